This is an optimization exercise on Yosys and OpenROAD, whose aim is small area, a short achievable clock period and few clock cycles per item, not a production implementation. In this exercise RTL edits were held to simulation tests only and were not proved equivalent to the original. Runs are listed by start time; runs that overlapped did not see each other's results, and the first one shown may already differ from the original design. Not every run is shown, and edits may drop behaviour that the tests do not exercise.

## flow/design.v

```verilog
`timescale 1ns/1ps
module adjacency_list
(
    input  logic    clk,
    input  logic    reset,
    input  logic    clear,
    input  logic    load_en,
    input  logic [4-1:0]   load_src,
    input  logic [4-1:0]   load_dst,
    input  logic [4-1:0] load_weight,
    input  logic [4-1:0]   rd_node,
    input  logic [3-1:0]   rd_slot,
    output logic [4-1:0]   rd_neighbor,
    output logic [4-1:0] rd_weight,
    output logic [3-1:0]   rd_degree
);
    logic [4-1:0]   nbr_tab [16][6];
    logic [4-1:0] wt_tab  [16][6];
    logic [3-1:0]   degree  [16];
    logic [3-1:0]   src_deg;
    logic [3-1:0]   dst_deg;
    assign src_deg = clear ? '0 : degree[load_src];
    assign dst_deg = clear ? '0 : degree[load_dst];
    always_ff @(posedge clk) begin
        if (!reset) begin
            for (int i = 0; i < 16; i++) begin
                degree[i] <= '0;
            end
        end else begin
            if (clear) begin
                for (int i = 0; i < 16; i++) begin
                    degree[i] <= '0;
                end
            end
            if (load_en) begin
                degree[load_src] <= src_deg + 1'b1;
                degree[load_dst] <= dst_deg + 1'b1;
            end
        end
    end
    always_ff @(posedge clk) begin
        if (load_en) begin
            nbr_tab[load_src][src_deg] <= load_dst;
            wt_tab[load_src][src_deg]  <= load_weight;
            nbr_tab[load_dst][dst_deg] <= load_src;
            wt_tab[load_dst][dst_deg]  <= load_weight;
        end
    end
    assign rd_neighbor = nbr_tab[rd_node][rd_slot];
    assign rd_weight   = wt_tab[rd_node][rd_slot];
    assign rd_degree   = degree[rd_node];
endmodule
`timescale 1ns/1ps
module min_heap
(
    input  logic  clk,
    input  logic  reset,
    input  logic  clear,
    input  logic  push,
    input  logic [8-1:0] push_dist,
    input  logic [4-1:0] push_node,
    input  logic  pop,
    output logic [8-1:0] top_dist,
    output logic [4-1:0] top_node,
    output logic  empty,
    output logic  busy
);
    logic [8-1:0]     heap_dist [1:64];
    logic [4-1:0]     heap_node [1:64];
    logic [7-1:0] len;
    logic [7-1:0] idx;                 
    logic      sift_up;
    logic [7-1:0]  parent_idx;
    logic [7-1:0]  child_idx;
    logic [7:0] left_idx;           
    logic [7:0] right_idx;
    logic       left_ok;
    logic       right_ok;
    logic       up_swap;
    logic       down_swap;
    logic       start_push;
    logic       start_pop;
    assign start_push = !clear && !busy && push;
    assign start_pop  = !clear && !busy && !push && pop;
    assign parent_idx = idx >> 1;
    assign left_idx   = {idx, 1'b0};
    assign right_idx  = {idx, 1'b1};
    assign left_ok    = left_idx <= {1'b0, len};
    assign right_ok   = right_idx <= {1'b0, len};
    always_comb begin
        up_swap   = (idx > 1) && (heap_dist[parent_idx] > heap_dist[idx]);
        child_idx = left_idx[6:0];
        if (right_ok && (heap_dist[right_idx[6:0]] < heap_dist[left_idx[6:0]])) begin
            child_idx = right_idx[6:0];   
        end
        down_swap = left_ok && (heap_dist[child_idx] < heap_dist[idx]);
    end
    always_ff @(posedge clk) begin
        if (!reset) begin
            len     <= '0;
            idx     <= 7'd1;
            sift_up <= 1'b0;
            busy    <= 1'b0;
        end else if (clear) begin
            len  <= '0;
            busy <= 1'b0;
        end else if (start_push) begin
            len     <= len + 1'b1;
            idx     <= len + 1'b1;
            sift_up <= 1'b1;
            busy    <= 1'b1;
        end else if (start_pop) begin
            len     <= len - 1'b1;
            idx     <= 7'd1;
            sift_up <= 1'b0;
            busy    <= 1'b1;
        end else if (busy) begin
            if (sift_up) begin
                if (up_swap) idx <= parent_idx;
                else         busy <= 1'b0;
            end else begin
                if (down_swap) idx <= child_idx;
                else           busy <= 1'b0;
            end
        end
    end
    always_ff @(posedge clk) begin
        if (start_push) begin
            heap_dist[len + 1'b1] <= push_dist;
            heap_node[len + 1'b1] <= push_node;
        end else if (start_pop) begin
            heap_dist[1] <= heap_dist[len];    
            heap_node[1] <= heap_node[len];
        end else if (busy && sift_up && up_swap) begin
            heap_dist[idx]        <= heap_dist[parent_idx];
            heap_node[idx]        <= heap_node[parent_idx];
            heap_dist[parent_idx] <= heap_dist[idx];
            heap_node[parent_idx] <= heap_node[idx];
        end else if (busy && !sift_up && down_swap) begin
            heap_dist[idx]       <= heap_dist[child_idx];
            heap_node[idx]       <= heap_node[child_idx];
            heap_dist[child_idx] <= heap_dist[idx];
            heap_node[child_idx] <= heap_node[idx];
        end
    end
    assign top_dist = heap_dist[1];
    assign top_node = heap_node[1];
    assign empty    = (len == '0);
endmodule
`timescale 1ns/1ps
module dijkstra_ctrl
(
    input  logic    clk,
    input  logic    reset,
    input  logic    edge_valid,
    input  logic [4-1:0]   node_count,
    input  logic [4-1:0]   edge_src,
    input  logic [4-1:0]   edge_dst,
    input  logic [4-1:0] edge_weight,
    input  logic    edge_last,
    input  logic    dist_ready,
    input  logic [4-1:0]   rd_neighbor,
    input  logic [4-1:0] rd_weight,
    input  logic [3-1:0]   rd_degree,
    input  logic [8-1:0]   top_dist,
    input  logic [4-1:0]   top_node,
    input  logic    empty,
    input  logic    busy,
    output logic    edge_ready,
    output logic    dist_valid,
    output logic [4-1:0]   dist_node,
    output logic [8-1:0]   dist_value,
    output logic    dist_last,
    output logic    load_en,
    output logic [4-1:0]   load_src,
    output logic [4-1:0]   load_dst,
    output logic [4-1:0] load_weight,
    output logic    adj_clear,
    output logic [4-1:0]   rd_node,
    output logic [3-1:0]   rd_slot,
    output logic    push,
    output logic [8-1:0]   push_dist,
    output logic [4-1:0]   push_node,
    output logic    pop,
    output logic    heap_clear
);
    localparam logic [3:0] IDLE      = 4'd0;   
    localparam logic [3:0] LOAD      = 4'd1;   
    localparam logic [3:0] INIT      = 4'd2;   
    localparam logic [3:0] POP       = 4'd3;
    localparam logic [3:0] WAIT_POP  = 4'd4;
    localparam logic [3:0] CHECK     = 4'd5;   
    localparam logic [3:0] RELAX     = 4'd6;   
    localparam logic [3:0] WAIT_PUSH = 4'd7;
    localparam logic [3:0] STREAM    = 4'd8;   
    logic [3:0]  state;
    logic [4-1:0]       last_node;         
    logic [4:0]  edge_cnt;
    logic [4-1:0]       cur_node;
    logic [8-1:0]       cur_dist;
    logic [3-1:0]       slot;
    logic [4-1:0]       stream_node;
    logic [8-1:0]       dist_tab [16];
    logic        visited  [16];
    logic        edge_fire;
    logic        job_start;
    logic        slot_ok;
    logic [8-1:0]       cand;
    logic        relax_hit;
    assign edge_ready = (state == IDLE) || (state == LOAD);
    assign edge_fire  = edge_valid && edge_ready;
    assign job_start  = edge_fire && (state == IDLE);
    assign load_en     = edge_fire;
    assign load_src    = edge_src;
    assign load_dst    = edge_dst;
    assign load_weight = edge_weight;
    assign adj_clear   = job_start;
    assign heap_clear  = job_start;
    assign rd_node   = cur_node;
    assign rd_slot   = slot;
    assign slot_ok   = slot < rd_degree;
    assign cand      = cur_dist + {{(8-4){1'b0}}, rd_weight};
    assign relax_hit = slot_ok && !visited[rd_neighbor] && (dist_tab[rd_neighbor] > cand);
    assign push      = (state == INIT) || ((state == RELAX) && relax_hit);
    assign push_dist = (state == INIT) ? '0 : cand;    
    assign push_node = (state == INIT) ? '0 : rd_neighbor;
    assign pop       = (state == POP) && !busy && !empty;
    assign dist_valid = (state == STREAM);
    assign dist_node  = stream_node;
    assign dist_value = dist_tab[stream_node];
    assign dist_last  = (state == STREAM) && (stream_node == last_node);
    always_ff @(posedge clk) begin
        if (!reset) begin
            state       <= IDLE;
            last_node   <= '0;
            edge_cnt    <= '0;
            slot        <= '0;
            stream_node <= '0;
        end else begin
            case (state)
                IDLE: if (job_start) begin
                    last_node <= node_count - 1'b1;
                    edge_cnt  <= 5'd1;
                    state     <= edge_last ? INIT : LOAD;
                end
                LOAD: if (edge_fire) begin
                    edge_cnt <= edge_cnt + 1'b1;
                    if (edge_last) state <= INIT;
                end
                INIT: state <= POP;
                POP: if (!busy) begin
                    if (empty) begin
                        stream_node <= '0;
                        state       <= STREAM;
                    end else begin
                        state <= WAIT_POP;
                    end
                end
                WAIT_POP: if (!busy) state <= CHECK;
                CHECK: begin
                    slot  <= '0;
                    state <= visited[cur_node] ? POP : RELAX;   
                end
                RELAX: begin
                    if (!slot_ok) begin
                        state <= POP;
                    end else begin
                        slot <= slot + 1'b1;
                        if (relax_hit) state <= WAIT_PUSH;
                    end
                end
                WAIT_PUSH: if (!busy) state <= RELAX;
                STREAM: if (dist_ready) begin
                    if (dist_last) state <= IDLE;
                    else           stream_node <= stream_node + 1'b1;
                end
                default: state <= IDLE;
            endcase
        end
    end
    always_ff @(posedge clk) begin
        if (state == INIT) begin
            for (int i = 0; i < 16; i++) begin
                dist_tab[i] <= 8'(255);
                visited[i]  <= 1'b0;
            end
            dist_tab[0] <= '0;
        end
        if (state == POP && !busy && !empty) begin
            cur_node <= top_node;    
            cur_dist <= top_dist;
        end
        if (state == CHECK) visited[cur_node] <= 1'b1;
        if (state == RELAX && relax_hit) dist_tab[rd_neighbor] <= cand;
    end
endmodule
`timescale 1ns/1ps
module dijkstra_top
(
    input  logic    clk,
    input  logic    reset,
    input  logic    edge_valid,
    input  logic [4-1:0]   node_count,
    input  logic [4-1:0]   edge_src,
    input  logic [4-1:0]   edge_dst,
    input  logic [4-1:0] edge_weight,
    input  logic    edge_last,
    input  logic    dist_ready,
    output logic    edge_ready,
    output logic    dist_valid,
    output logic [4-1:0]   dist_node,
    output logic [8-1:0]   dist_value,
    output logic    dist_last
);
    logic    load_en;
    logic [4-1:0]   load_src;
    logic [4-1:0]   load_dst;
    logic [4-1:0] load_weight;
    logic    adj_clear;
    logic [4-1:0]   rd_node;
    logic [3-1:0]   rd_slot;
    logic [4-1:0]   rd_neighbor;
    logic [4-1:0] rd_weight;
    logic [3-1:0]   rd_degree;
    logic    push;
    logic [8-1:0]   push_dist;
    logic [4-1:0]   push_node;
    logic    pop;
    logic    heap_clear;
    logic [8-1:0]   top_dist;
    logic [4-1:0]   top_node;
    logic    empty;
    logic    busy;
    adjacency_list u_adjacency_list (
        .clk         (clk),
        .reset       (reset),
        .clear       (adj_clear),
        .load_en     (load_en),
        .load_src    (load_src),
        .load_dst    (load_dst),
        .load_weight (load_weight),
        .rd_node     (rd_node),
        .rd_slot     (rd_slot),
        .rd_neighbor (rd_neighbor),
        .rd_weight   (rd_weight),
        .rd_degree   (rd_degree)
    );
    min_heap u_min_heap (
        .clk       (clk),
        .reset     (reset),
        .clear     (heap_clear),
        .push      (push),
        .push_dist (push_dist),
        .push_node (push_node),
        .pop       (pop),
        .top_dist  (top_dist),
        .top_node  (top_node),
        .empty     (empty),
        .busy      (busy)
    );
    dijkstra_ctrl u_dijkstra_ctrl (
        .clk         (clk),
        .reset       (reset),
        .edge_valid  (edge_valid),
        .node_count  (node_count),
        .edge_src    (edge_src),
        .edge_dst    (edge_dst),
        .edge_weight (edge_weight),
        .edge_last   (edge_last),
        .dist_ready  (dist_ready),
        .rd_neighbor (rd_neighbor),
        .rd_weight   (rd_weight),
        .rd_degree   (rd_degree),
        .top_dist    (top_dist),
        .top_node    (top_node),
        .empty       (empty),
        .busy        (busy),
        .edge_ready  (edge_ready),
        .dist_valid  (dist_valid),
        .dist_node   (dist_node),
        .dist_value  (dist_value),
        .dist_last   (dist_last),
        .load_en     (load_en),
        .load_src    (load_src),
        .load_dst    (load_dst),
        .load_weight (load_weight),
        .adj_clear   (adj_clear),
        .rd_node     (rd_node),
        .rd_slot     (rd_slot),
        .push        (push),
        .push_dist   (push_dist),
        .push_node   (push_node),
        .pop         (pop),
        .heap_clear  (heap_clear)
    );
endmodule
```

## flow/run.sh

```bash
#!/bin/bash
# synth_recipe.tcl (not shown) runs the flow's synth.tcl, then flattens the netlist and writes it again
# the make line also repeats each setting of config.mk as NAME=value (left out here)
make -C /OpenROAD-flow-scripts/flow DESIGN_CONFIG=/design/flow/config.mk WORK_HOME=/design/flow/orfs CLKGATE_MAP_FILE= SYNTH_SCRIPT=/design/flow/synth_recipe.tcl finish
```

## flow/config.mk

```make
export PLATFORM = sky130hd
export DESIGN_NAME = dijkstra_top
export DESIGN_NICKNAME = dijkstra_top
export VERILOG_FILES = /design/flow/design.v
export SDC_FILE = /design/flow/constraint.sdc
export NUM_CORES = 4
export LEC_CHECK = 0
export CAP_MARGIN = 20
export CORE_MARGIN = 2
export CORE_UTILIZATION = 40
export SLEW_MARGIN = 20
```

## flow/constraint.sdc

```tcl
create_clock -name core_clock -period 12.0 [get_ports {clk}]
set_input_delay 2.4000 -clock core_clock [delete_from_list [all_inputs] [get_ports {clk}]]
set_output_delay 2.4000 -clock core_clock [all_outputs]
set_load 0.01 [all_outputs]
```

==> results.py, run 1 <==
metrics = {
    "critical_path": {
        "path_cells": "buf_4 > ha_1 > fa_1 > xor2_4 > mux2i_1 > mux4_2 > nand2b_1 > o31a_1 > a21o_4 > buf_4 > mux2_2 > nand2_1 > o21ai_0 > a211oi_1 > a21oi_1 > ha_1 > nand3_1 > o21bai_1 > a211oi_1 > o2111ai_1 > a211oi_4 > nand2b_1 > o32a_1 > o21bai_2",
        "slowest_stage": "a211oi_4",
        "path_max_fanout": 42,
        "cp.required_ns": 12.48,
        "start_kind": "flip-flop",
        "crit_type": "flip-flop to flip-flop",
        "cp_slowest_stage_delay_ns": 1.01,
        "critPathCaptureType": "flip-flop",
        "crit_family": "compound AO/OA/AOI/OAI gates",
        "arrival_ns": 11.61,
        "cp_num_buf_inv": 2,
    },
    "sta": {
        "period_needed_ns": 11.14,
        "drv_slew": 0,
        "finalSetupViolCount": 0,
        "rsz0062_at_grt": "no",
        "fin_skew_ns": 0.0874,
        "tightest_slew_ns": 1.20,
        "finalCritPeriodShare": 0.928,
        "finalHoldViolCount": 0,
        "fmax_mhz": 89.8,
        "finalSetupTns_ns": 0,
        "timing.final.ws_setup_ns": 0.865,
        "slew_headroom": 0.200,
    },
    "clock_tree": {
        "htreeDepth": 4,
        "cts_hold_buf": 0,
        "cts.path.max_buffers": 4,
        "cts_root_buf": "clkbuf_16",
        "cts-resized-gates": 0,
        "worstSkewPairLatency_ns": 0.93,
        "cts_setup_buffers": 0,
        "cts_buffers": 205,
        "cts_sinks": 1788,
        "cts.clk_slew.worst_paths_ns": 0.06,
        "cts_tree": "done",
    },
    "final_layout": {
        "syn2layout_area_growth_pct": 11.1,
        "fill_cells": 24500,
        "nets": 7573,
        "seq_area_mm2": 0.0531,
        "multi_input_area_mm2": 0.0568,
        "layout-drive-gt1-share": 0.331,
    },
    "synthesis": {
        "synth_edf_count": 1724,
        "synthCells": 7612,
        "synth_ff_type": "edfxtp_1",
        "yosys_warnings": 3,
        "ys_ff_latch": 1788,
        "synth_nets": 7727,
        "synth_top_cell_area_share": 0.459,
        "synth_seq_area_share": 0.470,
        "synthesis.area_mm2": 0.113,
        "async_reset_ff_frac": 0,
        "yosysTopAreaCell": "edfxtp_1",
        "synth.distinct_cells": 107,
        "synth.most_common_cell": "edfxtp_1",
        "synth_common_cells": "1724 x edfxtp_1, 1427 x mux4_2, 823 x nand2_1",
        "synth_area_per_cell_um2": 14.8,
        "synthTopCellsByArea": "edfxtp_1 46%, mux4_2 28%, mux2i_1 7.0%, nand2_1 2.7%, o21ai_0 2.6%",
    },
    "global_routing": {
        "grt_max_degree": 98,
        "antenna_found_initial": 25,
        "first_global_vias": 75600,
        "grt_pass1_wl_um": 594000,
        "grt_overflow": 0,
        "grt_use_total": 0.290,
    },
    "drt": {
        "routedWlPerCell_um": 37.0,
        "drtPass1Iterations": 8,
        "post-route-drc-count": 0,
        "avgViaCountPerCell": 6.89,
        "ant_nets": 0,
        "wl_um": 421000,
        "vias": 78400,
        "drt_iter0_markers": 10900,
    },
    "placed_design": {
        "place_congestion": 0.963,
        "place_ws_ns": 1.26,
        "dp_hpwl_um": 288000,
        "portBuffers": 35,
    },
    "die": {
        "fp.dieH_um": 535,
        "die_w_um": 535,
        "start_util": 0.401,
        "pin_count": 36,
        "die-area_mm2": 0.287,
        "core_area_mm2": 0.282,
        "num_rows": 195,
    },
    "job": {
        "maxCapViolCount": 0,
    },
    "run_status": {
        "status": "complete, no violations",
    },
    "worst_hold_path": {
        "hp-class": "flip-flop to flip-flop",
    },
}
## cell usage in the layout (no fill, tap or decap), types with 23 or more instances in the layout
master	instances
a31oi_1	23
mux4_2	1427
clkinv_1	41
clkbuf_1	32
edfxtp_1	1724
a211oi_1	36
nand4_1	29
buf_12	27
o21bai_2	46
nor2b_1	25
mux2_2	137
buf_4	404
clkbuf_16	210
nand2b_1	28
and2_1	34
a22oi_1	40
nor3_1	37
nor2_1	130
nand3_1	117
nor3_4	25
mux2i_1	786
clkinv_2	37
nand2_1	822
a21oi_1	126
inv_1	53
clkdlybuf4s50_1	27
ha_1	86
dfxtp_1	49
xnor2_1	27
o21ai_0	565
## registers in the layout, indices dropped and copies added (netlist names), named ones only
register and count:
u_dijkstra_ctrl.visited 16, u_dijkstra_ctrl.cur_dist 8, u_adjacency_list.degree 48, u_min_heap.idx 7, u_adjacency_list.nbr_tab 384, u_dijkstra_ctrl.stream_node 4
u_min_heap.heap_dist 512, u_dijkstra_ctrl.cur_node 4, u_dijkstra_ctrl.last_node 4, u_min_heap.len 7, u_min_heap.heap_node 256, u_dijkstra_ctrl.dist_tab 128
u_dijkstra_ctrl.state 4, u_min_heap.busy 1, u_min_heap.sift_up 1, u_adjacency_list.wt_tab 384, u_dijkstra_ctrl.slot 3
## final cells by class
class | count | share of cell area
clock inverters | 125 | 0.00972
inverters | 65 | 0.00196
well taps | 3743 | 0.0373
clock buffers | 251 | 0.0438
flip-flops and latches | 1788 | 0.423
multi-input cells | 4935 | 0.453
repair buffers | 463 | 0.0312
diodes | 5 | 0.0000997
## path summary, 6_finish.rpt
kind                               start                           to  slack, ns  depth (start not counted)
max          u_dijkstra_ctrl.cur_node[0]  u_min_heap.heap_dist[20][7]       0.86                         24
min          u_dijkstra_ctrl.visited[13]  u_dijkstra_ctrl.visited[13]       0.51                          1
max reg2reg  u_dijkstra_ctrl.cur_node[0]  u_min_heap.heap_dist[20][7]       0.86                         24
min reg2reg  u_dijkstra_ctrl.visited[13]  u_dijkstra_ctrl.visited[13]       0.51                          1
## layer usage
layer	up-vias	global-route usage	share of wire
li1	30800	-	-
met1	40700	0.381	0.37
met2	5796	0.445	0.46
met3	1112	0.0877	0.12
met4	20	0.130	0.055
met5	-	0	0.00032
## metrics by stage
step                      hold slack (ns)  area, um2   util  instances
after floorplan                     0.460     113000      -       7612
after global placement              0.476     119000  0.421      11000
after detailed placement            0.486     119000  0.422      11000
after CTS                           0.503     125000  0.445      11400
after global routing                0.519     125000  0.446      11400
final                               0.505     125000  0.446      11400
## cells by family after synthesis
kind of cell	share of synthesized area
buf+inv	0.0341
simple gates	0.0548
mux	0.370
compound gates	0.0566
flops	0.470
xor+xnor	0.00339
fa+ha+maj	0.0109
Testbench counts, summed over its fixed seeds: cycles 56,930, jobs 320.
Power of run 1 is not shown: the default activity estimate is doubtful for this run.
==> inputs of run 2 (changes only) <==
==> flow/design.v (replaced) <==
`timescale 1ns/1ps
module dijkstra_top
(
    input  logic    clk,
    input  logic    reset,
    input  logic    edge_valid,
    input  logic [4-1:0]   node_count,
    input  logic [4-1:0]   edge_src,
    input  logic [4-1:0]   edge_dst,
    input  logic [4-1:0] edge_weight,
    input  logic    edge_last,
    input  logic    dist_ready,
    output logic    edge_ready,
    output logic    dist_valid,
    output logic [4-1:0]   dist_node,
    output logic [8-1:0]   dist_value,
    output logic    dist_last
);
    localparam int NE = 24;
    localparam int NN = 16;
    localparam logic [7:0] INF = 8'd255;
    logic       in_v, in_last;
    logic [3:0] in_a, in_b, in_w, in_last_node;
    logic [3:0] ea [NE];           
    logic [3:0] eb [NE];           
    logic [3:0] ew [NE];           
    logic [NE-1:0] evalid;
    logic [NE-1:0] dirty;
    logic [4:0] cnt;               
    logic       loaded;            
    logic [3:0] load_last_node;
    logic       active;            
    logic       dfree;             
    logic [7:0] d [NN];
    logic       pk_v;
    logic [4:0] pk_k;
    logic [3:0] pk_a, pk_b, pk_w;
    logic [4:0] rr;                
    logic [3:0] s_idx, s_last_node;
    logic [NE-1:0] hi_mask, cand_hi;
    logic          any_dirty, any_hi;
    logic [4:0]    pick_lo, pick_hi, pick;
    always_comb begin
        for (int j = 0; j < NE; j++) hi_mask[j] = (5'(j) >= rr);
        cand_hi   = dirty & hi_mask;
        any_dirty = |dirty;
        any_hi    = |cand_hi;
        pick_lo = '0;
        for (int j = NE-1; j >= 0; j--) if (dirty[j]) pick_lo = 5'(j);
        pick_hi = '0;
        for (int j = NE-1; j >= 0; j--) if (cand_hi[j]) pick_hi = 5'(j);
        pick = any_hi ? pick_hi : pick_lo;
    end
    wire do_pick = active && any_dirty;
    logic [7:0] da, db;
    logic [8:0] ca, cb;            
    logic       upd_a, upd_b;
    logic [3:0] chg_node;
    logic       chg;
    always_comb begin
        da = d[pk_a];
        db = d[pk_b];
        cb = {1'b0, da} + {5'b0, pk_w};
        ca = {1'b0, db} + {5'b0, pk_w};
        upd_b = pk_v && (cb < {1'b0, db});
        upd_a = pk_v && !upd_b && (ca < {1'b0, da});
        chg      = upd_a || upd_b;
        chg_node = upd_b ? pk_b : pk_a;
    end
    logic [NE-1:0] mark;
    always_comb begin
        for (int j = 0; j < NE; j++)
            mark[j] = chg && evalid[j] && (ea[j] == chg_node || eb[j] == chg_node) && !(pk_k == 5'(j));
    end
    logic [NN-1:0] reached;
    always_comb for (int i = 0; i < NN; i++) reached[i] = (d[i] != INF);
    wire act_now = dfree;           
    logic new_dirty;
    always_comb begin
        if (act_now)      new_dirty = (in_a == 4'd0) || (in_b == 4'd0);
        else if (active)  new_dirty = reached[in_a] || reached[in_b] ||
                                      (chg && (in_a == chg_node || in_b == chg_node));
        else              new_dirty = 1'b0;
    end
    wire done = active && loaded && !any_dirty && !pk_v;
    wire s_fire = dist_valid && dist_ready;
    wire s_end  = s_fire && dist_last;
    always_ff @(posedge clk) begin
        if (!reset) begin
            in_v       <= 1'b0;
            edge_ready <= 1'b1;
            evalid     <= '0;
            dirty      <= '0;
            cnt        <= '0;
            loaded     <= 1'b0;
            active     <= 1'b0;
            dfree      <= 1'b1;
            pk_v       <= 1'b0;
            rr         <= '0;
            dist_valid <= 1'b0;
        end else begin
            in_v <= edge_valid && edge_ready;
            if (edge_valid && edge_ready && edge_last) edge_ready <= 1'b0;
            if (in_v) begin
                evalid[cnt] <= 1'b1;
                cnt         <= cnt + 1'b1;
                if (in_last) loaded <= 1'b1;
            end
            for (int j = 0; j < NE; j++) begin
                if (act_now)
                    dirty[j] <= evalid[j] && (ea[j] == 4'd0 || eb[j] == 4'd0);
                else if (mark[j])
                    dirty[j] <= 1'b1;
                else if (do_pick && pick == 5'(j))
                    dirty[j] <= 1'b0;
            end
            if (in_v) dirty[cnt] <= new_dirty;
            pk_v <= do_pick;
            if (do_pick) rr <= (pick == 5'(NE-1)) ? 5'd0 : pick + 1'b1;
            if (act_now) begin
                dfree  <= 1'b0;
                active <= 1'b1;
            end
            if (done) begin
                active      <= 1'b0;
                loaded      <= 1'b0;
                evalid      <= '0;
                dirty       <= '0;
                cnt         <= '0;
                edge_ready  <= 1'b1;
                dist_valid  <= 1'b1;
                s_idx       <= '0;
                s_last_node <= load_last_node;
                dist_last   <= 1'b0;
            end else if (s_fire) begin
                if (dist_last) begin
                    dist_valid <= 1'b0;
                    dfree      <= 1'b1;
                end
                s_idx     <= s_idx + 1'b1;
                dist_last <= (s_idx + 1'b1) == s_last_node;
            end
        end
    end
    always_ff @(posedge clk) begin
        in_a    <= edge_src;
        in_b    <= edge_dst;
        in_w    <= edge_weight;
        in_last <= edge_last;
        in_last_node <= node_count - 1'b1;
        if (in_v) begin
            ea[cnt] <= in_a;
            eb[cnt] <= in_b;
            ew[cnt] <= in_w;
            load_last_node <= in_last_node;
        end
        if (do_pick) begin
            pk_k <= pick;
            pk_a <= ea[pick];
            pk_b <= eb[pick];
            pk_w <= ew[pick];
        end
        if (act_now) begin
            for (int i = 0; i < NN; i++) d[i] <= (i == 0) ? 8'd0 : INF;
        end else begin
            if (upd_b) d[pk_b] <= cb[7:0];
            if (upd_a) d[pk_a] <= ca[7:0];
        end
    end
    assign dist_node  = s_idx;
    assign dist_value = d[s_idx];
endmodule
==> results.py, run 2 <==
metrics = {
    "worst_hold_path": {
        "hold-path-endpoint": "load_last_node[0]",
        "worstHoldStart": "in_last_node[0]",
        "hp-class": "flip-flop to flip-flop",
        "worstHoldPathCells": 0,
    },
    "drt": {
        "routedWlPerCell_um": 32.3,
        "drt_iter0_markers": 4149,
        "wl_um": 127000,
        "ant_nets": 0,
        "drtPass1Iterations": 10,
        "vias": 26900,
        "post-route-drc-count": 0,
        "avgViaCountPerCell": 6.83,
    },
    "die": {
        "num_rows": 103,
        "pin_count": 36,
        "die_w_um": 287,
        "core_area_mm2": 0.0790,
        "start_util": 0.405,
        "fp.dieH_um": 287,
        "die-area_mm2": 0.0822,
    },
    "synthesis": {
        "synth_top_cell_area_share": 0.424,
        "synth_area_per_cell_um2": 11.1,
        "synth_edf_count": 452,
        "synth.distinct_cells": 85,
        "yosysTopAreaCell": "edfxtp_1",
        "synth_seq_area_share": 0.478,
        "yosys_warnings": 1,
        "synth_ff_type": "edfxtp_1",
        "synthTopCellsByArea": "edfxtp_1 42%, mux4_2 8.9%, dfxtp_1 5.4%, mux2i_1 4.4%, xor2_1 3.8%",
        "synthCells": 2883,
        "async_reset_ff_frac": 0,
        "synth_common_cells": "452 x edfxtp_1, 258 x nand2_1, 213 x nor2_1",
        "ys_ff_latch": 538,
        "synthesis.area_mm2": 0.0320,
        "synth.most_common_cell": "edfxtp_1",
        "synth_nets": 2941,
    },
    "final_layout": {
        "regMostFlops": "d",
        "layout-drive-gt1-share": 0.135,
        "nets": 2904,
        "mostFrequentLayoutCells": "452 x edfxtp_1, 258 x nand2_1, 201 x nor2_1",
        "syn2layout_area_growth_pct": 10.6,
        "largestRegisters": "d (128), ea (100), eb (98)",
        "final_common_cell": "edfxtp_1",
        "final_cell_count_no_fill": 3947,
        "largest_register_ff_count": 128,
        "fill_cells": 7201,
    },
    "sta": {
        "drv_slew": 0,
        "finalSetupTns_ns": 0,
        "tightest_slew_ns": 1.14,
        "period_needed_ns": 7.58,
        "fin_skew_ns": 0.0429,
        "finalSetupViolCount": 0,
        "rsz0062_at_grt": "no",
        "fmax_mhz": 132,
        "slew_headroom": 0.228,
        "finalCritPeriodShare": 0.632,
        "finalHoldViolCount": 0,
    },
    "critical_path": {
        "cp-startpoint": "pk_a[0]",
        "path_max_fanout": 43,
        "reg2reg_from": "pk_a[0]",
        "crit_family": "compound AO/OA/AOI/OAI gates",
        "start_kind": "flip-flop",
        "cpMostUsedCell": "a21o_1",
        "arrival_ns": 8.12,
        "reg2reg_slack_ns": 4.42,
        "rr_worst_depth": 19,
        "worstReg2RegEnd": "dirty[15]",
        "critPathCaptureType": "flip-flop",
        "slowest_stage": "buf_4",
        "cp_slowest_stage_delay_ns": 0.82,
        "cp.required_ns": 12.53,
        "crit_type": "flip-flop to flip-flop",
        "path_cells": "buf_4 > buf_4 > mux4_2 > mux4_2 > ha_1 > a21o_1 > a21o_1 > xor2_1 > ha_1 > a21o_1 > a21o_1 > a21o_1 > a221o_1 > or2_2 > a21oi_4 > nand2_1 > or3_1 > o32a_1 > o41ai_1",
        "cp_num_buf_inv": 2,
    },
    "clock_tree": {
        "cts_tree": "done",
        "htreeDepth": 2,
        "cts.clk_slew.worst_paths_ns": 0.07,
        "cts_setup_buffers": 0,
        "cts.path.max_buffers": 3,
        "cts-resized-gates": 0,
        "cts_root_buf": "clkbuf_16",
        "worstSkewPairLatency_ns": 0.67,
        "cts_hold_buf": 0,
        "cts_sinks": 538,
        "cts_buffers": 59,
    },
    "global_routing": {
        "antenna_found_initial": 3,
        "grt_overflow": 0,
        "grt_max_degree": 59,
        "first_global_vias": 25700,
        "grt_pass1_wl_um": 183000,
        "grt_use_total": 0.304,
    },
    "run_status": {
        "status": "complete, no violations",
    },
    "placed_design": {
        "place_congestion": 1.01,
        "portBuffers": 35,
        "place_inst": 3833,
        "dp_hpwl_um": 86100,
    },
    "job": {
        "maxCapViolCount": 0,
    },
}
[run 2: how the worst max path moves through the flow]
| stage | depth (start not counted) | to |
|---|---|---|
| after floorplan | 24 | d[12][0] |
| after global placement | 19 | dirty[15] |
| after detailed placement | 19 | dirty[15] |
| after CTS | 19 | dirty[15] |
| after global routing | 23 | d[9][1] |
| final | 19 | dirty[15] |
[run 2: routing by layer]
layer,global-route usage,vias up,part of all wire
li1,-,11100,-
met1,0.417,13300,0.39
met2,0.443,2093,0.42
met3,0.0784,433,0.13
met4,0.152,2,0.060
met5,0.00930,-,0.00082
[run 2: worst reg2reg max path, stage by stage, from the launching register on]
cell and delay, ns:
edfxtp_1 0.33, buf_4 0.38, buf_4 0.83, mux4_2 0.60, mux4_2 0.50, ha_1 0.34, a21o_1 0.20, a21o_1 0.21
xor2_1 0.16, ha_1 0.30, a21o_1 0.17, a21o_1 0.17, a21o_1 0.18, a221o_1 0.44, or2_2 0.54, a21oi_4 0.71
nand2_1 0.64, or3_1 0.53, o32a_1 0.16, o41ai_1 0.06
[run 2: area by class of cell]
type	count	area [um2]	area share
multi-input cells	2048	15600	0.441
clock inverters	29	214	0.00605
flip-flops and latches	538	15300	0.433
inverters	81	305	0.00864
repair buffers	118	973	0.0275
diodes	1	2.50	0.0000708
clock buffers	82	1660	0.0471
well taps	1050	1310	0.0372
[run 2: cells by family (layout without fill, tap and decap cells)]
logic type | Yosys count | in the layout | synth area share
AO/OA/AOI/OAI | 645 | 645 | 0.146
XOR/XNOR | 174 | 174 | 0.0477
adder cells (fa/ha/maj) | 37 | 37 | 0.0149
buffers and inverters | 297 | 310 | 0.0389
flip-flops | 538 | 538 | 0.478
multiplexers | 280 | 280 | 0.138
other | 0 | 1 | 0
AND/OR/NAND/NOR | 912 | 912 | 0.136
[run 2: stage by stage]
step                      setup slack [ns]  hold WS [ns]  cell area [um2]  utilization
after floorplan                       5.35         0.386            32000            -
after global placement                4.20         0.401            33400        0.423
after detailed placement              4.16         0.391            33400        0.423
after CTS                             4.10         0.413            35300        0.447
after global routing                  4.13         0.421            35400        0.448
final                                 4.42         0.409            35400        0.448
Testbench counts for the RTL of run 2, summed over its fixed seeds: cycles 13,390, jobs 320.
Power of run 2 is not shown: the default activity estimate is doubtful for this run.
==> inputs of run 3 (changes only) <==
==> flow/design.v (replaced) <==
`timescale 1ns/1ps
module dijkstra_top
(
    input  logic    clk,
    input  logic    reset,
    input  logic    edge_valid,
    input  logic [4-1:0]   node_count,
    input  logic [4-1:0]   edge_src,
    input  logic [4-1:0]   edge_dst,
    input  logic [4-1:0] edge_weight,
    input  logic    edge_last,
    input  logic    dist_ready,
    output logic    edge_ready,
    output logic    dist_valid,
    output logic [4-1:0]   dist_node,
    output logic [8-1:0]   dist_value,
    output logic    dist_last
);
    localparam int NE = 24;
    localparam int NN = 16;
    localparam logic [7:0] INF = 8'd255;
    logic       in_v, in_last;
    logic [3:0] in_a, in_b, in_w, in_last_node;
    logic [3:0] ea [NE];           
    logic [3:0] eb [NE];           
    logic [3:0] ew [NE];           
    logic [NE-1:0] evalid;         
    logic [NE-1:0] dirty;
    logic [4:0] cnt;               
    logic       loaded;            
    logic [3:0] load_last_node;
    logic       dinit;             
    logic [7:0] d [NN];
    logic       fv;
    logic [4:0] fk;
    logic [3:0] fa, fb, fw;
    logic       rv, rok;
    logic [4:0] rk;
    logic [3:0] ra, rb, rw;
    logic [7:0] rda, rdb;
    logic [4:0] rr;                
    logic [3:0] s_idx, s_last_node;
    logic [NN-1:0] own;
    always_comb for (int i = 0; i < NN; i++) own[i] = (i == 0) || !dist_valid || (4'(i) < s_idx);
    logic [NE-1:0] hi_mask, cand_hi;
    logic          any_dirty, any_hi;
    logic [4:0]    pick_lo, pick_hi, pick;
    always_comb begin
        for (int j = 0; j < NE; j++) hi_mask[j] = (5'(j) >= rr);
        cand_hi   = dirty & hi_mask;
        any_dirty = |dirty;
        any_hi    = |cand_hi;
        pick_lo = '0;
        for (int j = NE-1; j >= 0; j--) if (dirty[j]) pick_lo = 5'(j);
        pick_hi = '0;
        for (int j = NE-1; j >= 0; j--) if (cand_hi[j]) pick_hi = 5'(j);
        pick = any_hi ? pick_hi : pick_lo;
    end
    wire do_pick = any_dirty;
    function automatic logic improves(input logic [7:0] dto, input logic [7:0] dfrom,
                                      input logic [3:0] w);
        logic [9:0] x, y, z, s, c;
        logic [10:0] t;
        x = {2'b00, dto};
        y = {2'b11, ~dfrom};
        z = {6'b111111, ~w};
        s = x ^ y ^ z;
        c = {(x[8:0] & y[8:0]) | (x[8:0] & z[8:0]) | (y[8:0] & z[8:0]), 1'b0};
        t = {s, 1'b1} + {c, 1'b1};     
        improves = ~t[10];
    endfunction
    logic [8:0] ca, cb;            
    logic       upd_a, upd_b, chg, bounce;
    logic [3:0] wnode;
    logic [7:0] wval;
    always_comb begin
        cb = {1'b0, rda} + {5'b0, rw};
        ca = {1'b0, rdb} + {5'b0, rw};
        upd_b  = rv && rok && improves(rdb, rda, rw);
        upd_a  = rv && rok && improves(rda, rdb, rw);    
        chg    = upd_a || upd_b;
        bounce = rv && !rok;
        wnode  = upd_b ? rb : ra;
        wval   = upd_b ? cb[7:0] : ca[7:0];
    end
    logic [NE-1:0] ma, mb, mark;
    always_comb begin
        for (int j = 0; j < NE; j++) begin
            ma[j] = evalid[j] && (ea[j] == ra || eb[j] == ra) &&
                    !(rk == 5'(j)) && !(fv && fk == 5'(j));
            mb[j] = evalid[j] && (ea[j] == rb || eb[j] == rb) &&
                    !(rk == 5'(j)) && !(fv && fk == 5'(j));
            mark[j] = (upd_a && ma[j]) || (upd_b && mb[j]);
        end
    end
    logic [7:0] fda, fdb;
    always_comb begin
        if (upd_b && rb == fa)      fda = cb[7:0];
        else if (upd_a && ra == fa) fda = ca[7:0];
        else                        fda = d[fa];
        if (upd_b && rb == fb)      fdb = cb[7:0];
        else if (upd_a && ra == fb) fdb = ca[7:0];
        else                        fdb = d[fb];
    end
    logic [NN-1:0] reached;
    always_comb for (int i = 0; i < NN; i++) reached[i] = own[i] && (d[i] != INF);
    logic new_dirty;
    always_comb new_dirty = reached[in_a] || reached[in_b] ||
                            (upd_a && (in_a == ra || in_b == ra)) ||
                            (upd_b && (in_a == rb || in_b == rb));
    always_comb for (int j = 0; j < NE; j++) evalid[j] = 5'(j) < cnt;
    wire done   = loaded && !any_dirty && !fv && !rv && !dist_valid;
    wire s_fire = dist_valid && dist_ready;
    always_ff @(posedge clk) begin
        if (!reset) begin
            in_v       <= 1'b0;
            edge_ready <= 1'b1;
            dirty      <= '0;
            cnt        <= '0;
            loaded     <= 1'b0;
            dinit      <= 1'b1;
            fv         <= 1'b0;
            rv         <= 1'b0;
            rr         <= '0;
            dist_valid <= 1'b0;
        end else begin
            dinit <= 1'b0;
            in_v <= edge_valid && edge_ready;
            if (edge_valid && edge_ready && edge_last) edge_ready <= 1'b0;
            if (in_v) begin
                cnt         <= cnt + 1'b1;
                if (in_last) loaded <= 1'b1;
            end
            for (int j = 0; j < NE; j++) begin
                if (do_pick && pick == 5'(j))
                    dirty[j] <= 1'b0;
                else if (mark[j] || (bounce && rk == 5'(j)))
                    dirty[j] <= 1'b1;
            end
            if (in_v) dirty[cnt] <= new_dirty;
            fv <= do_pick;
            rv <= fv;
            if (do_pick) rr <= (pick == 5'(NE-1)) ? 5'd0 : pick + 1'b1;
            if (done) begin
                loaded      <= 1'b0;
                dirty       <= '0;
                cnt         <= '0;
                edge_ready  <= 1'b1;
                dist_valid  <= 1'b1;
                s_idx       <= '0;
                s_last_node <= load_last_node;
                dist_last   <= 1'b0;
                dist_value  <= 8'd0;            
            end else if (s_fire) begin
                if (dist_last) dist_valid <= 1'b0;
                s_idx      <= s_idx + 1'b1;
                dist_last  <= (s_idx + 1'b1) == s_last_node;
                dist_value <= d[s_idx + 1'b1];
            end
        end
    end
    always_ff @(posedge clk) begin
        in_a    <= edge_src;
        in_b    <= edge_dst;
        in_w    <= edge_weight;
        in_last <= edge_last;
        in_last_node <= node_count - 1'b1;
        if (in_v) begin
            ea[cnt] <= in_a;
            eb[cnt] <= in_b;
            ew[cnt] <= in_w;
            load_last_node <= in_last_node;
        end
        if (do_pick) begin
            fk <= pick;
            fa <= ea[pick];
            fb <= eb[pick];
            fw <= ew[pick];
        end
        if (fv) begin
            rk  <= fk;
            ra  <= fa;
            rb  <= fb;
            rw  <= fw;
            rda <= fda;
            rdb <= fdb;
            rok <= own[fa] && own[fb];
        end
        d[0] <= 8'd0;
        for (int i = 1; i < NN; i++) begin
            if (dinit)
                d[i] <= INF;
            else if (chg && wnode == 4'(i))
                d[i] <= wval;
            else if (dist_valid && s_idx == 4'(i))
                d[i] <= INF;           
        end
    end
    assign dist_node = s_idx;
endmodule
==> results.py, run 3 <==
metrics = {
    "synthesis": {
        "synth_common_cells": "368 x edfxtp_1, 313 x nand2_1, 229 x nor2_1, 229 x xor2_1, 214 x xnor2_1",
        "synthTopCellsByArea": "edfxtp_1 32%, dfxtp_1 10%, mux2i_1 5.9%, xor2_1 5.9%, xnor2_1 5.5%",
        "synth_nets": 3514,
        "synth_ff_type": "edfxtp_1",
        "synth_top_cell_area_share": 0.324,
        "synthesis.area_mm2": 0.0341,
        "yosys_warnings": 2,
        "synth_seq_area_share": 0.428,
        "async_reset_ff_frac": 0,
        "synth_area_per_cell_um2": 9.95,
        "synth_edf_count": 368,
        "yosysTopAreaCell": "edfxtp_1",
        "synth.distinct_cells": 94,
        "ys_ff_latch": 546,
        "synthCells": 3429,
        "synth.most_common_cell": "edfxtp_1",
    },
    "sta": {
        "finalSetupViolCount": 0,
        "drv_slew": 0,
        "finalCritPeriodShare": 0.450,
        "finalSetupTns_ns": 0,
        "timing.final.ws_setup_ns": 6.60,
        "slew_headroom": 0.196,
        "period_needed_ns": 5.40,
        "fmax_mhz": 185,
        "rsz0062_at_grt": "no",
        "fin_skew_ns": 0.0430,
        "finalHoldViolCount": 0,
        "tightest_slew_ns": 1.20,
    },
    "drt": {
        "vias": 29100,
        "drtPass1Iterations": 8,
        "drt_iter0_markers": 4083,
        "post-route-drc-count": 0,
        "wl_um": 136000,
        "avgViaCountPerCell": 6.35,
        "routedWlPerCell_um": 29.6,
        "ant_nets": 0,
    },
    "critical_path": {
        "cp.required_ns": 12.36,
        "critPathCaptureType": "flip-flop",
        "crit_type": "flip-flop to flip-flop",
        "start_kind": "flip-flop",
        "worstReg2RegEnd": "fa[0]",
        "reg2reg_slack_ns": 6.60,
        "reg2reg_from": "rr[4]",
        "rr_worst_depth": 12,
        "path_max_fanout": 59,
        "arrival_ns": 5.77,
    },
    "final_layout": {
        "final_area_mm2": 0.0378,
        "layout-drive-gt1-share": 0.101,
        "regMostFlops": "d",
        "largestRegisters": "d (120), ea (100), eb (100)",
        "fin_util": 0.446,
        "nets": 3468,
        "fill_cells": 8164,
        "n_antenna_cell": 0,
        "largest_register_ff_count": 120,
        "final_common_cell": "edfxtp_1",
        "syn2layout_area_growth_pct": 10.9,
        "mostFrequentLayoutCells": "368 x edfxtp_1, 313 x nand2_1, 229 x xor2_1",
    },
    "global_routing": {
        "antenna_found_initial": 3,
        "grt_use_total": 0.306,
        "grt_pass1_wl_um": 196000,
        "first_global_vias": 27800,
        "grt_overflow": 0,
        "grt_max_degree": 66,
    },
    "placed_design": {
        "portBuffers": 35,
        "dpl_cell_area_mm2": 0.0356,
        "dp_hpwl_um": 92900,
        "place_congestion": 1.02,
        "place_ws_ns": 6.71,
    },
    "clock_tree": {
        "cts_buffers": 66,
        "htreeDepth": 3,
        "cts.clk_slew.worst_paths_ns": 0.06,
        "cts_tree": "done",
        "cts-resized-gates": 0,
        "cts_setup_buffers": 0,
        "cts.path.max_buffers": 3,
        "cts_sinks": 546,
        "cts_hold_buf": 0,
        "worstSkewPairLatency_ns": 0.64,
        "cts_root_buf": "clkbuf_16",
    },
    "die": {
        "die-area_mm2": 0.0877,
        "pin_count": 36,
        "core_area_mm2": 0.0849,
        "die_w_um": 296,
        "num_rows": 107,
        "start_util": 0.402,
        "fp.dieH_um": 296,
    },
    "worst_hold_path": {
        "worstHoldStart": "in_last_node[3]",
        "hold-path-endpoint": "load_last_node[3]",
        "hp-class": "flip-flop to flip-flop",
        "worstHoldPathCells": 0,
    },
    "run_status": {
        "status": "complete, no violations",
    },
    "job": {
        "maxCapViolCount": 0,
    },
}
## run 3: cell types whose count changed after synthesis, sizes merged, moves of 46 or more
cell | previous run | this run
xnor2 | 37 | 214
mux4 | 126 | 19
dfxtp | 86 | 178
nand2 | 258 | 317
a21o | 14 | 83
a22oi | 21 | 71
xor2 | 137 | 229
mux2i | 140 | 202
edfxtp | 452 | 368
nor4 | 71 | 25
or3 | 13 | 69
## run 3: kinds of logic after synthesis
group                      synth area share
xor gates and xnor gates              0.114
AOI/OAI and AO/OA                     0.156
DFF                                   0.428
and+or+nand+nor                       0.156
buffers and inverters                0.0371
adders and majority gates            0.0257
muxes                                0.0828
## run 3: worst max-delay path: stages, from the launching register on
cell and delay, ns:
dfxtp_1 0.77, inv_1 0.34, o311a_1 0.44, a31oi_1 0.15
o2111ai_1 0.17, nand4_2 0.44, nand2_2 0.15, inv_4 0.67
buf_4 0.75, mux4_2 0.59, a22o_1 0.24, a221oi_1 0.24
a22oi_1 0.12
## run 3: area by class of cell
| type | count | area [um2] | area share |
|---|---|---|---|
| well taps | 1144 | 1430 | 0.0378 |
| clock buffers | 93 | 1830 | 0.0485 |
| repair buffers | 116 | 956 | 0.0253 |
| flip-flops and latches | 546 | 14600 | 0.386 |
| clock inverters | 28 | 340 | 0.00899 |
| inverters | 75 | 284 | 0.00751 |
| multi-input cells | 2578 | 18400 | 0.485 |
## run 3: routing by layer
metal / track usage / share of wire / vias up
met3: 0.0640 / 0.10 / 444
met2: 0.479 / 0.45 / 1807
met1: 0.395 / 0.39 / 14200
met5: 0 / 0.00030 / -
met4: 0.165 / 0.061 / 6
li1: - / - / 12600
## run 3: worst max-delay path by stage
stage,end,cells past startpoint,from
final,fa[0],12,rr[4]
after global routing,fa[0],12,rr[4]
after CTS,fa[0],12,rr[4]
after detailed placement,fa[0],12,rr[4]
after global placement,fa[0],12,rr[4]
after floorplan,d[1][6],15,rw[1]
## run 3: metrics by stage
stage               cells  hold WS, ns
floorplan            3429        0.386
CTS                  4578        0.404
detailed placement   4457        0.391
global route         4580        0.407
finish               4580        0.399
global placement     4456        0.387
Testbench counts for the RTL of run 3, summed over its fixed seeds: cycles 12,684, jobs 320.
Power of run 3 is not shown: the default activity estimate is doubtful for this run.
==> inputs of run 4 (changes only) <==
--- a/flow/design.v
+++ b/flow/design.v
@@ -85,11 +85,7 @@
     end
-    logic [NE-1:0] ma, mb, mark;
+    logic [NE-1:0] mark;
     always_comb begin
-        for (int j = 0; j < NE; j++) begin
-            ma[j] = evalid[j] && (ea[j] == ra || eb[j] == ra) &&
-                    !(rk == 5'(j)) && !(fv && fk == 5'(j));
-            mb[j] = evalid[j] && (ea[j] == rb || eb[j] == rb) &&
-                    !(rk == 5'(j)) && !(fv && fk == 5'(j));
-            mark[j] = (upd_a && ma[j]) || (upd_b && mb[j]);
-        end
+        for (int j = 0; j < NE; j++)
+            mark[j] = chg && evalid[j] && (ea[j] == wnode || eb[j] == wnode) &&
+                      !(rk == 5'(j)) && !(fv && fk == 5'(j));
     end
==> results.py, run 4 <==
metrics = {
    "run_status": {
        "status": "complete, no violations",
    },
    "final_layout": {
        "syn2layout_area_growth_pct": 11.6,
        "nets": 3091,
        "final_common_cell": "edfxtp_1",
        "layout-drive-gt1-share": 0.111,
        "regMostFlops": "d",
        "multi_input_area_mm2": 0.0157,
        "fill_cells": 7227,
        "final_area_mm2": 0.0349,
        "largestRegisters": "d (120), ea (104)",
        "mostFrequentLayoutCells": "368 x edfxtp_1, 260 x nand2_1, 234 x xnor2_1",
        "n_antenna_cell": 0,
        "largest_register_ff_count": 120,
        "seq_area_mm2": 0.0146,
    },
    "clock_tree": {
        "cts-resized-gates": 0,
        "cts_setup_buffers": 0,
        "cts_sinks": 546,
        "cts.clk_slew.worst_paths_ns": 0.06,
        "cts.path.max_buffers": 3,
        "cts_root_buf": "clkbuf_16",
        "cts_buffers": 58,
        "worstSkewPairLatency_ns": 0.66,
        "cts_tree": "done",
        "htreeDepth": 2,
        "cts_hold_buf": 0,
    },
    "sta": {
        "fin_skew_ns": 0.0411,
        "drv_slew": 0,
        "finalSetupTns_ns": 0,
        "rsz0062_at_grt": "no",
        "finalSetupViolCount": 0,
        "finalHoldViolCount": 0,
        "fmax_mhz": 189,
        "slew_headroom": 0.208,
        "finalCritPeriodShare": 0.442,
        "period_needed_ns": 5.30,
        "tightest_slew_ns": 1.19,
    },
    "drt": {
        "drtPass1Iterations": 10,
        "ant_nets": 0,
        "drt_iter0_markers": 3511,
        "routedWlPerCell_um": 30.1,
        "post-route-drc-count": 0,
        "avgViaCountPerCell": 6.47,
        "wl_um": 123000,
        "vias": 26500,
    },
    "critical_path": {
        "cp_slowest_stage_delay_ns": 0.88,
        "reg2reg_from": "rr[2]",
        "cp-startpoint": "rr[2]",
        "critPathCaptureType": "flip-flop",
        "path_max_fanout": 50,
        "reg2reg_slack_ns": 6.70,
        "arrival_ns": 5.70,
        "start_kind": "flip-flop",
        "slowest_stage": "dfxtp_1",
        "path_cells": "nand2_1 > o211ai_1 > o221a_2 > o21ai_1 > a221oi_1 > a21o_4 > inv_4 > buf_4 > mux4_2 > mux2i_1 > nor3_1 > a311o_1",
        "crit_type": "flip-flop to flip-flop",
        "cp.required_ns": 12.40,
    },
    "placed_design": {
        "dpl_cell_area_mm2": 0.0329,
        "place_congestion": 1.06,
        "portBuffers": 35,
        "dp_hpwl_um": 86700,
    },
    "die": {
        "fp.dieH_um": 284,
        "start_util": 0.404,
        "die_w_um": 284,
        "pin_count": 36,
        "core_area_mm2": 0.0775,
        "die-area_mm2": 0.0805,
        "num_rows": 102,
    },
    "synthesis": {
        "ys_ff_latch": 546,
        "synthCells": 3031,
        "synth_ff_type": "edfxtp_1",
        "synth_edf_count": 368,
        "synth.distinct_cells": 87,
        "synth_top_cell_area_share": 0.353,
        "synth_area_per_cell_um2": 10.3,
        "synth_nets": 3116,
        "synth_common_cells": "368 x edfxtp_1, 260 x nand2_1, 234 x xnor2_1",
        "yosys_warnings": 2,
        "synth.most_common_cell": "edfxtp_1",
        "yosysTopAreaCell": "edfxtp_1",
        "synthesis.area_mm2": 0.0313,
        "async_reset_ff_frac": 0,
        "synthTopCellsByArea": "edfxtp_1 35%, dfxtp_1 11%, xnor2_1 6.5%, mux2i_1 5.1%, nand2_1 3.1%",
        "synth_seq_area_share": 0.467,
    },
    "job": {
        "maxCapViolCount": 0,
    },
    "worst_hold_path": {
        "hp-class": "flip-flop to flip-flop",
        "worstHoldStart": "in_last_node[2]",
    },
    "global_routing": {
        "grt_max_degree": 93,
        "grt_overflow": 0,
        "first_global_vias": 25700,
        "grt_pass1_wl_um": 179000,
        "grt_use_total": 0.299,
        "antenna_found_initial": 4,
    },
}
-- run 4: cell type report --
cell class | instances | area share
clock buffers | 66 | 0.0430
clock inverters | 43 | 0.0138
repair buffers | 121 | 0.0291
inverters | 75 | 0.00820
multi-input cells | 2204 | 0.450
well taps | 1040 | 0.0372
flip-flops and latches | 546 | 0.418
-- run 4: worst paths after layout --
kind,to,cells past startpoint
hold / removal,load_last_node[2],0
hold reg to reg,load_last_node[2],0
setup / recovery,fb[2],12
setup reg to reg,fb[2],12
-- run 4: cell families after synthesis --
family,share of synthesized area
AO/OA/AOI/OAI,0.152
XOR/XNOR,0.0702
adder cells (fa/ha/maj),0.0280
buffers and inverters,0.0368
flip-flops,0.467
multiplexers,0.0894
AND/OR/NAND/NOR,0.157
-- run 4: critical path, delay by kind of cell (launching register included) --
family          cells  cell delay (ns)
flops               1             0.88
compound gates      6             2.13
buf+inv             2             0.67
mux                 2             0.92
simple gates        2             0.39
-- run 4: through the flow --
stage | setup WS (ns) | instances | util | hold slack [ns]
finish | 6.70 | 4095 | 0.451 | 0.403
global route | 6.48 | 4095 | 0.451 | 0.422
CTS | 6.88 | 4092 | 0.450 | 0.405
detailed placement | 6.78 | 3983 | 0.425 | 0.390
global placement | 6.70 | 3982 | 0.424 | 0.391
floorplan | 7.77 | 3031 | - | 0.386
-- run 4: metal layers --
metal,part of all wire,wire [um],vias to the layer above,track usage
met2,0.46,56800,1640,0.482
met1,0.38,47200,13100,0.376
li1,-,-,11300,-
met3,0.090,11100,434,0.0539
met5,0.00011,13,-,0
met4,0.067,8310,2,0.172
Testbench counts for the RTL of run 4, summed over its fixed seeds: cycles 12,684, jobs 320.
Power of run 4 is not shown: the default activity estimate is doubtful for this run.
==> inputs of run 5 (changes only) <==
--- a/flow/design.v
+++ b/flow/design.v
@@ -21,4 +21,8 @@
     localparam logic [7:0] INF = 8'd255;
-    logic       in_v, in_last;
-    logic [3:0] in_a, in_b, in_w, in_last_node;
+    logic       fire;
+    logic [4:0] wslot;
+    logic       in_v;
+    logic [4:0] in_slot;
+    logic [3:0] in_a, in_b;
+    logic       done;              
     logic [3:0] ea [NE];           
@@ -107,3 +111,6 @@
     always_comb for (int j = 0; j < NE; j++) evalid[j] = 5'(j) < cnt;
-    wire done   = loaded && !any_dirty && !fv && !rv && !dist_valid;
+    wire pdone  = loaded && !done && !in_v && !any_dirty && !fv && !(|mark) && !bounce &&
+                  !dist_valid;
+    assign fire  = edge_valid && edge_ready;
+    assign wslot = done ? 5'd0 : cnt;
     wire s_fire = dist_valid && dist_ready;
@@ -112,2 +119,3 @@
             in_v       <= 1'b0;
+            done       <= 1'b0;
             edge_ready <= 1'b1;
@@ -123,7 +131,12 @@
             dinit <= 1'b0;
-            in_v <= edge_valid && edge_ready;
-            if (edge_valid && edge_ready && edge_last) edge_ready <= 1'b0;
-            if (in_v) begin
-                cnt         <= cnt + 1'b1;
-                if (in_last) loaded <= 1'b1;
+            in_v <= fire;
+            done <= pdone;
+            if (pdone) edge_ready <= 1'b1;
+            if (fire && edge_last) edge_ready <= 1'b0;
+            if (done) begin
+                cnt    <= fire ? 5'd1 : 5'd0;
+                loaded <= fire && edge_last;
+            end else if (fire) begin
+                cnt <= cnt + 1'b1;
+                if (edge_last) loaded <= 1'b1;
             end
@@ -135,3 +148,3 @@
             end
-            if (in_v) dirty[cnt] <= new_dirty;
+            if (in_v) dirty[in_slot] <= new_dirty;
             fv <= do_pick;
@@ -140,6 +153,3 @@
             if (done) begin
-                loaded      <= 1'b0;
                 dirty       <= '0;
-                cnt         <= '0;
-                edge_ready  <= 1'b1;
                 dist_valid  <= 1'b1;
@@ -160,10 +170,8 @@
         in_b    <= edge_dst;
-        in_w    <= edge_weight;
-        in_last <= edge_last;
-        in_last_node <= node_count - 1'b1;
-        if (in_v) begin
-            ea[cnt] <= in_a;
-            eb[cnt] <= in_b;
-            ew[cnt] <= in_w;
-            load_last_node <= in_last_node;
+        in_slot <= wslot;
+        if (fire) begin
+            ea[wslot] <= edge_src;
+            eb[wslot] <= edge_dst;
+            ew[wslot] <= edge_weight;
+            load_last_node <= node_count - 1'b1;
         end
--- a/flow/config.mk
+++ b/flow/config.mk
@@ -7,5 +7,5 @@
 export LEC_CHECK = 0
-export CAP_MARGIN = 20
+export CAP_MARGIN = 50
 export CORE_MARGIN = 2
 export CORE_UTILIZATION = 40
-export SLEW_MARGIN = 20
+export SLEW_MARGIN = 70
==> results.py, run 5 <==
metrics = {
    "clock_tree": {
        "cts_hold_buf": 0,
        "cts_buffers": 59,
        "cts-resized-gates": 0,
        "cts.clk_slew.worst_paths_ns": 0.07,
        "cts_tree": "done",
        "worstSkewPairLatency_ns": 0.69,
        "cts.path.max_buffers": 3,
        "htreeDepth": 2,
        "cts_root_buf": "clkbuf_16",
        "cts_setup_buffers": 0,
        "cts_sinks": 535,
    },
    "drt": {
        "ant_nets": 0,
        "wl_um": 149000,
        "vias": 31600,
        "drt_iter0_markers": 4070,
        "drtPass1Iterations": 8,
        "routedWlPerCell_um": 31.3,
        "avgViaCountPerCell": 6.65,
        "post-route-drc-count": 0,
    },
    "job": {
        "maxCapViolCount": 0,
    },
    "global_routing": {
        "first_global_vias": 29800,
        "grt_max_degree": 56,
        "grt_pass1_wl_um": 213000,
        "antenna_found_initial": 9,
        "grt_overflow": 0,
        "grt_use_total": 0.335,
    },
    "sta": {
        "finalCritPeriodShare": 0.393,
        "fin_skew_ns": 0.0716,
        "slew_headroom": 0.662,
        "fmax_mhz": 212,
        "period_needed_ns": 4.71,
        "finalSetupTns_ns": 0,
        "tightest_slew_ns": 0.503,
        "finalHoldViolCount": 0,
        "drv_slew": 0,
        "finalSetupViolCount": 0,
        "rsz0062_at_grt": "no",
    },
    "final_layout": {
        "regMostFlops": "d",
        "final_common_cell": "edfxtp_1",
        "largest_register_ff_count": 120,
        "syn2layout_area_growth_pct": 15.6,
        "layout-drive-gt1-share": 0.181,
        "mostFrequentLayoutCells": "360 x edfxtp_1, 258 x nand2_1, 221 x nor2_1",
        "nets": 3654,
    },
    "critical_path": {
        "critPathCaptureType": "flip-flop",
        "arrival_ns": 5.27,
        "crit_type": "flip-flop to flip-flop",
        "path_cells": "inv_1 > fa_1 > ha_1 > a211oi_2 > o21a_4 > o21ai_4 > buf_8 > buf_12 > buf_12 > a2111oi_2 > o221ai_2 > a2111oi_1 > buf_4 > a221oi_1 > and4_1 > nand4_1 > o21ai_1",
        "cpMostUsedCell": "buf_12",
        "cp.required_ns": 12.56,
        "start_kind": "flip-flop",
        "rr_worst_depth": 17,
        "reg2reg_slack_ns": 7.29,
        "path_max_fanout": 32,
        "slowest_stage": "fa_1",
        "cp_slowest_stage_delay_ns": 0.47,
        "reg2reg_from": "rw[1]",
        "cp-startpoint": "rw[1]",
        "worstReg2RegEnd": "edge_ready",
    },
    "synthesis": {
        "yosys_warnings": 2,
        "synth_edf_count": 360,
        "synth_ff_type": "edfxtp_1",
        "async_reset_ff_frac": 0,
        "synth_top_cell_area_share": 0.319,
        "synth_compound_area_frac": 0.208,
        "synthCells": 3574,
        "synth_xor_area_frac": 0.0424,
        "yosysTopAreaCell": "edfxtp_1",
        "synth_fa_ha_area_frac": 0.0258,
        "synth_nets": 3659,
        "synth_area_per_cell_um2": 9.49,
        "synth.distinct_cells": 102,
        "synth_comb_area_leader": "compound AO/OA/AOI/OAI gates",
        "synthMuxAreaShare": 0.0727,
        "synth_common_cells": "360 x edfxtp_1, 267 x nand2_1, 257 x nor2_1",
        "synth_seq_area_share": 0.422,
        "synth.most_common_cell": "edfxtp_1",
        "ys_ff_latch": 535,
        "synthesis.area_mm2": 0.0339,
        "synthSimpleGateAreaFrac": 0.180,
        "synthTopCellsByArea": "edfxtp_1 32%, dfxtp_1 10%, mux2i_1 4.9%, a21oi_1 3.1%, nand2_1 3.0%",
    },
    "die": {
        "num_rows": 106,
        "fp.dieH_um": 295,
        "die-area_mm2": 0.0871,
        "die_w_um": 295,
        "start_util": 0.404,
        "pin_count": 36,
        "core_area_mm2": 0.0838,
    },
    "worst_hold_path": {
        "worstHoldPathCells": 0,
        "worstHoldStart": "load_last_node[2]",
        "hold-path-endpoint": "s_last_node[2]",
        "hp-class": "flip-flop to flip-flop",
    },
    "placed_design": {
        "dp_hpwl_um": 104000,
        "place_congestion": 1.07,
        "portBuffers": 35,
    },
    "run_status": {
        "status": "complete, no violations",
    },
}
==> run 5: how the worst max path moves through the flow <==
| stage | depth (start not counted) | slack [ns] | endpoint |
|---|---|---|---|
| 2_1_floorplan | 13 | 8.01 | d[13][2] |
| 3_3_place_gp | 13 | 5.61 | dirty[16] |
| 3_5_place_dp | 8 | 7.15 | ew[18][3] |
| 4_1_cts | 17 | 7.23 | edge_ready |
| 5_1_grt | 17 | 6.97 | edge_ready |
| 6_report | 17 | 7.29 | edge_ready |
==> run 5: cell families after synthesis <==
family | count (synthesis)
and+or+nand+nor | 1212
AOI/OAI and AO/OA | 991
DFF | 535
buffers and inverters | 397
muxes | 211
xor gates and xnor gates | 164
adders and majority gates | 64
==> run 5: metrics by stage <==
step / util / hold slack [ns] / cells / instance area [um2] / setup WS (ns)
6_report: 0.468 / 0.420 / 4757 / 39200 / 7.29
5_1_grt: 0.468 / 0.422 / 4754 / 39200 / 6.97
4_1_cts: 0.464 / 0.422 / 4746 / 38900 / 7.23
3_5_place_dp: 0.440 / 0.413 / 4634 / 36900 / 7.15
3_3_place_gp: 0.421 / 0.404 / 4573 / 35300 / 5.61
2_1_floorplan: - / 0.400 / 3574 / 33900 / 8.01
==> run 5: layer usage <==
| metal | up-vias | track usage | wire [um] |
|---|---|---|---|
| met5 | - | 0 | 53 |
| li1 | 13600 | - | - |
| met1 | 15200 | 0.424 | 56400 |
| met2 | 2153 | 0.509 | 64100 |
| met4 | 8 | 0.229 | 12500 |
| met3 | 632 | 0.0747 | 15900 |
==> run 5: worst max-delay path: cells and delay by family (launching register included) <==
kind | cells | cell delay, ns
and+or+nand+nor | 2 | 0.32
buffers and inverters | 5 | 1.03
DFF | 1 | 0.42
AOI/OAI and AO/OA | 8 | 2.08
adders and majority gates | 2 | 0.79
==> run 5: cell type report <==
class                   instances  area, um2
fillers                      7913      44600
clock inverters                43        533
inverters                     137        542
clock buffers                  69       1530
diodes                          3       7.51
flip-flops and latches        535      14400
multi-input cells            2642      19100
repair buffers                194       1730
well taps                    1134       1420
Testbench counts for the RTL of run 5, summed over its fixed seeds: cycles 12,459, jobs 320.
Power of run 5 is not shown: the default activity estimate is doubtful for this run.
==> inputs of run 6 (changes only) <==
--- a/flow/design.v
+++ b/flow/design.v
@@ -21,8 +21,2 @@
     localparam logic [7:0] INF = 8'd255;
-    logic       fire;
-    logic [4:0] wslot;
-    logic       in_v;
-    logic [4:0] in_slot;
-    logic [3:0] in_a, in_b;
-    logic       done;              
     logic [3:0] ea [NE];           
@@ -37,2 +31,9 @@
     logic [7:0] d [NN];
+    logic       er;                
+    logic       fire;
+    logic [4:0] wslot;
+    logic       in_v;
+    logic [4:0] in_slot;
+    logic [3:0] in_a, in_b, in_w;
+    logic       done;              
     logic       fv;
@@ -44,19 +45,29 @@
     logic [7:0] rda, rdb;
-    logic [4:0] rr;                
+    logic [NE-1:0] rr_mask;        
+    logic       s_v;
     logic [3:0] s_idx, s_last_node;
     logic [NN-1:0] own;
-    always_comb for (int i = 0; i < NN; i++) own[i] = (i == 0) || !dist_valid || (4'(i) < s_idx);
-    logic [NE-1:0] hi_mask, cand_hi;
+    always_comb for (int i = 0; i < NN; i++) own[i] = (i == 0) || !s_v || (4'(i) < s_idx);
+    function automatic logic [NE-1:0] first_one(input logic [NE-1:0] x);
+        logic [NE-1:0] below;      
+        below[0] = 1'b0;
+        for (int j = 1; j < NE; j++) below[j] = below[j-1] | x[j-1];
+        first_one = x & ~below;
+    endfunction
+    logic [NE-1:0] cand_hi, pick_oh, next_mask;
     logic          any_dirty, any_hi;
-    logic [4:0]    pick_lo, pick_hi, pick;
-    always_comb begin
-        for (int j = 0; j < NE; j++) hi_mask[j] = (5'(j) >= rr);
-        cand_hi   = dirty & hi_mask;
+    logic [4:0]    pick;
+    logic [3:0]    pa, pb, pw;
+    always_comb begin
+        cand_hi   = dirty & rr_mask;
         any_dirty = |dirty;
         any_hi    = |cand_hi;
-        pick_lo = '0;
-        for (int j = NE-1; j >= 0; j--) if (dirty[j]) pick_lo = 5'(j);
-        pick_hi = '0;
-        for (int j = NE-1; j >= 0; j--) if (cand_hi[j]) pick_hi = 5'(j);
-        pick = any_hi ? pick_hi : pick_lo;
+        pick_oh   = any_hi ? first_one(cand_hi) : first_one(dirty);
+        next_mask[0] = 1'b0;
+        for (int j = 1; j < NE; j++) next_mask[j] = next_mask[j-1] | pick_oh[j-1];
+        pick = '0;
+        for (int j = 0; j < NE; j++) pick = pick | ({5{pick_oh[j]}} & 5'(j));
+        pa = ea[pick];
+        pb = eb[pick];
+        pw = ew[pick];
     end
@@ -66,3 +77,4 @@
         logic [9:0] x, y, z, s, c;
-        logic [10:0] t;
+        logic [10:0] g, p;         
+        logic [10:0] gg, pp, gn, pn;
         x = {2'b00, dto};
@@ -72,4 +84,17 @@
         c = {(x[8:0] & y[8:0]) | (x[8:0] & z[8:0]) | (y[8:0] & z[8:0]), 1'b0};
-        t = {s, 1'b1} + {c, 1'b1};     
-        improves = ~t[10];
+        g = {s & c, 1'b1};
+        p = {s ^ c, 1'b0};
+        gg = g;
+        pp = p;
+        for (int k = 1; k < 11; k = k * 2) begin
+            gn = gg;
+            pn = pp;
+            for (int i = k; i < 11; i++) begin
+                gn[i] = gg[i] | (pp[i] & gg[i-k]);
+                pn[i] = pp[i] & pp[i-k];
+            end
+            gg = gn;
+            pp = pn;
+        end
+        improves = ~(p[10] ^ gg[9]);
     endfunction
@@ -111,7 +136,6 @@
     always_comb for (int j = 0; j < NE; j++) evalid[j] = 5'(j) < cnt;
-    wire pdone  = loaded && !done && !in_v && !any_dirty && !fv && !(|mark) && !bounce &&
-                  !dist_valid;
-    assign fire  = edge_valid && edge_ready;
+    wire pdone  = loaded && !done && !in_v && !any_dirty && !fv && !(|mark) && !bounce && !s_v;
+    assign fire  = edge_valid && er;
     assign wslot = done ? 5'd0 : cnt;
-    wire s_fire = dist_valid && dist_ready;
+    wire s_fire  = s_v && dist_ready;
     always_ff @(posedge clk) begin
@@ -120,2 +144,3 @@
             done       <= 1'b0;
+            er         <= 1'b1;
             edge_ready <= 1'b1;
@@ -127,3 +152,4 @@
             rv         <= 1'b0;
-            rr         <= '0;
+            rr_mask    <= '1;
+            s_v        <= 1'b0;
             dist_valid <= 1'b0;
@@ -131,6 +157,12 @@
             dinit <= 1'b0;
-            in_v <= fire;
-            done <= pdone;
-            if (pdone) edge_ready <= 1'b1;
-            if (fire && edge_last) edge_ready <= 1'b0;
+            in_v  <= fire;
+            done  <= pdone;
+            if (pdone) begin
+                er         <= 1'b1;
+                edge_ready <= 1'b1;
+            end
+            if (fire && edge_last) begin
+                er         <= 1'b0;
+                edge_ready <= 1'b0;
+            end
             if (done) begin
@@ -143,3 +175,3 @@
             for (int j = 0; j < NE; j++) begin
-                if (do_pick && pick == 5'(j))
+                if (pick_oh[j])
                     dirty[j] <= 1'b0;
@@ -151,7 +183,9 @@
             rv <= fv;
-            if (do_pick) rr <= (pick == 5'(NE-1)) ? 5'd0 : pick + 1'b1;
+            if (do_pick) rr_mask <= next_mask;
             if (done) begin
                 dirty       <= '0;
+                s_v         <= 1'b1;
                 dist_valid  <= 1'b1;
                 s_idx       <= '0;
+                dist_node   <= '0;
                 s_last_node <= load_last_node;
@@ -160,4 +194,8 @@
             end else if (s_fire) begin
-                if (dist_last) dist_valid <= 1'b0;
+                if (dist_last) begin
+                    s_v        <= 1'b0;
+                    dist_valid <= 1'b0;
+                end
                 s_idx      <= s_idx + 1'b1;
+                dist_node  <= s_idx + 1'b1;
                 dist_last  <= (s_idx + 1'b1) == s_last_node;
@@ -170,8 +208,9 @@
         in_b    <= edge_dst;
+        in_w    <= edge_weight;
         in_slot <= wslot;
-        if (fire) begin
-            ea[wslot] <= edge_src;
-            eb[wslot] <= edge_dst;
-            ew[wslot] <= edge_weight;
-            load_last_node <= node_count - 1'b1;
+        if (fire) load_last_node <= node_count - 1'b1;
+        if (in_v) begin
+            ea[in_slot] <= in_a;
+            eb[in_slot] <= in_b;
+            ew[in_slot] <= in_w;
         end
@@ -179,5 +218,5 @@
             fk <= pick;
-            fa <= ea[pick];
-            fb <= eb[pick];
-            fw <= ew[pick];
+            fa <= pa;
+            fb <= pb;
+            fw <= pw;
         end
@@ -198,3 +237,3 @@
                 d[i] <= wval;
-            else if (dist_valid && s_idx == 4'(i))
+            else if (s_v && s_idx == 4'(i))
                 d[i] <= INF;           
@@ -202,3 +241,2 @@
     end
-    assign dist_node = s_idx;
 endmodule
--- a/flow/config.mk
+++ b/flow/config.mk
@@ -7,5 +7,5 @@
 export LEC_CHECK = 0
-export CAP_MARGIN = 50
+export CAP_MARGIN = 20
 export CORE_MARGIN = 2
 export CORE_UTILIZATION = 40
-export SLEW_MARGIN = 70
+export SLEW_MARGIN = 20
==> results.py, run 6 <==
metrics = {
    "synthesis": {
        "synth.most_common_cell": "edfxtp_1",
        "synthesis.area_mm2": 0.0322,
        "ys_ff_latch": 558,
        "async_reset_ff_frac": 0,
        "synth_top_cell_area_share": 0.335,
        "synth_common_cells": "360 x edfxtp_1, 309 x nand2_1, 261 x nor2_1",
        "yosysTopAreaCell": "edfxtp_1",
        "synth_seq_area_share": 0.458,
        "synth_edf_count": 360,
        "synthCells": 3278,
        "yosys_warnings": 2,
        "synth.distinct_cells": 100,
        "synth_area_per_cell_um2": 9.84,
        "synthTopCellsByArea": "edfxtp_1 34%, dfxtp_1 12%, mux2i_1 6.5%, xnor2_1 5.0%, nand2_1 3.6%",
        "synth_nets": 3358,
        "synth_ff_type": "edfxtp_1",
    },
    "final_layout": {
        "syn2layout_area_growth_pct": 10.6,
        "fill_cells": 7712,
        "final_common_cell": "edfxtp_1",
        "regMostFlops": "d",
        "mostFrequentLayoutCells": "360 x edfxtp_1, 308 x nand2_1, 258 x nor2_1",
        "layout-drive-gt1-share": 0.0898,
        "nets": 3314,
        "largest_register_ff_count": 120,
        "final_area_mm2": 0.0357,
    },
    "sta": {
        "rsz0062_at_grt": "no",
        "tightest_slew_ns": 1.10,
        "fin_skew_ns": 0.0859,
        "slew_headroom": 0.248,
        "finalSetupViolCount": 0,
        "fin_hold_ws_ns": 0.418,
        "fmax_mhz": 169,
        "drv_slew": 0,
        "period_needed_ns": 5.91,
        "finalSetupTns_ns": 0,
        "finalCritPeriodShare": 0.492,
        "finalHoldViolCount": 0,
    },
    "global_routing": {
        "grt_overflow": 0,
        "first_global_vias": 25600,
        "grt_pass1_wl_um": 182000,
        "grt_max_degree": 80,
        "grt_use_total": 0.298,
        "antenna_found_initial": 2,
    },
    "die": {
        "start_util": 0.402,
        "num_rows": 104,
        "pin_count": 36,
        "core_area_mm2": 0.0802,
        "fp.dieH_um": 288,
        "die_w_um": 288,
        "die-area_mm2": 0.0829,
    },
    "clock_tree": {
        "cts_sinks": 558,
        "cts_hold_buf": 0,
        "htreeDepth": 2,
        "cts.clk_slew.worst_paths_ns": 0.07,
        "worstSkewPairLatency_ns": 0.69,
        "cts_tree": "done",
        "cts.path.max_buffers": 3,
        "cts_root_buf": "clkbuf_16",
        "cts_setup_buffers": 0,
        "cts_buffers": 60,
        "cts-resized-gates": 0,
    },
    "drt": {
        "routedWlPerCell_um": 29.1,
        "ant_nets": 0,
        "post-route-drc-count": 0,
        "avgViaCountPerCell": 6.34,
        "drtPass1Iterations": 7,
        "wl_um": 126000,
        "drt_iter0_markers": 3648,
        "vias": 27600,
    },
    "run_status": {
        "status": "complete, no violations",
    },
    "job": {
        "maxCapViolCount": 0,
    },
    "placed_design": {
        "portBuffers": 35,
        "dpl_cell_area_mm2": 0.0335,
        "place_congestion": 1.06,
        "dp_hpwl_um": 88900,
    },
    "critical_path": {
        "arrival_ns": 6.42,
        "reg2reg_slack_ns": 6.09,
        "path_max_fanout": 31,
        "start_kind": "flip-flop",
        "critPathCaptureType": "flip-flop",
        "cp.required_ns": 12.51,
        "crit_type": "flip-flop to flip-flop",
    },
    "worst_hold_path": {
        "hp-class": "flip-flop to flip-flop",
    },
}
run 6: worst max-delay path, stage by stage (launching register included):
cell,delay (ns)
edfxtp_1,0.42
inv_1,0.28
fa_1,0.48
ha_1,0.29
a21oi_1,0.32
o211ai_1,0.25
a32oi_2,0.59
and2_2,0.99
xnor2_1,0.13
nor4_1,0.38
a41oi_1,0.09
a2111oi_0,0.94
nor4b_1,0.26
a41oi_1,0.26
o21ai_1,0.08
run 6: final timing paths:
kind | from | depth (start not counted) | to
max reg2reg | rw[1] | 14 | edge_ready
max | rw[1] | 14 | edge_ready
min | load_last_node[2] | 0 | s_last_node[2]
min reg2reg | load_last_node[2] | 0 | s_last_node[2]
run 6: logic make-up after synthesis:
group / Yosys count / synth area share
AOI/OAI and AO/OA: 688 / 0.150
muxes: 245 / 0.0795
xor gates and xnor gates: 209 / 0.0568
and+or+nand+nor: 1237 / 0.192
adders and majority gates: 61 / 0.0258
DFF: 558 / 0.458
buffers and inverters: 280 / 0.0382
run 6: metrics by stage:
step / worst slack [ns] / utilization / instances
global route: 5.87 / 0.445 / 4346
finish: 6.09 / 0.445 / 4347
detailed placement: 5.73 / 0.418 / 4227
global placement: 5.95 / 0.418 / 4227
floorplan: 8.07 / - / 3278
CTS: 5.76 / 0.444 / 4341
run 6: final cells by class:
type                       instances  area, um2  area share
clock inverter                    40        454      0.0127
multi-input combinational       2440      16300       0.458
tap                             1060       1330      0.0372
timing repair buffer             111        926      0.0260
sequential                       558      14800       0.414
clock buffer                      74       1630      0.0456
antenna                            1       2.50   0.0000701
inverter                          63        243     0.00680
run 6: routing by layer:
layer	global-route usage	wire, um	share of wire
met1	0.386	49800	0.39
met2	0.470	56600	0.45
met3	0.0568	11600	0.092
met4	0.166	8410	0.066
met5	0	27	0.00021
Testbench counts for the RTL of run 6, summed over its fixed seeds: cycles 12,459, jobs 320.
Power of run 6 is not shown: the default activity estimate is doubtful for this run.
==> inputs of run 7 (changes only) <==
--- a/flow/design.v
+++ b/flow/design.v
@@ -136,3 +136,3 @@
     always_comb for (int j = 0; j < NE; j++) evalid[j] = 5'(j) < cnt;
-    wire pdone  = loaded && !done && !in_v && !any_dirty && !fv && !(|mark) && !bounce && !s_v;
+    wire pdone  = loaded && !done && !in_v && !any_dirty && !fv && !chg && !bounce && !s_v;
     assign fire  = edge_valid && er;
==> results.py, run 7 <==
metrics = {
    "global_routing": {
        "grt_max_degree": 70,
        "first_global_vias": 27200,
        "grt_pass1_wl_um": 189000,
        "grt_overflow": 0,
        "grt_use_total": 0.298,
        "antenna_found_initial": 5,
    },
    "final_layout": {
        "syn2layout_area_growth_pct": 11.2,
        "mostFrequentLayoutCells": "371 x nand2_1, 360 x edfxtp_1, 196 x dfxtp_1",
        "largest_register_ff_count": 120,
        "regMostFlops": "d",
        "final_common_cell": "nand2_1",
        "nets": 3417,
        "layout-drive-gt1-share": 0.101,
        "fill_cells": 7639,
    },
    "worst_hold_path": {
        "hp-class": "flip-flop to flip-flop",
        "worstHoldStart": "load_last_node[0]",
    },
    "sta": {
        "finalSetupViolCount": 0,
        "finalHoldViolCount": 0,
        "slew_headroom": 0.233,
        "finalCritPeriodShare": 0.529,
        "finalSetupTns_ns": 0,
        "tightest_slew_ns": 1.15,
        "drv_slew": 0,
        "fin_skew_ns": 0.0453,
        "fmax_mhz": 157,
        "period_needed_ns": 6.35,
        "fin_hold_ws_ns": 0.426,
        "rsz0062_at_grt": "no",
    },
    "clock_tree": {
        "cts.path.max_buffers": 3,
        "cts_sinks": 558,
        "htreeDepth": 3,
        "cts_setup_buffers": 0,
        "cts_tree": "done",
        "worstSkewPairLatency_ns": 0.65,
        "cts_hold_buf": 0,
        "cts.clk_slew.worst_paths_ns": 0.06,
        "cts_buffers": 66,
        "cts_root_buf": "clkbuf_16",
        "cts-resized-gates": 0,
    },
    "synthesis": {
        "synth_seq_area_share": 0.451,
        "synth_common_cells": "371 x nand2_1, 360 x edfxtp_1, 198 x dfxtp_1",
        "synthSimpleGateAreaFrac": 0.198,
        "synth_comb_area_leader": "simple AND/OR/NAND/NOR gates",
        "synth_nets": 3489,
        "synthCells": 3409,
        "synth_edf_count": 360,
        "synth_xor_area_frac": 0.0529,
        "synthesis.area_mm2": 0.0328,
        "yosys_warnings": 2,
        "synth.distinct_cells": 90,
        "synth_top_cell_area_share": 0.330,
        "synth_compound_area_frac": 0.182,
        "synth_area_per_cell_um2": 9.62,
        "synth_ff_type": "edfxtp_1",
        "ys_ff_latch": 558,
        "async_reset_ff_frac": 0,
        "yosysTopAreaCell": "edfxtp_1",
        "synth.most_common_cell": "nand2_1",
        "synth_fa_ha_area_frac": 0.0248,
        "synthTopCellsByArea": "edfxtp_1 33%, dfxtp_1 12%, xnor2_1 4.6%, nand2_1 4.2%, a21oi_1 2.8%",
        "synthMuxAreaShare": 0.0491,
    },
    "critical_path": {
        "reg2reg_slack_ns": 5.65,
        "critPathCaptureType": "flip-flop",
        "rr_worst_depth": 13,
        "worstReg2RegEnd": "fw[1]",
        "cp-startpoint": "dirty[11]",
        "cp.required_ns": 12.36,
        "crit_family": "simple AND/OR/NAND/NOR gates",
        "cp-endpoint": "fw[1]",
        "slowest_stage": "a222oi_1",
        "arrival_ns": 6.71,
        "crit_type": "flip-flop to flip-flop",
        "worst-path-stages": 13,
        "path_max_fanout": 51,
        "start_kind": "flip-flop",
        "cpMostUsedCell": "buf_4",
        "reg2reg_from": "dirty[11]",
        "cp_num_buf_inv": 3,
        "path_cells": "a222oi_1 > nand3_1 > nor4_4 > a41o_1 > nor2_1 > buf_4 > and3_4 > inv_4 > buf_4 > mux2_2 > o211a_1 > o21ai_0 > nand4_1",
        "cp_slowest_stage_delay_ns": 0.91,
    },
    "drt": {
        "vias": 29300,
        "ant_nets": 0,
        "drt_iter0_markers": 4154,
        "drtPass1Iterations": 7,
        "m1WireLength_um": 52400,
        "routedWlPerCell_um": 29.0,
        "avgViaCountPerCell": 6.58,
        "post-route-drc-count": 0,
        "routed.top_layer": "met5",
        "wl_um": 129000,
        "met2_length_um": 54400,
        "route.met3.wl_um": 15800,
    },
    "die": {
        "core_area_mm2": 0.0808,
        "die_w_um": 290,
        "fp.dieH_um": 290,
        "die-area_mm2": 0.0843,
        "pin_count": 36,
        "start_util": 0.406,
        "num_rows": 104,
    },
    "run_status": {
        "status": "complete, no violations",
    },
    "placed_design": {
        "portBuffers": 35,
        "place_congestion": 1.04,
        "dp_hpwl_um": 89400,
    },
    "job": {
        "maxCapViolCount": 0,
    },
}
run 7: cell count changes after synthesis, sizes merged, moves of 73 or more:
cell | before | now
mux2i | 209 | 82
a21o | 20 | 105
or3 | 11 | 95
nand4 | 61 | 142
nor3 | 139 | 65
nor2 | 262 | 189
run 7: worst register-to-register path, stage by stage (launching register included):
cell	delay, ns
dfxtp_1	0.39
a222oi_1	0.92
nand3_1	0.64
nor4_4	0.88
a41o_1	0.45
nor2_1	0.16
buf_4	0.21
and3_4	0.32
inv_4	0.35
buf_4	0.60
mux2_2	0.47
o211a_1	0.20
o21ai_0	0.36
nand4_1	0.14
run 7: worst min path at each step:
stage                endpoint  slack [ns]  cells after the start
6_report       s_last_node[0]        0.43                      0
5_1_grt        s_last_node[1]        0.44                      0
4_1_cts        s_last_node[0]        0.42                      0
3_5_place_dp   s_last_node[1]        0.42                      0
3_3_place_gp   s_last_node[0]        0.42                      0
2_1_floorplan           rw[0]        0.40                      0
run 7: cells by family (layout without fill, tap and decap cells):
family	Yosys count	in the layout
other	0	1
adders and majority gates	59	59
AOI/OAI and AO/OA	856	856
xor gates and xnor gates	198	198
buffers and inverters	346	325
muxes	143	143
and+or+nand+nor	1249	1249
DFF	558	558
run 7: final cells by class:
| type | count | area [um2] | share of cell area |
|---|---|---|---|
| well taps | 1060 | 1330 | 0.0364 |
| repair buffers | 124 | 1020 | 0.0279 |
| clock inverters | 37 | 478 | 0.0131 |
| diodes | 1 | 2.50 | 0.0000686 |
| flip-flops and latches | 558 | 14800 | 0.405 |
| inverters | 82 | 312 | 0.00855 |
| clock buffers | 82 | 1790 | 0.0490 |
| multi-input cells | 2505 | 16800 | 0.460 |
run 7: per-stage QoR:
step           cell area, um2  utilization  worst slack (ns)  cells
6_report                36500        0.451              5.65   4449
5_1_grt                 36500        0.451              5.46   4448
4_1_cts                 36400        0.451              5.92   4448
3_5_place_dp            34200        0.423              5.91   4329
3_3_place_gp            34100        0.422              6.04   4328
2_1_floorplan           32800            -              7.82   3409
run 7: routing by layer:
metal / track usage / vias up
met2: 0.440 / 2008
li1: - / 12700
met1: 0.407 / 14100
met4: 0.130 / 4
met3: 0.0846 / 390
met5: 0 / -
Testbench counts for the RTL of run 7, summed over its fixed seeds: cycles 12,532, jobs 320.
Power of run 7 is not shown: the default activity estimate is doubtful for this run.
==> inputs of run 8 (changes only) <==
==> flow/design.v: back to that of run 4 <==
--- a/flow/config.mk
+++ b/flow/config.mk
@@ -7,5 +7,7 @@
 export LEC_CHECK = 0
-export CAP_MARGIN = 20
+export CAP_MARGIN = 50
 export CORE_MARGIN = 2
 export CORE_UTILIZATION = 40
-export SLEW_MARGIN = 20
+export CTS_CLUSTER_DIAMETER = 100
+export CTS_CLUSTER_SIZE = 24
+export SLEW_MARGIN = 60
==> results.py, run 8 <==
metrics = {
    "die": {
        "die_w_um": 284,
        "num_rows": 102,
        "die-area_mm2": 0.0805,
        "core_area_mm2": 0.0775,
        "start_util": 0.404,
        "fp.dieH_um": 284,
        "pin_count": 36,
    },
    "synthesis": {
        "synth_edf_count": 368,
        "synthesis.area_mm2": 0.0313,
        "yosysTopAreaCell": "edfxtp_1",
        "ys_ff_latch": 546,
        "synth_area_per_cell_um2": 10.3,
        "synth_nets": 3116,
        "synth_ff_type": "edfxtp_1",
        "synth_seq_area_share": 0.467,
        "async_reset_ff_frac": 0,
        "synth.distinct_cells": 87,
        "synthTopCellsByArea": "edfxtp_1 35%, dfxtp_1 11%, xnor2_1 6.5%, mux2i_1 5.1%, nand2_1 3.1%",
        "synth_top_cell_area_share": 0.353,
        "synthCells": 3031,
        "synth.most_common_cell": "edfxtp_1",
        "synth_common_cells": "368 x edfxtp_1, 260 x nand2_1, 234 x xnor2_1",
        "yosys_warnings": 2,
    },
    "global_routing": {
        "grt_pass1_wl_um": 179000,
        "grt_max_degree": 93,
        "grt_use_total": 0.298,
        "grt_overflow": 0,
        "first_global_vias": 25500,
        "antenna_found_initial": 4,
    },
    "critical_path": {
        "start_kind": "flip-flop",
        "cp-startpoint": "rw[1]",
        "cp.required_ns": 12.49,
        "path_max_fanout": 36,
        "critPathCaptureType": "flip-flop",
        "arrival_ns": 5.33,
        "crit_type": "flip-flop to flip-flop",
        "reg2reg_from": "rw[1]",
    },
    "clock_tree": {
        "cts_sinks": 546,
        "htreeDepth": 1,
        "cts_setup_buffers": 0,
        "cts_tree": "done",
        "cts.clk_slew.worst_paths_ns": 0.10,
        "cts_hold_buf": 0,
        "worstSkewPairLatency_ns": 0.69,
        "cts_buffers": 30,
        "cts_root_buf": "clkbuf_16",
        "cts.path.max_buffers": 3,
        "cts-resized-gates": 0,
    },
    "drt": {
        "drt_iter0_markers": 3714,
        "m1WireLength_um": 47100,
        "vias": 26300,
        "post-route-drc-count": 0,
        "ant_nets": 0,
        "wl_um": 123000,
        "avgViaCountPerCell": 6.47,
        "route.met3.wl_um": 11200,
        "met2_length_um": 57000,
        "routedWlPerCell_um": 30.4,
        "routed.top_layer": "met5",
        "drtPass1Iterations": 9,
    },
    "placed_design": {
        "dp_hpwl_um": 87200,
        "place_congestion": 1.06,
        "portBuffers": 35,
    },
    "final_layout": {
        "regMostFlops": "d",
        "nets": 3081,
        "mostFrequentLayoutCells": "368 x edfxtp_1, 256 x nand2_1, 231 x xnor2_1",
        "seq_area_mm2": 0.0146,
        "fill_cells": 7278,
        "largestRegisters": "d (120), ea (104)",
        "final_common_cell": "edfxtp_1",
        "layout-drive-gt1-share": 0.121,
        "syn2layout_area_growth_pct": 10.2,
        "multi_input_area_mm2": 0.0161,
        "largest_register_ff_count": 120,
    },
    "sta": {
        "finalCritPeriodShare": 0.403,
        "fmax_mhz": 207,
        "finalHoldViolCount": 0,
        "rsz0062_at_grt": "no",
        "fin_skew_ns": 0.0841,
        "tightest_slew_ns": 0.645,
        "finalSetupViolCount": 0,
        "drv_slew": 0,
        "slew_headroom": 0.565,
        "period_needed_ns": 4.84,
        "finalSetupTns_ns": 0,
    },
    "worst_hold_path": {
        "hp-class": "flip-flop to flip-flop",
        "worstHoldStart": "in_last_node[3]",
    },
    "job": {
        "maxCapViolCount": 0,
    },
    "run_status": {
        "status": "complete, no violations",
    },
}
==> run 8: cell types whose count changed after synthesis, sizes merged, moves of 23 or more <==
cell,previous run,this run
nand3,94,71
a31oi,97,35
nor4b,33,1
clkbuf,195,135
and4,37,5
nor3,65,91
mux4,9,43
nand4,142,77
a21oi,181,140
xnor2,172,234
nand2,372,260
mux2,52,22
mux2i,82,158
==> run 8: routing by layer <==
metal	vias to the layer above	global-route usage
li1	11300	-
met1	13000	0.373
met2	1615	0.488
met3	411	0.0539
met4	6	0.161
met5	-	0
==> run 8: cell families after synthesis <==
kind of cell	after synthesis	share of synthesized area
xor+xnor	251	0.0702
flops	546	0.467
buf+inv	281	0.0368
fa+ha+maj	64	0.0280
simple gates	980	0.157
compound gates	686	0.152
mux	223	0.0894
==> run 8: final cells by class <==
type | instances | area share
diodes | 2 | 0.000145
clock buffers | 47 | 0.0239
clock inverters | 9 | 0.00461
inverters | 75 | 0.00831
multi-input cells | 2204 | 0.466
flip-flops and latches | 546 | 0.424
well taps | 1040 | 0.0377
repair buffers | 139 | 0.0353
==> run 8: per-stage QoR <==
step	hold WS, ns	cell area, um2	utilization	cells	worst slack [ns]
after floorplan	0.386	31300	-	3031	7.77
after global placement	0.391	32900	0.424	3982	6.70
after detailed placement	0.391	33400	0.431	3998	7.14
after CTS	0.415	34400	0.443	4054	7.11
after global routing	0.432	34500	0.445	4060	6.82
final	0.412	34500	0.445	4062	7.16
==> run 8: path summary, 6_finish.rpt <==
| path | endpoint | slack (ns) | cells after the start |
|---|---|---|---|
| max | dirty[11] | 7.16 | 16 |
| min | load_last_node[3] | 0.41 | 0 |
| max reg2reg | dirty[11] | 7.16 | 16 |
| min reg2reg | load_last_node[3] | 0.41 | 0 |
==> run 8: worst max-delay path, cell delays in order (launching register included) <==
cell and delay (ns):
edfxtp_1 0.43, inv_1 0.27, fa_1 0.48, ha_1 0.32, a21o_1 0.18, a21oi_1 0.15
o21ai_0 0.14, a21boi_2 0.15, buf_4 0.37, mux2_2 0.40, clkbuf_8 0.33, xnor2_1 0.22
nand4_1 0.28, a221oi_1 0.16, dlymetal6s2s_1 0.22, a221oi_1 0.42, o22ai_1 0.12
Testbench counts for the RTL of run 8, summed over its fixed seeds: cycles 12,684, jobs 320.
Power of run 8 is not shown: the default activity estimate is doubtful for this run.
==> inputs of run 9 (changes only) <==
--- a/flow/config.mk
+++ b/flow/config.mk
@@ -12,2 +12,2 @@
 export CTS_CLUSTER_SIZE = 24
-export SLEW_MARGIN = 60
+export SLEW_MARGIN = 70
==> results.py, run 9 <==
metrics = {
    "placed_design": {
        "portBuffers": 35,
        "place_congestion": 1.06,
        "dp_hpwl_um": 88200,
    },
    "die": {
        "fp.dieH_um": 284,
        "die-area_mm2": 0.0805,
        "num_rows": 102,
        "pin_count": 36,
        "core_area_mm2": 0.0775,
        "die_w_um": 284,
        "start_util": 0.404,
    },
    "global_routing": {
        "antenna_found_initial": 3,
        "grt_use_total": 0.298,
        "first_global_vias": 25600,
        "grt_overflow": 0,
        "grt_max_degree": 59,
        "grt_pass1_wl_um": 179000,
    },
    "run_status": {
        "status": "complete, no violations",
    },
    "final_layout": {
        "layout-drive-gt1-share": 0.153,
        "largest_register_ff_count": 120,
        "mostFrequentLayoutCells": "368 x edfxtp_1, 254 x nand2_1, 231 x xnor2_1",
        "largestRegisters": "d (120), ea (104)",
        "nets": 3110,
        "syn2layout_area_growth_pct": 12.6,
        "regMostFlops": "d",
        "final_common_cell": "edfxtp_1",
    },
    "synthesis": {
        "synth_fa_ha_area_frac": 0.0280,
        "synthMuxAreaShare": 0.0894,
        "yosys_warnings": 2,
        "synth_common_cells": "368 x edfxtp_1, 260 x nand2_1, 234 x xnor2_1",
        "synth_compound_area_frac": 0.152,
        "async_reset_ff_frac": 0,
        "synthesis.area_mm2": 0.0313,
        "synth_comb_area_leader": "simple AND/OR/NAND/NOR gates",
        "synth_seq_area_share": 0.467,
        "synth.most_common_cell": "edfxtp_1",
        "synth_area_per_cell_um2": 10.3,
        "synthSimpleGateAreaFrac": 0.157,
        "synthCells": 3031,
        "synth.distinct_cells": 87,
        "synth_top_cell_area_share": 0.353,
        "synth_nets": 3116,
        "synthTopCellsByArea": "edfxtp_1 35%, dfxtp_1 11%, xnor2_1 6.5%, mux2i_1 5.1%, nand2_1 3.1%",
        "ys_ff_latch": 546,
        "synth_ff_type": "edfxtp_1",
        "synth_edf_count": 368,
        "synth_xor_area_frac": 0.0702,
        "yosysTopAreaCell": "edfxtp_1",
    },
    "sta": {
        "finalHoldViolCount": 0,
        "finalCritPeriodShare": 0.396,
        "tightest_slew_ns": 0.519,
        "finalSetupTns_ns": 0,
        "slew_headroom": 0.654,
        "fmax_mhz": 211,
        "finalSetupViolCount": 0,
        "rsz0062_at_grt": "no",
        "period_needed_ns": 4.75,
        "fin_skew_ns": 0.0752,
        "drv_slew": 0,
    },
    "critical_path": {
        "cp_slowest_stage_delay_ns": 0.48,
        "cp-startpoint": "rw[1]",
        "arrival_ns": 5.27,
        "path_max_fanout": 31,
        "cp_num_buf_inv": 5,
        "cp.required_ns": 12.52,
        "path_cells": "inv_1 > fa_1 > ha_1 > a21o_1 > a21oi_1 > o21ai_0 > a21boi_2 > buf_4 > mux2_2 > buf_8 > nand2_1 > nor4_4 > clkdlybuf4s18_2 > clkdlybuf4s18_2 > or3_1 > a21o_1",
        "critPathCaptureType": "flip-flop",
        "crit_family": "buffers and inverters",
        "crit_type": "flip-flop to flip-flop",
        "reg2reg_slack_ns": 7.25,
        "slowest_stage": "fa_1",
        "reg2reg_from": "rw[1]",
        "start_kind": "flip-flop",
    },
    "clock_tree": {
        "cts_setup_buffers": 0,
        "cts_sinks": 546,
        "htreeDepth": 1,
        "cts_hold_buf": 0,
        "cts_root_buf": "clkbuf_16",
        "cts.clk_slew.worst_paths_ns": 0.09,
        "cts.path.max_buffers": 3,
        "cts_buffers": 30,
        "cts-resized-gates": 0,
        "worstSkewPairLatency_ns": 0.69,
        "cts_tree": "done",
    },
    "drt": {
        "vias": 26400,
        "routedWlPerCell_um": 30.2,
        "drt_iter0_markers": 3747,
        "post-route-drc-count": 0,
        "wl_um": 124000,
        "drtPass1Iterations": 9,
        "avgViaCountPerCell": 6.45,
        "ant_nets": 0,
    },
    "worst_hold_path": {
        "hp-class": "flip-flop to flip-flop",
        "worstHoldStart": "in_last_node[2]",
    },
    "job": {
        "maxCapViolCount": 0,
    },
}
-- run 9: cell counts after synthesis --
Identical to the previous run, type by type.
-- run 9: final cells by class --
| type | instances | area [um2] |
|---|---|---|
| Antenna cell | 5 | 12.5 |
| Clock buffer | 45 | 828 |
| Clock inverter | 11 | 149 |
| Fill cell | 7192 | 42200 |
| Inverter | 75 | 292 |
| Multi-Input combinational cell | 2204 | 16400 |
| Sequential cell | 546 | 14700 |
| Tap cell | 1040 | 1300 |
| Timing Repair Buffer | 168 | 1580 |
-- run 9: cells by family after synthesis --
logic type	count (synthesis)
fa+ha+maj	64
xor+xnor	251
buf+inv	281
flops	546
compound gates	686
mux	223
simple gates	980
-- run 9: stage by stage --
| step | utilization | worst slack (ns) | std cells | area [um2] | hold slack, ns |
|---|---|---|---|---|---|
| global route | 0.455 | 6.95 | 4089 | 35200 | 0.431 |
| CTS | 0.453 | 7.20 | 4086 | 35100 | 0.415 |
| detailed placement | 0.440 | 7.21 | 4030 | 34100 | 0.391 |
| floorplan | - | 7.77 | 3031 | 31300 | 0.386 |
| finish | 0.455 | 7.25 | 4094 | 35300 | 0.414 |
| global placement | 0.424 | 6.70 | 3982 | 32900 | 0.391 |
-- run 9: final timing paths --
path / cells after the start / endpoint
hold reg to reg: 0 / load_last_node[2]
hold / removal: 0 / load_last_node[2]
setup reg to reg: 16 / d[11][1]
setup / recovery: 16 / d[11][1]
-- run 9: worst register-to-register path: cells and delay by family (launching register included) --
kind,cells,cell delay (ns)
buffers and inverters,5,1.42
adders and majority gates,2,0.79
DFF,1,0.43
and+or+nand+nor,3,0.75
muxes,1,0.43
AOI/OAI and AO/OA,5,0.82
-- run 9: metal layers --
metal / global-route usage / vias up / wire length (um)
met4: 0.167 / 2 / 8700
met2: 0.485 / 1567 / 56800
met5: 0 / - / 13
met1: 0.375 / 13000 / 47000
li1: - / 11300 / -
met3: 0.0532 / 429 / 11100
Power of run 9 is not shown: the default activity estimate is doubtful for this run.
==> inputs of run 10 (changes only) <==
--- a/flow/config.mk
+++ b/flow/config.mk
@@ -9,5 +9,5 @@
 export CORE_MARGIN = 2
-export CORE_UTILIZATION = 40
+export CORE_UTILIZATION = 50
 export CTS_CLUSTER_DIAMETER = 100
 export CTS_CLUSTER_SIZE = 24
-export SLEW_MARGIN = 70
+export SLEW_MARGIN = 60
==> results.py, run 10 <==
metrics = {
    "die": {
        "die_w_um": 254,
        "core_area_mm2": 0.0618,
        "pin_count": 36,
        "fp.dieH_um": 254,
        "die-area_mm2": 0.0646,
        "start_util": 0.506,
        "num_rows": 91,
    },
    "sta": {
        "fin_skew_ns": 0.0597,
        "fmax_mhz": 207,
        "tightest_slew_ns": 0.664,
        "drv_slew": 0,
        "finalSetupTns_ns": 0,
        "finalHoldViolCount": 0,
        "slew_headroom": 0.557,
        "finalCritPeriodShare": 0.403,
        "rsz0062_at_grt": "no",
        "finalSetupViolCount": 0,
        "period_needed_ns": 4.83,
    },
    "clock_tree": {
        "worstSkewPairLatency_ns": 0.69,
        "cts_hold_buf": 0,
        "cts_tree": "done",
        "cts-resized-gates": 0,
        "cts_buffers": 31,
        "htreeDepth": 1,
        "cts_root_buf": "clkbuf_16",
        "cts_setup_buffers": 0,
        "cts.clk_slew.worst_paths_ns": 0.09,
        "cts.path.max_buffers": 3,
        "cts_sinks": 546,
    },
    "final_layout": {
        "multi_input_area_mm2": 0.0162,
        "mostFrequentLayoutCells": "368 x edfxtp_1, 255 x nand2_1, 231 x xnor2_1",
        "final_area_mm2": 0.0343,
        "seq_area_mm2": 0.0146,
        "fill_cells": 5346,
        "layout-drive-gt1-share": 0.125,
        "final_common_cell": "edfxtp_1",
        "nets": 3083,
        "regMostFlops": "d",
        "syn2layout_area_growth_pct": 9.69,
        "largest_register_ff_count": 120,
        "largestRegisters": "d (120), ea (104)",
    },
    "critical_path": {
        "reg2reg_from": "rw[1]",
        "critPathCaptureType": "flip-flop",
        "reg2reg_slack_ns": 7.17,
        "cp_slowest_stage_delay_ns": 0.61,
        "crit_type": "flip-flop to flip-flop",
        "slowest_stage": "a221oi_1",
        "cpMostUsedCell": "a221oi_1",
        "cp.required_ns": 12.59,
        "path_cells": "inv_1 > fa_1 > ha_1 > a21o_1 > a21oi_1 > o21ai_0 > a21boi_2 > buf_4 > mux2_2 > buf_6 > xnor2_1 > nand4_1 > a221oi_1 > a221oi_1 > o22ai_1",
        "path_max_fanout": 36,
        "arrival_ns": 5.42,
        "start_kind": "flip-flop",
        "cp-startpoint": "rw[1]",
    },
    "synthesis": {
        "synthesis.area_mm2": 0.0313,
        "async_reset_ff_frac": 0,
        "synth.distinct_cells": 87,
        "synth.most_common_cell": "edfxtp_1",
        "synth_top_cell_area_share": 0.353,
        "synth_nets": 3116,
        "synthTopCellsByArea": "edfxtp_1 35%, dfxtp_1 11%, xnor2_1 6.5%, mux2i_1 5.1%, nand2_1 3.1%",
        "synth_seq_area_share": 0.467,
        "ys_ff_latch": 546,
        "synth_edf_count": 368,
        "synth_ff_type": "edfxtp_1",
        "synth_area_per_cell_um2": 10.3,
        "synthCells": 3031,
        "synth_common_cells": "368 x edfxtp_1, 260 x nand2_1, 234 x xnor2_1",
        "yosys_warnings": 2,
        "yosysTopAreaCell": "edfxtp_1",
    },
    "placed_design": {
        "place_congestion": 1.03,
        "dpl_cell_area_mm2": 0.0332,
        "dp_hpwl_um": 90100,
        "portBuffers": 35,
    },
    "drt": {
        "vias": 26600,
        "wl_um": 125000,
        "drtPass1Iterations": 7,
        "ant_nets": 0,
        "drt_iter0_markers": 3954,
        "routedWlPerCell_um": 32.4,
        "avgViaCountPerCell": 6.88,
        "post-route-drc-count": 0,
    },
    "global_routing": {
        "first_global_vias": 24900,
        "grt_pass1_wl_um": 180000,
        "grt_max_degree": 87,
        "grt_use_total": 0.385,
        "grt_overflow": 0,
        "antenna_found_initial": 6,
    },
    "run_status": {
        "status": "complete, no violations",
    },
    "job": {
        "maxCapViolCount": 0,
    },
    "worst_hold_path": {
        "worstHoldStart": "in_last_node[3]",
        "hp-class": "flip-flop to flip-flop",
    },
}
-- run 10: changes by cell type in the layout (fill, tap and decap cells not counted), sizes merged, moves of 2 or more --
cell / delta
clkinv: -3
clkdlybuf4s15: -2
buf: -17
inv: +4
clkdlybuf4s18: -8
-- run 10: cell families after synthesis --
logic type                 count (synthesis)  share of synthesized area
muxes                                    223                     0.0894
AOI/OAI and AO/OA                        686                      0.152
adders and majority gates                 64                     0.0280
buffers and inverters                    281                     0.0368
xor gates and xnor gates                 251                     0.0702
DFF                                      546                      0.467
and+or+nand+nor                          980                      0.157
-- run 10: worst paths after layout --
kind	to	cells after the start
max reg2reg	dirty[9]	15
max	dirty[9]	15
min	load_last_node[3]	0
min reg2reg	load_last_node[3]	0
-- run 10: through the flow --
step / hold slack (ns) / utilization / std cells / setup slack [ns]
final: 0.410 / 0.555 / 3864 / 7.17
after global routing: 0.427 / 0.555 / 3860 / 7.06
after CTS: 0.415 / 0.554 / 3860 / 7.27
after detailed placement: 0.391 / 0.538 / 3802 / 7.26
after global placement: 0.393 / 0.528 / 3784 / 6.90
after floorplan: 0.386 / - / 3031 / 7.77
-- run 10: worst max-delay path, delay by kind of cell, from the launching register on --
family | cells | cell delay, ns
buf+inv | 3 | 1.09
flops | 1 | 0.43
fa+ha+maj | 2 | 0.80
simple gates | 1 | 0.35
compound gates | 7 | 1.55
mux | 1 | 0.25
xor+xnor | 1 | 0.19
-- run 10: layout make-up --
type,count,share of cell area
Multi-Input combinational cell,2204,0.471
Sequential cell,546,0.426
Timing Repair Buffer,140,0.0340
Tap cell,837,0.0305
Clock buffer,47,0.0243
Inverter,75,0.00842
Clock inverter,11,0.00506
Antenna cell,4,0.000291
-- run 10: metal layers --
layer / vias to the layer above / part of all wire / wire, um / track usage
met5: - / 0.00011 / 14 / 0
met4: 2 / 0.042 / 5200 / 0.127
met3: 318 / 0.12 / 15200 / 0.102
met2: 1724 / 0.43 / 53600 / 0.570
met1: 13200 / 0.41 / 51300 / 0.548
li1: 11300 / - / - / -
Power of run 10 is not shown: the default activity estimate is doubtful for this run.
==> inputs of run 11 (changes only) <==
--- a/flow/config.mk
+++ b/flow/config.mk
@@ -9,3 +9,3 @@
 export CORE_MARGIN = 2
-export CORE_UTILIZATION = 50
+export CORE_UTILIZATION = 30
 export CTS_CLUSTER_DIAMETER = 100
==> results.py, run 11 <==
metrics = {
    "clock_tree": {
        "cts_tree": "done",
        "cts.path.max_buffers": 3,
        "cts_sinks": 546,
        "cts_setup_buffers": 0,
        "cts_root_buf": "clkbuf_16",
        "cts_hold_buf": 0,
        "cts_buffers": 28,
        "cts.clk_slew.worst_paths_ns": 0.10,
        "cts-resized-gates": 0,
        "worstSkewPairLatency_ns": 0.66,
        "htreeDepth": 1,
    },
    "global_routing": {
        "top_usage_layer": "met2",
        "met1_usage": 0.288,
        "antenna_found_initial": 7,
        "grt_use_total": 0.217,
        "use_met3": 0.0340,
        "grt_max_degree": 76,
        "first_global_vias": 24300,
        "grt_overflow": 0,
        "grt_pass1_wl_um": 173000,
        "use_met2": 0.350,
    },
    "critical_path": {
        "rr_worst_depth": 15,
        "reg2reg_slack_ns": 7.25,
        "crit_type": "flip-flop to flip-flop",
        "reg2reg_from": "rw[1]",
        "critPathCaptureType": "flip-flop",
        "path_max_fanout": 24,
        "path_cells": "inv_1 > fa_1 > ha_1 > a21o_1 > a21oi_1 > o21ai_0 > a21boi_2 > buf_4 > mux2i_4 > buf_4 > nand2_1 > nor4_2 > buf_4 > a21oi_1 > or2_2",
        "cp_slowest_stage_delay_ns": 0.50,
        "cpMostUsedCell": "buf_4",
        "arrival_ns": 5.30,
        "slowest_stage": "buf_4",
        "cp.required_ns": 12.55,
        "worstReg2RegEnd": "d[1][6]",
        "start_kind": "flip-flop",
    },
    "sta": {
        "rsz0062_at_grt": "no",
        "drv_slew": 0,
        "finalCritPeriodShare": 0.396,
        "finalSetupTns_ns": 0,
        "period_needed_ns": 4.75,
        "tightest_slew_ns": 0.666,
        "fmax_mhz": 210,
        "finalSetupViolCount": 0,
        "fin_skew_ns": 0.0240,
        "finalHoldViolCount": 0,
        "slew_headroom": 0.551,
    },
    "placed_design": {
        "place_inst": 4340,
        "portBuffers": 35,
        "dpl_cell_area_mm2": 0.0338,
        "place_congestion": 1.04,
        "dp_hpwl_um": 84900,
    },
    "synthesis": {
        "yosysTopAreaCell": "edfxtp_1",
        "synthesis.area_mm2": 0.0313,
        "synthTopCellsByArea": "edfxtp_1 35%, dfxtp_1 11%, xnor2_1 6.5%, mux2i_1 5.1%, nand2_1 3.1%",
        "synth_top_cell_area_share": 0.353,
        "synth.distinct_cells": 87,
        "async_reset_ff_frac": 0,
        "yosys_warnings": 2,
        "synthCells": 3031,
        "synth_seq_area_share": 0.467,
        "synth_common_cells": "368 x edfxtp_1, 260 x nand2_1, 234 x xnor2_1",
        "ys_ff_latch": 546,
        "synth_area_per_cell_um2": 10.3,
        "synth_edf_count": 368,
        "synth.most_common_cell": "edfxtp_1",
        "synth_ff_type": "edfxtp_1",
        "synth_nets": 3116,
    },
    "die": {
        "core_area_mm2": 0.103,
        "die-area_mm2": 0.107,
        "die_w_um": 327,
        "pin_count": 36,
        "fp.dieH_um": 327,
        "num_rows": 118,
        "start_util": 0.302,
    },
    "job": {
        "maxCapViolCount": 0,
    },
    "drt": {
        "routedWlPerCell_um": 27.3,
        "drt_iter0_markers": 3470,
        "wl_um": 120000,
        "post-route-drc-count": 0,
        "ant_nets": 0,
        "vias": 26000,
        "drtPass1Iterations": 10,
        "avgViaCountPerCell": 5.90,
    },
    "final_layout": {
        "syn2layout_area_growth_pct": 11.3,
        "largest_register_ff_count": 120,
        "mostFrequentLayoutCells": "368 x edfxtp_1, 255 x nand2_1, 231 x xnor2_1",
        "regMostFlops": "d",
        "nets": 3079,
        "final_area_mm2": 0.0348,
        "largestRegisters": "d (120), ea (104)",
        "final_cell_count_no_fill": 4397,
        "final_common_cell": "edfxtp_1",
        "fill_cells": 10400,
        "layout-drive-gt1-share": 0.124,
    },
    "worst_hold_path": {
        "hold-path-endpoint": "load_last_node[1]",
        "worstHoldStart": "in_last_node[1]",
        "worstHoldPathCells": 0,
        "hp-class": "flip-flop to flip-flop",
    },
    "run_status": {
        "status": "complete, no violations",
    },
}
==> run 11: cell counts after synthesis <==
No cell type changed its count.
==> run 11: kinds of logic after synthesis <==
| kind of cell | Yosys count | share of synthesized area |
|---|---|---|
| simple gates | 980 | 0.157 |
| flops | 546 | 0.467 |
| fa+ha+maj | 64 | 0.0280 |
| mux | 223 | 0.0894 |
| xor+xnor | 251 | 0.0702 |
| compound gates | 686 | 0.152 |
| buf+inv | 281 | 0.0368 |
==> run 11: through the flow <==
stage               worst slack [ns]  utilization  hold slack [ns]
detailed placement              7.32        0.327            0.389
finish                          7.25        0.337            0.412
global route                    6.95        0.337            0.418
CTS                             7.27        0.335            0.412
floorplan                       7.77            -            0.386
global placement                6.77        0.322            0.390
==> run 11: layout make-up <==
class / count / area, um2 / share of cell area
multi-input cells: 2204 / 16100 / 0.463
flip-flops and latches: 546 / 14600 / 0.420
well taps: 1380 / 1730 / 0.0496
repair buffers: 139 / 1220 / 0.0350
clock buffers: 43 / 757 / 0.0217
inverters: 75 / 287 / 0.00823
clock inverters: 9 / 93.8 / 0.00269
diodes: 1 / 2.50 / 0.0000718
==> run 11: metal layers <==
layer,share of wire,up-vias
li1,-,11300
met1,0.40,12900
met2,0.46,1463
met3,0.086,347
met4,0.053,6
met5,0.00037,-
==> run 11: how the worst max path moves through the flow <==
stage          depth (start not counted)   from        to
6_report                              15  rw[1]   d[1][6]
3_5_place_dp                          15  rw[1]  dirty[5]
2_1_floorplan                         15  rw[1]   d[8][0]
4_1_cts                               15  rw[1]  dirty[5]
3_3_place_gp                          13  rr[4]  dirty[5]
5_1_grt                               16  rw[1]  dirty[7]
==> run 11: critical path: cells and delay by family (launching register included) <==
family | cells | cell delay (ns)
flip-flops | 1 | 0.44
buffers and inverters | 4 | 1.48
multiplexers | 1 | 0.28
adder cells (fa/ha/maj) | 2 | 0.78
AO/OA/AOI/OAI | 5 | 0.68
AND/OR/NAND/NOR | 3 | 0.94
Power of run 11 is not shown: the default activity estimate is doubtful for this run.
==> inputs of run 12 (changes only) <==
--- a/flow/config.mk
+++ b/flow/config.mk
@@ -9,3 +9,3 @@
 export CORE_MARGIN = 2
-export CORE_UTILIZATION = 30
+export CORE_UTILIZATION = 45
 export CTS_CLUSTER_DIAMETER = 100
==> results.py, run 12 <==
metrics = {
    "global_routing": {
        "grt_overflow": 0,
        "antenna_found_initial": 6,
        "grt_pass1_wl_um": 181000,
        "first_global_vias": 25200,
        "grt_use_total": 0.349,
        "grt_max_degree": 66,
    },
    "synthesis": {
        "synthTopCellsByArea": "edfxtp_1 35%, dfxtp_1 11%, xnor2_1 6.5%, mux2i_1 5.1%, nand2_1 3.1%",
        "synth_comb_area_leader": "simple AND/OR/NAND/NOR gates",
        "synth.most_common_cell": "edfxtp_1",
        "synthMuxAreaShare": 0.0894,
        "synthSimpleGateAreaFrac": 0.157,
        "synth_compound_area_frac": 0.152,
        "synth_seq_area_share": 0.467,
        "synth.distinct_cells": 87,
        "synth_area_per_cell_um2": 10.3,
        "synth_nets": 3116,
        "synth_edf_count": 368,
        "ys_ff_latch": 546,
        "synth_common_cells": "368 x edfxtp_1, 260 x nand2_1, 234 x xnor2_1",
        "synthCells": 3031,
        "async_reset_ff_frac": 0,
        "synthesis.area_mm2": 0.0313,
        "yosysTopAreaCell": "edfxtp_1",
        "synth_top_cell_area_share": 0.353,
        "synth_fa_ha_area_frac": 0.0280,
        "yosys_warnings": 2,
        "synth_xor_area_frac": 0.0702,
        "synth_ff_type": "edfxtp_1",
    },
    "critical_path": {
        "arrival_ns": 5.40,
        "worstReg2RegEnd": "dirty[9]",
        "reg2reg_from": "rw[1]",
        "critPathCaptureType": "flip-flop",
        "rr_worst_depth": 16,
        "start_kind": "flip-flop",
        "reg2reg_slack_ns": 7.18,
        "cp-startpoint": "rw[1]",
        "crit_type": "flip-flop to flip-flop",
        "cp.required_ns": 12.58,
        "path_max_fanout": 37,
    },
    "sta": {
        "fin_skew_ns": 0.0416,
        "period_needed_ns": 4.82,
        "finalSetupTns_ns": 0,
        "slew_headroom": 0.570,
        "fin_hold_ws_ns": 0.415,
        "finalHoldViolCount": 0,
        "fmax_mhz": 207,
        "tightest_slew_ns": 0.638,
        "rsz0062_at_grt": "no",
        "drv_slew": 0,
        "finalSetupViolCount": 0,
        "finalCritPeriodShare": 0.402,
    },
    "drt": {
        "wl_um": 127000,
        "routedWlPerCell_um": 31.9,
        "drtPass1Iterations": 8,
        "vias": 26500,
        "post-route-drc-count": 0,
        "ant_nets": 0,
        "avgViaCountPerCell": 6.68,
        "drt_iter0_markers": 3873,
    },
    "final_layout": {
        "syn2layout_area_growth_pct": 9.79,
        "largest_register_ff_count": 120,
        "mostFrequentLayoutCells": "368 x edfxtp_1, 258 x nand2_1, 232 x xnor2_1",
        "final_cell_count_no_fill": 3963,
        "final_common_cell": "edfxtp_1",
        "layout-drive-gt1-share": 0.122,
        "largestRegisters": "d (120), ea (104)",
        "nets": 3090,
        "regMostFlops": "d",
        "fin_util": 0.500,
    },
    "placed_design": {
        "place_inst": 3903,
        "dp_hpwl_um": 91600,
        "portBuffers": 35,
        "place_congestion": 1.04,
    },
    "clock_tree": {
        "cts_buffers": 30,
        "cts_hold_buf": 0,
        "cts.path.max_buffers": 3,
        "cts_sinks": 546,
        "htreeDepth": 1,
        "cts_root_buf": "clkbuf_16",
        "worstSkewPairLatency_ns": 0.65,
        "cts_tree": "done",
        "cts.clk_slew.worst_paths_ns": 0.10,
        "cts_setup_buffers": 0,
        "cts-resized-gates": 0,
    },
    "die": {
        "die-area_mm2": 0.0717,
        "num_rows": 96,
        "pin_count": 36,
        "fp.dieH_um": 268,
        "start_util": 0.456,
        "die_w_um": 268,
        "core_area_mm2": 0.0687,
    },
    "worst_hold_path": {
        "hp-class": "flip-flop to flip-flop",
        "worstHoldPathCells": 0,
        "worstHoldStart": "in_last_node[0]",
        "hold-path-endpoint": "load_last_node[0]",
    },
    "job": {
        "maxCapViolCount": 0,
    },
    "run_status": {
        "status": "complete, no violations",
    },
}
run 12: cell types whose count changed in the layout (fill, tap and decap cells not counted), sizes merged:
cell / before / now
buf: 100 / 112
clkbuf: 44 / 48
clkdlybuf4s15: 1 / 0
clkdlybuf4s50: 35 / 34
clkinv: 4 / 3
diode: 1 / 4
dlymetal6s2s: 2 / 1
run 12: final cells by class:
class / count / area, um2
inverters: 75 / 289
flip-flops and latches: 546 / 14600
repair buffers: 148 / 1240
well taps: 931 / 1160
fillers: 6224 / 34300
multi-input cells: 2204 / 16100
clock inverters: 8 / 118
diodes: 4 / 10.0
clock buffers: 47 / 836
run 12: worst max path at each step:
stage	to	slack [ns]	depth (start not counted)
after floorplan	d[8][0]	7.77	15
after global placement	dirty[7]	7.00	15
after detailed placement	dirty[9]	7.24	15
after CTS	dirty[9]	7.20	15
after global routing	dirty[9]	7.01	16
final	dirty[9]	7.18	16
run 12: metrics by stage:
| step | setup slack [ns] | area [um2] |
|---|---|---|
| 4_1_cts | 7.20 | 34300 |
| 3_5_place_dp | 7.24 | 33300 |
| 6_report | 7.18 | 34400 |
| 5_1_grt | 7.01 | 34400 |
| 3_3_place_gp | 7.00 | 32800 |
| 2_1_floorplan | 7.77 | 31300 |
run 12: critical path, cell delays in order (launching register included):
cell and delay [ns]:
edfxtp_1 0.44, inv_1 0.28, fa_1 0.49, ha_1 0.32, a21o_1 0.18, a21oi_1 0.14
o21ai_0 0.14, a21boi_2 0.15, buf_4 0.38, mux2_2 0.40, buf_6 0.27, xnor2_1 0.25
nand4_1 0.37, a221oi_1 0.39, dlymetal6s2s_1 0.24, a221oi_1 0.13, o22ai_1 0.15
run 12: kinds of logic after synthesis:
kind of cell / Yosys count
muxes: 223
AOI/OAI and AO/OA: 686
DFF: 546
adders and majority gates: 64
buffers and inverters: 281
and+or+nand+nor: 980
xor gates and xnor gates: 251
run 12: routing by layer:
metal	routed length (um)	vias up	share of wire	GRT usage
li1	-	11300	-	-
met1	49700	13200	0.39	0.465
met2	56800	1677	0.45	0.550
met3	13600	358	0.11	0.0780
met4	6480	4	0.051	0.148
met5	23	-	0.00018	0
Power of run 12 is not shown: the default activity estimate is doubtful for this run.
==> inputs of run 13 (changes only) <==
--- a/flow/config.mk
+++ b/flow/config.mk
@@ -9,5 +9,5 @@
 export CORE_MARGIN = 2
-export CORE_UTILIZATION = 45
+export CORE_UTILIZATION = 30
 export CTS_CLUSTER_DIAMETER = 100
 export CTS_CLUSTER_SIZE = 24
-export SLEW_MARGIN = 60
+export SLEW_MARGIN = 70
==> results.py, run 13 <==
metrics = {
    "drt": {
        "routedWlPerCell_um": 27.2,
        "vias": 26100,
        "avgViaCountPerCell": 5.89,
        "ant_nets": 0,
        "drt_iter0_markers": 3364,
        "routed.top_layer": "met5",
        "m1WireLength_um": 48700,
        "met2_length_um": 55300,
        "drtPass1Iterations": 8,
        "route.met3.wl_um": 10100,
        "post-route-drc-count": 0,
        "wl_um": 121000,
    },
    "global_routing": {
        "grt_overflow": 0,
        "grt_max_degree": 59,
        "antenna_found_initial": 6,
        "grt_use_total": 0.219,
        "first_global_vias": 24700,
        "grt_pass1_wl_um": 175000,
    },
    "final_layout": {
        "layout-drive-gt1-share": 0.146,
        "seq_area_mm2": 0.0147,
        "mostFrequentLayoutCells": "368 x edfxtp_1, 254 x nand2_1, 231 x xnor2_1",
        "largestRegisters": "d (120), ea (104)",
        "nets": 3117,
        "fin_util": 0.344,
        "multi_input_area_mm2": 0.0164,
        "largest_register_ff_count": 120,
        "regMostFlops": "d",
        "syn2layout_area_growth_pct": 13.7,
        "final_common_cell": "edfxtp_1",
        "fill_cells": 10400,
    },
    "sta": {
        "rsz0062_at_grt": "no",
        "finalSetupTns_ns": 0,
        "fin_skew_ns": 0.0348,
        "finalHoldViolCount": 0,
        "finalCritPeriodShare": 0.392,
        "finalSetupViolCount": 0,
        "tightest_slew_ns": 0.493,
        "period_needed_ns": 4.70,
        "drv_slew": 0,
        "fin_hold_ws_ns": 0.411,
        "fmax_mhz": 213,
        "slew_headroom": 0.671,
    },
    "critical_path": {
        "reg2reg_from": "rw[1]",
        "rr_worst_depth": 16,
        "start_kind": "flip-flop",
        "cp_slowest_stage_delay_ns": 0.47,
        "critPathCaptureType": "flip-flop",
        "arrival_ns": 5.24,
        "slowest_stage": "fa_1",
        "path_max_fanout": 31,
        "reg2reg_slack_ns": 7.30,
        "worstReg2RegEnd": "d[11][5]",
        "cp.required_ns": 12.54,
        "crit_type": "flip-flop to flip-flop",
        "path_cells": "inv_1 > fa_1 > ha_1 > a21o_1 > a21oi_1 > o21ai_0 > a21boi_2 > buf_4 > mux2_2 > buf_8 > nand2_1 > nor4_4 > clkdlybuf4s18_2 > clkdlybuf4s18_2 > or3_1 > a21o_1",
    },
    "worst_hold_path": {
        "worstHoldStart": "in_last_node[2]",
        "hp-class": "flip-flop to flip-flop",
        "hold-path-endpoint": "load_last_node[2]",
        "worstHoldPathCells": 0,
    },
    "run_status": {
        "status": "complete, no violations",
    },
    "clock_tree": {
        "cts_buffers": 28,
        "cts-resized-gates": 0,
        "cts.clk_slew.worst_paths_ns": 0.09,
        "htreeDepth": 1,
        "cts_tree": "done",
        "cts_sinks": 546,
        "cts_setup_buffers": 0,
        "worstSkewPairLatency_ns": 0.67,
        "cts_root_buf": "clkbuf_16",
        "cts_hold_buf": 0,
        "cts.path.max_buffers": 3,
    },
    "synthesis": {
        "yosys_warnings": 2,
        "synthMuxAreaShare": 0.0894,
        "synth.distinct_cells": 87,
        "synthSimpleGateAreaFrac": 0.157,
        "synth_seq_area_share": 0.467,
        "synth_comb_area_leader": "simple AND/OR/NAND/NOR gates",
        "synth_xor_area_frac": 0.0702,
        "synthesis.area_mm2": 0.0313,
        "synth_edf_count": 368,
        "async_reset_ff_frac": 0,
        "synth_compound_area_frac": 0.152,
        "synthTopCellsByArea": "edfxtp_1 35%, dfxtp_1 11%, xnor2_1 6.5%, mux2i_1 5.1%, nand2_1 3.1%",
        "synth.most_common_cell": "edfxtp_1",
        "ys_ff_latch": 546,
        "synth_ff_type": "edfxtp_1",
        "synthCells": 3031,
        "synth_top_cell_area_share": 0.353,
        "yosysTopAreaCell": "edfxtp_1",
        "synth_area_per_cell_um2": 10.3,
        "synth_common_cells": "368 x edfxtp_1, 260 x nand2_1, 234 x xnor2_1",
        "synth_nets": 3116,
        "synth_fa_ha_area_frac": 0.0280,
    },
    "die": {
        "die_w_um": 327,
        "pin_count": 36,
        "core_area_mm2": 0.103,
        "num_rows": 118,
        "fp.dieH_um": 327,
        "start_util": 0.302,
        "die-area_mm2": 0.107,
    },
    "placed_design": {
        "dp_hpwl_um": 86300,
        "portBuffers": 35,
        "place_congestion": 1.04,
    },
    "job": {
        "maxCapViolCount": 0,
    },
}
## run 13: cell types whose count changed in the layout (fill, tap and decap cells not counted), moves of 9 or more
cell     delta
dfxtp_1    -13
nor2_1     -15
buf_1      +12
nor2_4     +15
buf_12      +9
buf_8      +10
buf_4      -18
## run 13: worst max path at each step
stage	start	end	slack (ns)	depth (start not counted)
final	rw[1]	d[11][5]	7.30	16
after global routing	rw[1]	d[11][5]	7.03	16
after CTS	rw[1]	d[11][5]	7.29	16
after detailed placement	rw[1]	d[11][5]	7.33	16
after global placement	rr[4]	dirty[5]	6.77	13
after floorplan	rw[1]	d[8][0]	7.77	15
## run 13: logic make-up after synthesis
logic type,after synthesis
and+or+nand+nor,980
muxes,223
buffers and inverters,281
xor gates and xnor gates,251
DFF,546
AOI/OAI and AO/OA,686
adders and majority gates,64
## run 13: final cells by class
cell class / instances / area share
Clock inverter: 7 / 0.00264
Multi-Input combinational cell: 2204 / 0.461
Inverter: 75 / 0.00826
Tap cell: 1380 / 0.0485
Sequential cell: 546 / 0.412
Timing Repair Buffer: 177 / 0.0463
Antenna cell: 3 / 0.000211
Clock buffer: 45 / 0.0215
## run 13: critical path, delay by kind of cell (launching register included)
family	cells	cell delay (ns)
buf+inv	5	1.44
mux	1	0.40
fa+ha+maj	2	0.78
simple gates	3	0.73
compound gates	5	0.76
flops	1	0.43
## run 13: stage by stage
step | cells | area, um2 | setup slack, ns
6_report | 4437 | 35600 | 7.30
4_1_cts | 4427 | 35400 | 7.29
3_3_place_gp | 4325 | 33300 | 6.77
5_1_grt | 4434 | 35600 | 7.03
3_5_place_dp | 4375 | 34500 | 7.33
2_1_floorplan | 3031 | 31300 | 7.77
## run 13: routing by layer
metal | vias to the layer above | track usage
li1 | 11400 | -
met1 | 13000 | 0.284
met2 | 1381 | 0.354
met3 | 372 | 0.0398
met4 | 2 | 0.0978
met5 | - | 0
Power of run 13 is not shown: the default activity estimate is doubtful for this run.
==> inputs of run 14 (changes only) <==
--- a/flow/config.mk
+++ b/flow/config.mk
@@ -9,5 +9,5 @@
 export CORE_MARGIN = 2
-export CORE_UTILIZATION = 30
+export CORE_UTILIZATION = 28
 export CTS_CLUSTER_DIAMETER = 100
 export CTS_CLUSTER_SIZE = 24
-export SLEW_MARGIN = 70
+export SLEW_MARGIN = 60
==> results.py, run 14 <==
metrics = {
    "synthesis": {
        "synthesis.area_mm2": 0.0313,
        "synth_top_cell_area_share": 0.353,
        "synth_area_per_cell_um2": 10.3,
        "ys_ff_latch": 546,
        "synth.most_common_cell": "edfxtp_1",
        "synth.distinct_cells": 87,
        "yosys_warnings": 2,
        "synth_nets": 3116,
        "synth_ff_type": "edfxtp_1",
        "synth_seq_area_share": 0.467,
        "yosysTopAreaCell": "edfxtp_1",
        "synthTopCellsByArea": "edfxtp_1 35%, dfxtp_1 11%, xnor2_1 6.5%, mux2i_1 5.1%, nand2_1 3.1%",
        "synthCells": 3031,
        "synth_edf_count": 368,
        "synth_common_cells": "368 x edfxtp_1, 260 x nand2_1, 234 x xnor2_1",
        "async_reset_ff_frac": 0,
    },
    "clock_tree": {
        "htreeDepth": 1,
        "cts-resized-gates": 0,
        "cts.clk_slew.worst_paths_ns": 0.11,
        "cts_sinks": 546,
        "cts_hold_buf": 0,
        "cts_setup_buffers": 0,
        "cts_tree": "done",
        "cts_root_buf": "clkbuf_16",
        "worstSkewPairLatency_ns": 0.66,
        "cts_buffers": 27,
        "cts.path.max_buffers": 3,
    },
    "final_layout": {
        "fin_util": 0.315,
        "mostFrequentLayoutCells": "368 x edfxtp_1, 256 x nand2_1, 231 x xnor2_1",
        "syn2layout_area_growth_pct": 11.4,
        "layout-drive-gt1-share": 0.120,
        "largestRegisters": "d (120), ea (104)",
        "largest_register_ff_count": 120,
        "final_common_cell": "edfxtp_1",
        "nets": 3072,
        "regMostFlops": "d",
    },
    "drt": {
        "wl_um": 120000,
        "post-route-drc-count": 0,
        "drt_iter0_markers": 3472,
        "vias": 25800,
        "routedWlPerCell_um": 26.6,
        "ant_nets": 0,
        "drtPass1Iterations": 7,
        "avgViaCountPerCell": 5.73,
    },
    "die": {
        "num_rows": 122,
        "die-area_mm2": 0.115,
        "die_w_um": 338,
        "core_area_mm2": 0.111,
        "pin_count": 36,
        "fp.dieH_um": 338,
        "start_util": 0.283,
    },
    "critical_path": {
        "cp.required_ns": 12.55,
        "start_kind": "flip-flop",
        "critPathCaptureType": "flip-flop",
        "path_max_fanout": 23,
        "arrival_ns": 5.32,
        "crit_type": "flip-flop to flip-flop",
    },
    "sta": {
        "finalHoldViolCount": 0,
        "timing.final.ws_setup_ns": 7.23,
        "finalCritPeriodShare": 0.398,
        "drv_slew": 0,
        "finalSetupViolCount": 0,
        "period_needed_ns": 4.77,
        "finalSetupTns_ns": 0,
        "slew_headroom": 0.572,
        "tightest_slew_ns": 0.641,
        "rsz0062_at_grt": "no",
        "fin_hold_ws_ns": 0.410,
        "fmax_mhz": 209,
        "fin_skew_ns": 0.0235,
    },
    "worst_hold_path": {
        "hp-class": "flip-flop to flip-flop",
    },
    "global_routing": {
        "grt_max_degree": 80,
        "antenna_found_initial": 8,
        "grt_pass1_wl_um": 174000,
        "first_global_vias": 24700,
        "grt_use_total": 0.201,
        "grt_overflow": 0,
    },
    "placed_design": {
        "place_ws_ns": 7.21,
        "place_congestion": 1.03,
        "dp_hpwl_um": 84300,
        "portBuffers": 35,
    },
    "job": {
        "maxCapViolCount": 0,
    },
    "run_status": {
        "status": "complete, no violations",
    },
}
-- run 14: cell types whose count changed in the layout (fill, tap and decap cells not counted), sizes merged --
cell | before | now
clkdlybuf4s50 | 34 | 35
buf | 136 | 94
inv | 80 | 77
diode | 3 | 5
clkinvlp | 0 | 1
clkdlybuf4s18 | 4 | 0
clkbuf | 46 | 47
-- run 14: worst paths after layout --
path                   startpoint  cells past startpoint                 to  slack (ns)
setup reg to reg            rw[1]                     15            d[6][3]        7.23
hold reg to reg   in_last_node[2]                      0  load_last_node[2]        0.41
setup / recovery            rw[1]                     15            d[6][3]        7.23
hold / removal    in_last_node[2]                      0  load_last_node[2]        0.41
-- run 14: layout make-up --
cell class	instances	area, um2
flip-flops and latches	546	14600
repair buffers	133	1170
fillers	11500	75900
clock inverters	5	58.8
clock buffers	45	743
multi-input cells	2204	16100
well taps	1488	1860
diodes	5	12.5
inverters	75	287
-- run 14: stage by stage --
stage               std cells  instance area (um2)
floorplan                3031                31300
detailed placement       4443                33900
global route             4496                34900
CTS                      4493                34700
global placement         4431                33400
finish                   4501                34900
-- run 14: critical path, cell delays in order, from the launching register on --
cell and delay (ns):
edfxtp_1 0.43, inv_1 0.26, fa_1 0.47, ha_1 0.31, a21o_1 0.18, a21oi_1 0.14
o21ai_0 0.14, a21boi_2 0.14, buf_4 0.37, mux2_4 0.47, buf_4 0.38, nand2_1 0.24
nor4_2 0.41, buf_4 0.30, a21oi_1 0.09, or2_2 0.28
-- run 14: routing by layer --
layer  global-route usage  routed length, um
met1                0.268              49000
met3               0.0371              10600
met2                0.320              54100
met4               0.0833               5750
met5                    0                 40
-- run 14: cells by family (layout without fill, tap and decap cells) --
| logic type | Yosys count | count (layout) | synth area share |
|---|---|---|---|
| and+or+nand+nor | 980 | 980 | 0.157 |
| AOI/OAI and AO/OA | 686 | 686 | 0.152 |
| DFF | 546 | 546 | 0.467 |
| buffers and inverters | 281 | 258 | 0.0368 |
| xor gates and xnor gates | 251 | 251 | 0.0702 |
| muxes | 223 | 223 | 0.0894 |
| adders and majority gates | 64 | 64 | 0.0280 |
| other | 0 | 5 | 0 |
Power of run 14 is not shown: the default activity estimate is doubtful for this run.

separate check: timing with driven ports:
Ports are ideal in the flow. The routed layouts listed here were re-timed in OpenROAD.
Step 1: set_driving_cell puts a clkbuf_16 on clk and a buf_2 on each other input, an assumption about the parent block.
Step 2 times the ports against the registers' clock, not the clock port: input delays grow and output delays shrink by t, the midpoint of the rising clock arrivals with the driver on.
a / b / c = ideal ports / drivers / drivers and shift; a / b = the first two.
run	t, ns	slack for setup (ns)	hold WS [ns]
run 1	1.002	0.865 / 0.865 / 0.865	0.505 / 0.505 / 0.505
run 2	0.718	4.417 / 4.417 / 4.417	0.409 / 0.409 / 0.409
run 3	0.699	6.599 / 6.599 / 6.599	0.399 / 0.399 / 0.399
run 4	0.705	6.702 / 6.702 / 6.702	0.403 / 0.403 / 0.403
run 5	0.724	7.290 / 7.290 / 7.093	0.420 / 0.420 / 0.420
run 6	0.714	6.093 / 6.093 / 6.093	0.418 / 0.418 / 0.418
run 7	0.696	5.648 / 5.648 / 5.648	0.426 / 0.426 / 0.426
run 8	0.721	7.162 / 7.162 / 7.162	0.412 / 0.412 / 0.412
run 9	0.721	7.250 / 7.250 / 7.250	0.414 / 0.414 / 0.414
run 10	0.728	7.165 / 7.165 / 7.165	0.410 / 0.410 / 0.410
run 11	0.716	7.247 / 7.247 / 7.247	0.412 / 0.412 / 0.412
run 12	0.698	7.175 / 7.175 / 7.175	0.415 / 0.415 / 0.415
run 13	0.724	7.299 / 7.299 / 7.299	0.411 / 0.411 / 0.411
run 14	0.725	7.227 / 7.227 / 7.150	0.410 / 0.410 / 0.410
After both steps setup and hold are still met in every run listed. For run 5, which loses most, drivers alone change the setup slack by 0.000 ns; drivers and shift together by -0.197 ns.
